Context: an optimization exercise on an open-source flow, tuned for small area, a short achievable clock period and few clock cycles per item. The choices shown serve that exercise and are no tape-out recipe.
Where RTL was checked, it was by simulation tests only, not by an equivalence proof against the original.
The runs stand in the order in which they began. Some may have run side by side, so a run need not build on the results above it, and the first need not be the original design.
Some runs may be left out. An edit can pass the tests and still lose a function that they never use.
The RTL of run 1 was laid out without a check of its function.

<file path="flow/config.mk">
export PLATFORM = sky130hd
export DESIGN_NAME = timed_event_replay_queue
export DESIGN_NICKNAME = timed_event_replay_queue
export VERILOG_FILES = /design/flow/design.v
export SDC_FILE = /design/flow/constraint.sdc
export NUM_CORES = 4
export LEC_CHECK = 0
export CAP_MARGIN = 20
export CORE_MARGIN = 2
export CORE_UTILIZATION = 40
export SLEW_MARGIN = 20
</file>
<file path="flow/design.v">
package terq_pkg;
    typedef enum logic [2:0] {
        ST_PUSHED   = 3'd0,
        ST_DROPPED  = 3'd1,
        ST_EMPTY    = 3'd2,
        ST_WAIT     = 3'd3,
        ST_RELEASED = 3'd4
    } t_status;
    typedef struct packed {
        logic signed [31:0] stamp;
        logic               is_reset;
        logic        [31:0] payload;
    } t_entry;
    localparam logic [30:0] DELAY_MAX = 31'h7FFF_FFFF;
endpackage
module timed_event_replay_queue #(
    parameter int QUEUE_DEPTH = 16
) (
    input  logic               i_clk,
    input  logic               i_rst_n,
    input  logic               i_start,
    output logic               o_busy,
    input  logic               i_action,
    input  logic signed [31:0] i_now_time,
    input  logic signed [31:0] i_event_stamp,
    input  logic               i_event_is_reset,
    input  logic        [31:0] i_event_payload,
    output logic               o_valid,
    output logic        [2:0]  o_status,
    output logic        [30:0] o_wait_delay,
    output logic signed [31:0] o_out_stamp,
    output logic               o_out_is_reset,
    output logic        [31:0] o_out_payload
);
    localparam int MEM_DEPTH = QUEUE_DEPTH - 1;
    localparam int PTR_W     = $clog2(MEM_DEPTH);
    localparam int CNT_W     = $clog2(QUEUE_DEPTH + 1);
    localparam logic [PTR_W-1:0] PTR_LAST = PTR_W'(MEM_DEPTH - 1);
    localparam logic [CNT_W-1:0] CNT_FULL = CNT_W'(QUEUE_DEPTH);
    assign o_busy = 1'b0;
    logic        r_in_valid;
    logic        r_in_action;
    logic [31:0] r_in_val;       
    logic        r_in_isr;
    logic [31:0] r_in_payload;
    always_ff @(posedge i_clk) begin
        if (!i_rst_n) r_in_valid <= 1'b0;
        else          r_in_valid <= i_start;
    end
    always_ff @(posedge i_clk) begin
        r_in_action  <= i_action;
        r_in_val     <= i_action ? i_now_time : i_event_stamp;
        r_in_isr     <= i_event_is_reset;
        r_in_payload <= i_event_payload;
    end
    logic [64:0]      r_head_entry;           
    logic [64:0]      mem [MEM_DEPTH];
    logic [PTR_W-1:0] r_rd, r_wr;
    logic [CNT_W-1:0] r_count;
    logic [31:0]      r_ms, r_tb;
    logic             r_ms_set, r_tb_set;
    wire [31:0] h_stamp = r_head_entry[64:33];
    wire        h_isr   = r_head_entry[32];
    wire is_empty = (r_count == '0);
    wire is_one   = (r_count == CNT_W'(1));
    wire is_full  = (r_count == CNT_FULL);
    wire do_push = r_in_valid && !r_in_action && !is_full;
    wire do_poll = r_in_valid &&  r_in_action && !is_empty;
    wire [31:0] a = r_ms_set ? r_in_val : 32'd0;
    wire [31:0] b = r_ms_set ? r_ms     : 32'd0;
    wire [31:0] c = r_tb_set ? h_stamp  : 32'd0;
    wire [31:0] d = r_tb_set ? r_tb     : 32'd0;
    wire [31:0] elapsed = a - b;
    wire [31:0] offset  = c - d;
    wire [31:0] nb = ~b;
    wire [31:0] nc = ~c;
    wire [31:0] s1 = a ^ nb ^ nc;
    wire [31:0] k1 = {(a[30:0] & nb[30:0]) | (a[30:0] & nc[30:0]) | (nb[30:0] & nc[30:0]), 1'b1};
    wire [31:0] s2 = s1 ^ k1 ^ d;
    wire [31:0] k2 = {(s1[30:0] & k1[30:0]) | (s1[30:0] & d[30:0]) | (k1[30:0] & d[30:0]), 1'b1};
    wire [31:0] diff  = s2 + k2;              
    wire [31:0] ndiff = ~(s2 + {k2[31:1], 1'b0});   
    wire due = (elapsed[31] != offset[31]) ? !elapsed[31] : !diff[31];
    wire        sat   = !offset[31] && elapsed[31] && ndiff[31];
    wire [30:0] delay = sat ? 31'h7FFF_FFFF : ndiff[30:0];
    wire now_pos   = !r_in_val[31] && (r_in_val != 32'd0);
    wire stamp_pos = !h_stamp[31] && (h_stamp != 32'd0);
    wire release_h = do_poll && due;
    wire rebase    = release_h && h_isr;
    wire cap_ms    = do_poll && (!r_ms_set || rebase);
    wire cap_tb    = do_poll && (!r_tb_set || rebase);
    wire [64:0] in_entry = {r_in_val, r_in_isr, r_in_payload};
    always_ff @(posedge i_clk) begin
        if (!i_rst_n) begin
            r_rd     <= '0;
            r_wr     <= '0;
            r_count  <= '0;
            r_ms_set <= 1'b0;
            r_tb_set <= 1'b0;
        end else begin
            if (do_push && !is_empty) r_wr <= (r_wr == PTR_LAST) ? '0 : r_wr + 1'b1;
            if (release_h && !is_one) r_rd <= (r_rd == PTR_LAST) ? '0 : r_rd + 1'b1;
            if (do_push)        r_count <= r_count + 1'b1;
            else if (release_h) r_count <= r_count - 1'b1;
            if (cap_ms) r_ms_set <= now_pos;
            if (cap_tb) r_tb_set <= stamp_pos;
        end
    end
    always_ff @(posedge i_clk) begin
        if (cap_ms) r_ms <= r_in_val;
        if (cap_tb) r_tb <= h_stamp;
        if (do_push && is_empty)      r_head_entry <= in_entry;
        else if (release_h && !is_one) r_head_entry <= mem[r_rd];
    end
    always_ff @(posedge i_clk) begin
        for (int i = 0; i < MEM_DEPTH; i++) begin
            if (do_push && !is_empty && r_wr == PTR_W'(i)) mem[i] <= in_entry;
        end
    end
    logic        r_out_valid;
    logic [2:0]  r_out_status;
    logic [30:0] r_out_delay;
    logic [64:0] r_out_entry;
    always_ff @(posedge i_clk) begin
        if (!i_rst_n) r_out_valid <= 1'b0;
        else          r_out_valid <= r_in_valid;
    end
    always_ff @(posedge i_clk) begin
        if (!r_in_action)  r_out_status <= is_full ? terq_pkg::ST_DROPPED : terq_pkg::ST_PUSHED;
        else if (is_empty) r_out_status <= terq_pkg::ST_EMPTY;
        else               r_out_status <= due ? terq_pkg::ST_RELEASED : terq_pkg::ST_WAIT;
        r_out_delay <= (r_in_action && !is_empty && !due) ? delay : 31'd0;
        r_out_entry <= (r_in_action && !is_empty) ? r_head_entry : 65'd0;
    end
    assign o_valid        = r_out_valid;
    assign o_status       = r_out_status;
    assign o_wait_delay   = r_out_delay;
    assign o_out_stamp    = r_out_entry[64:33];
    assign o_out_is_reset = r_out_entry[32];
    assign o_out_payload  = r_out_entry[31:0];
endmodule
</file>
<file path="flow/constraint.sdc">
create_clock -name core_clock -period 9.0 [get_ports {i_clk}]
set_input_delay 1.8000 -clock core_clock [delete_from_list [all_inputs] [get_ports {i_clk}]]
set_output_delay 1.8000 -clock core_clock [all_outputs]
set_load 0.01 [all_outputs]
</file>
<file path="flow/run.sh">
#!/bin/bash
# synth_recipe.tcl (not shown) runs the flow's synth.tcl, then flattens the netlist and writes it again
# the make line also repeats each setting of config.mk as NAME=value (left out here)
make -C /OpenROAD-flow-scripts/flow DESIGN_CONFIG=/design/flow/config.mk WORK_HOME=/design/flow/orfs CLKGATE_MAP_FILE= SYNTH_SCRIPT=/design/flow/synth_recipe.tcl finish
</file>
==> results of run 1 <==
==> cells in the final DEF, fill, tap and decap left out, types with 8 or more instances in the layout <==
cell type / instances
dfxtp_1: 179
a211oi_1: 8
and2_1: 47
nor2b_1: 11
nor2_1: 38
clkbuf_8: 18
clkdlybuf4s50_1: 199
a22oi_1: 323
nand4_1: 84
o22ai_1: 68
a31oi_1: 9
a222oi_1: 62
xor2_1: 11
inv_1: 137
clkbuf_1: 35
buf_4: 68
nand3_1: 72
nor4_1: 17
ha_1: 95
nor2_4: 20
edfxtp_1: 1104
clkinv_1: 16
fa_1: 61
a21oi_1: 140
o21a_1: 11
nand2b_1: 17
clkbuf_16: 132
a21o_1: 19
nand2_1: 186
and3_1: 68
clkinv_2: 16
o21ai_0: 97
nor3_1: 8
xnor2_1: 22
mux2_2: 35
nor3_2: 9
==> worst max-delay path, delay by kind of cell (launching register included) <==
kind / cells / cell delay [ps]
flip-flops: 1 / 840
buffers and inverters: 4 / 1160
AO/OA/AOI/OAI: 7 / 1990
AND/OR/NAND/NOR: 3 / 610
adder cells (fa/ha/maj): 3 / 1390
==> registers in the layout, summed over array words and instances (netlist names) <==
register,count
mem,975
r_head_entry,65
r_out_entry,65
r_in_payload,32
r_in_val,32
r_ms,32
r_tb,32
r_out_delay,31
r_count,5
r_rd,4
r_wr,4
r_out_status,3
r_in_action,1
r_in_isr,1
r_in_valid,1
r_ms_set,1
r_out_valid,1
r_tb_set,1
==> cell type report <==
cell class,instances,share of cell area
flip-flops and latches,1286,0.633
multi-input cells,1619,0.205
clock buffers,186,0.0634
repair buffers,271,0.0445
well taps,1637,0.0352
clock inverters,56,0.0104
inverters,138,0.00890
diodes,1,0.0000430
==> kinds of logic (layout without fill, tap and decap cells) <==
kind of cell               Yosys count  count (layout)
AOI/OAI and AO/OA                  795             795
xor gates and xnor gates            34              34
adders and majority gates          156             156
buffers and inverters              312             651
DFF                               1286            1286
muxes                               39              39
other                                1               2
and+or+nand+nor                    594             594
==> per-stage QoR <==
| stage | cells | utilization |
|---|---|---|
| floorplan | 3217 | - |
| global placement | 4948 | 0.436 |
| detailed placement | 4951 | 0.436 |
| CTS | 5193 | 0.471 |
| global route | 5193 | 0.471 |
| finish | 5194 | 0.471 |
==> layer usage <==
layer  up-vias  GRT usage  share of wire
li1      13100          -              -
met1     15100      0.304           0.42
met2      1442      0.349           0.47
met3       194     0.0324          0.085
met4         2     0.0615          0.021
met5         -          0        0.00013
==> worst min path at each step <==
stage / from / end / slack, ps / cells past startpoint
floorplan: r_head_entry[0] / r_out_entry[0] / 450 / 1
global placement: r_head_entry[24] / r_out_entry[24] / 460 / 1
detailed placement: r_head_entry[27] / r_out_entry[27] / 460 / 1
CTS: r_head_entry[23] / r_out_entry[23] / 480 / 1
global route: r_head_entry[23] / r_out_entry[23] / 490 / 1
finish: r_head_entry[27] / r_out_entry[27] / 480 / 1
==> impl_results.md, run 1 <==
* Final period utilization at 0.725
* CP Capture Type: flip-flop
* Post-Route WL at 139000 um
* Simple-Gate Fraction of Synth Area at 0.0607
* Critical Path RT at 9380 ps
* Setup-failing EPs final at 0
* Post-CTS setup buffers at 0
* Nets at 3704
* Worst R2R End: r_head_entry[25]
* Die W at 356 um
* Core area at 0.123 mm^2
* Mean area per synthesized cell at 15.4 um^2
* First-pass iteration count of the detailed router at 6
* Die height at 356 um
* Cell chain of the critical path: buf_4 -> nand2_1 -> fa_1 -> inv_1 -> fa_1 -> inv_1 -> ha_1 -> nand4_1 -> a211oi_1 -> a211o_1 -> a221o_1 -> a21oi_2 -> a211o_1 -> o211a_1 -> nand3_1 -> o21ai_4 -> buf_4
* Post-synthesis cell area at 0.0497 mm^2
* Worst-path maximum fanout at 40
* Post-route minimum period at 6530 ps
* XOR/XNOR Fraction of Synth Area at 0.00615
* GRT Overall Usage at 0.216
* CTS Root Cell: clkbuf_16
* Seq cells post-synth at 1286
* Initial antenna violation count at 4
* Register area share after synthesis at 0.741
* Post-synth top area share at 0.668
* Post-route cell area at 0.0582 mm^2
* Layout fillers at 10500
* Setup TNS at 0 ps
* Final WS setup at 2470 ps
* Pre-CTS setup slack at 2450 ps
* Vias at 29800
* Synth async-reset ratio at 0
* Initial Util at 0.402
* DRC viols at 0
* RSZ-0062 raised after global routing: no
* Net count after synthesis at 3474
* Clock buffer depth at 3
* Top Ports at 202
* Post-synth EDFFs at 1104
* Vias per inst at 5.73
* Synth area leader: edfxtp_1
* CP Class: reg -> reg
* Final ANT Viol Nets at 0
* Synth top area cells: edfxtp_1 (67%), dfxtp_1 (7.3%), a22oi_1 (4.9%)
* YS warnings at 2
* Num CTS Buffers at 131
* H-tree level count at 4
* Placed cell areas at 0.0539 mm^2
* Global route overflow at 0
* Hold_ws at 478 ps
* Adder and majority gate portion of the synthesized area at 0.0485
* Proportion of layout cells with a drive suffix above 1 at 0.0987
* Global-route wire length before repair at 201000 um
* Reg-to-reg slack, setup at 2470 ps
* Multi-input gate area at 0.0119 mm^2
* Synth top cells by count: edfxtp_1 (1104), a22oi_1 (323), nand2_1 (186)
* Final Skew at 56.2 ps
* Reg-to-reg startpoint: r_tb_set
* Hpwl dp at 73700 um
* Largest family of logic cells by synthesized area: compound AO/OA/AOI/OAI gates
* Slew @ Worst Pin at 1110 ps
* Avg WL per Cell at 26.7 um
* Fmax at 153 MHz
* Most frequent cell after synthesis: edfxtp_1
* Port bufs at 200
* CTS Sinks at 1286
* R2R depth at 17
* Compound-gate portion of the synthesized area at 0.111
* Routability Congestion at 0.844
* Outcome: timing/DRC/antenna clean
* Post-CTS resize count at 0
* Pin count of the biggest net entering global routing at 73
* Max-slew headroom at 0.260
* Hold_buf cts at 0
* Critical Path Source: r_tb_set
* Worst setup SP type: flip-flop
* DIE AREA at 0.127 mm^2
* Count of different cell masters after synthesis at 69
* Slew Viols, Final at 0
* Predominant post-synthesis flop cell: edfxtp_1
* Placement row count at 129
* Hold Vio Cnt, Final at 0
* Worst Setup EP: r_head_entry[25]
* Max_cap viols at 0
* Mux share of post-synthesis cell area at 0.00874
* Vias in the first global route at 29300
* Crit-path max cell delay at 840 ps
* Post-Syn Instances at 3217
* FF+latch area at 0.0368 mm^2
* Detailed Route Iter0 Violations at 3489
* P&R area growth vs syn at 17.2%
* Critical Path Slowest Stage Cell: dfxtp_2
* WP data arrival at 6910 ps
* Clock Latency Late Sink at 770 ps
* Worst hold path class: reg -> reg
* CTS clock-pin slew for the worst setup and hold paths at 60 ps
* CTS tree: built
Power of run 1 is not shown: the default activity estimate is doubtful for this run.
==> inputs of run 2 (changes only) <==
==> flow/design.v (replaced) <==
package terq_pkg;
    typedef enum logic [2:0] {
        ST_PUSHED   = 3'd0,
        ST_DROPPED  = 3'd1,
        ST_EMPTY    = 3'd2,
        ST_WAIT     = 3'd3,
        ST_RELEASED = 3'd4
    } t_status;
    typedef struct packed {
        logic signed [31:0] stamp;
        logic               is_reset;
        logic        [31:0] payload;
    } t_entry;
    localparam logic [30:0] DELAY_MAX = 31'h7FFF_FFFF;
endpackage
module timed_event_replay_queue #(
    parameter int QUEUE_DEPTH = 16
) (
    input  logic               i_clk,
    input  logic               i_rst_n,
    input  logic               i_start,
    output logic               o_busy,
    input  logic               i_action,
    input  logic signed [31:0] i_now_time,
    input  logic signed [31:0] i_event_stamp,
    input  logic               i_event_is_reset,
    input  logic        [31:0] i_event_payload,
    output logic               o_valid,
    output logic        [2:0]  o_status,
    output logic        [30:0] o_wait_delay,
    output logic signed [31:0] o_out_stamp,
    output logic               o_out_is_reset,
    output logic        [31:0] o_out_payload
);
    localparam int MEM_DEPTH = QUEUE_DEPTH - 1;
    localparam int MCNT_W    = $clog2(MEM_DEPTH + 1);
    localparam logic [MCNT_W-1:0] MEM_FULL = MCNT_W'(MEM_DEPTH);
    assign o_busy = 1'b0;
    logic        r_in_valid;
    logic        r_in_action;
    logic [31:0] r_in_now;
    logic        r_in_drop;      
    logic [64:0]          r_head;             
    logic                 r_hv;               
    logic [64:0]          mem [MEM_DEPTH];
    logic [MEM_DEPTH-1:0] r_rd;               
    logic [MEM_DEPTH-1:0] r_wr;               
    logic [MCNT_W-1:0]    r_mc;               
    logic [31:0]          r_nms, r_tb, r_off;    
    logic                 r_ms_set, r_tb_set;
    wire [31:0] h_stamp = r_head[64:33];
    wire        h_isr   = r_head[32];
    logic [64:0] mem_rd;
    always_comb begin
        mem_rd = '0;
        for (int i = 0; i < MEM_DEPTH; i++) mem_rd = mem_rd | (r_rd[i] ? mem[i] : 65'd0);
    end
    wire mem_any  = (r_mc != '0);
    wire [MCNT_W-1:0] mc_inc = r_mc + 1'b1;
    wire [MCNT_W-1:0] mc_dec = r_mc - 1'b1;
    wire not_full = !r_hv || (r_mc != MEM_FULL);
    wire do_poll = r_in_valid && r_in_action && r_hv;
    wire [31:0] now = r_in_now;
    wire [31:0] nms = r_nms;
    wire [31:0] nof = ~r_off;
    wire [31:0] s   = now ^ nms ^ nof;
    wire [31:0] m   = {(now[30:0] & nms[30:0]) | (now[30:0] & nof[30:0]) | (nms[30:0] & nof[30:0]), 1'b0};
    wire [31:0] dm1 = s + m;                  
    wire [31:0] dif = s + {m[31:1], 1'b1};    
    wire [31:0] ela = now + nms;              
    wire off_le0 = r_off[31] || (r_off == 32'd0);
    wire due_set = (ela[31] != r_off[31]) ? !ela[31] : !dif[31];
    wire due     = r_ms_set ? due_set : off_le0;
    wire [31:0] wdel  = r_ms_set ? ~dm1 : r_off;
    wire        sat   = r_ms_set && !r_off[31] && ela[31] && wdel[31];
    wire [30:0] delay = sat ? 31'h7FFF_FFFF : wdel[30:0];
    wire now_pos   = !now[31] && (now != 32'd0);
    wire stamp_pos = !h_stamp[31] && (h_stamp != 32'd0);
    wire release_h = do_poll && due;
    wire rebase    = release_h && h_isr;
    wire cap_ms    = do_poll && (!r_ms_set || rebase);
    wire cap_tb    = do_poll && (!r_tb_set || rebase);
    wire load_head = (release_h || !r_hv) && mem_any;
    wire [31:0] x         = mem_rd[64:33];
    wire [31:0] x_tb      = x - r_tb;
    wire [31:0] x_h       = x - h_stamp;
    wire        tb_from_h = r_hv && (!r_tb_set || h_isr);
    wire        tb_set_nx = tb_from_h ? stamp_pos : r_tb_set;
    wire push_in = i_start && !i_action;
    wire room    = not_full || release_h;
    wire push_ok = push_in && room;
    always_ff @(posedge i_clk) begin
        if (!i_rst_n) r_in_valid <= 1'b0;
        else          r_in_valid <= i_start;
    end
    always_ff @(posedge i_clk) begin
        r_in_action <= i_action;
        r_in_now    <= i_now_time;
        r_in_drop   <= !room;
    end
    always_ff @(posedge i_clk) begin
        if (!i_rst_n) begin
            r_hv     <= 1'b0;
            r_rd     <= MEM_DEPTH'(1);
            r_wr     <= MEM_DEPTH'(1);
            r_mc     <= '0;
            r_ms_set <= 1'b0;
            r_tb_set <= 1'b0;
        end else begin
            if (load_head)      r_hv <= 1'b1;
            else if (release_h) r_hv <= 1'b0;
            if (load_head) r_rd <= {r_rd[MEM_DEPTH-2:0], r_rd[MEM_DEPTH-1]};
            if (push_ok)   r_wr <= {r_wr[MEM_DEPTH-2:0], r_wr[MEM_DEPTH-1]};
            if (push_ok && !load_head)      r_mc <= mc_inc;
            else if (load_head && !push_ok) r_mc <= mc_dec;
            if (cap_ms) r_ms_set <= now_pos;
            if (cap_tb) r_tb_set <= stamp_pos;
        end
    end
    always_ff @(posedge i_clk) begin
        if (cap_ms) r_nms <= -now;
        if (cap_tb) r_tb <= h_stamp;
        if (load_head) begin
            r_head <= mem_rd;
            r_off  <= !tb_set_nx ? 32'd0 : tb_from_h ? x_h : x_tb;
        end
    end
    wire [64:0] in_entry = {i_event_stamp, i_event_is_reset, i_event_payload};
    always_ff @(posedge i_clk) begin
        for (int i = 0; i < MEM_DEPTH; i++) begin
            if (push_in && r_wr[i] && room) mem[i] <= in_entry;
        end
    end
    logic        r_out_valid;
    logic [2:0]  r_out_status;
    logic [30:0] r_out_delay;
    logic [64:0] r_out_entry;
    always_ff @(posedge i_clk) begin
        if (!i_rst_n) r_out_valid <= 1'b0;
        else          r_out_valid <= r_in_valid;
    end
    always_ff @(posedge i_clk) begin
        if (!r_in_action)  r_out_status <= r_in_drop ? terq_pkg::ST_DROPPED : terq_pkg::ST_PUSHED;
        else if (!r_hv)    r_out_status <= terq_pkg::ST_EMPTY;
        else               r_out_status <= due ? terq_pkg::ST_RELEASED : terq_pkg::ST_WAIT;
        r_out_delay <= (r_in_action && r_hv && !due) ? delay : 31'd0;
        r_out_entry <= (r_in_action && r_hv) ? r_head : 65'd0;
    end
    assign o_valid        = r_out_valid;
    assign o_status       = r_out_status;
    assign o_wait_delay   = r_out_delay;
    assign o_out_stamp    = r_out_entry[64:33];
    assign o_out_is_reset = r_out_entry[32];
    assign o_out_payload  = r_out_entry[31:0];
endmodule
--- a/flow/config.mk
+++ b/flow/config.mk
@@ -8,4 +8,8 @@
 export CAP_MARGIN = 20
 export CORE_MARGIN = 2
 export CORE_UTILIZATION = 40
+export CTS_BUF_LIST = sky130_fd_sc_hd__clkbuf_8
+export CTS_CLUSTER_SIZE = 20
+export SETUP_SLACK_MARGIN = 5
 export SLEW_MARGIN = 20
+export TNS_END_PERCENT = 10
==> run 2 against run 1 <==
Clock skew rose by 19 ps. Still clean on timing, DRC and antenna. Setup slack better by 1600 ps. Non-clock buffer count is 172 higher. Highest routed layer unchanged. Largest cell class unchanged. Via count up 8.1%. Wire length rose by 19%. Core utilization grew 2.9 points.
==> impl_results.md, run 2 <==
* DIE AREA at 0.128 mm^2 (+1.2%)
* CTS Sinks at 1308 (+1.7%)
* Hold Vio Cnt, Final at 0 (unchanged)
* Post-route minimum period at 4900 ps (-1630 ps)
* YS warnings at 2 (unchanged)
* Vias in the first global route at 30700 (+4.9%)
* Final ANT Viol Nets at 0 (unchanged)
* Hpwl dp at 76900 um (+4.4%)
* Largest regs: mem: 975 flops, r_head: 65 flops, r_out_entry: 65 flops
* Synth top area cells: edfxtp_1 (68%), dfxtp_1 (6.9%), a22oi_1 (3.9%)
* CTS clock-pin slew for the worst setup and hold paths at 60 ps (about the same)
* Worst-path maximum fanout at 22 (-45%)
* Vias per inst at 5.88 (+2.6%)
* Placement row count at 130 (+0.78%)
* CTS tree: built
* Most common cell after layout, fill and taps aside: edfxtp_1
* Final Skew at 75.4 ps (+19.2 ps)
* Clock buffer depth at 3 (unchanged)
* Initial Util at 0.402 (about the same)
* Commonest non-fill, non-tap cells in the layout: edfxtp_1 (1136), a22oi_1 (263), clkbuf_8 (224)
* Pin count of the biggest net entering global routing at 71 (-2.7%)
* Core area at 0.125 mm^2 (+1.3%)
* Hold_buf cts at 0 (unchanged)
* Busiest grt layer: met2
* Seq cells post-synth at 1308 (+1.7%)
* Detailed Route Iter0 Violations at 4330 (+24%)
* Slew Viols, Final at 0 (unchanged)
* Max_cap viols at 0 (unchanged)
* Synth area leader: edfxtp_1
* DRC viols at 0 (unchanged)
* Worst setup SP type: flip-flop
* Post-Route WL at 164000 um (+19%)
* Post-synth EDFFs at 1136 (+2.9%)
* Routability Congestion at 0.864 (+2.5%)
* R2R depth at 17 (unchanged)
* Most frequent cell after synthesis: edfxtp_1
* CP Class: reg -> reg
* First-pass iteration count of the detailed router at 8 (+2)
* Post-synthesis cell area at 0.0503 mm^2 (+1.2%)
* Num CTS Buffers at 200 (+53%)
* Met3 global-route usage at 0.0452 (+0.0128)
* Met2 GRT Util at 0.388 (+0.0391)
* Synth async-reset ratio at 0 (unchanged)
* Setup TNS at 0 ps (unchanged)
* Post-synth top area share at 0.679 (+0.0111)
* Final period utilization at 0.545 (-0.181)
* Critical Path RT at 9670 ps (+290 ps)
* Met1 Use GR at 0.320 (+0.0159)
* Fmax at 204 MHz (+33%)
* Nets at 3872 (+4.5%)
* CP Capture Type: flip-flop
* H-tree level count at 4 (unchanged)
* Initial antenna violation count at 22 (+18)
* Net count after synthesis at 3353 (-3.5%)
* P&R area growth vs syn at 24.6%
* Max-slew headroom at 0.327 (+0.0672)
* Outcome: timing/DRC/antenna clean
* Hold depth at 1 (unchanged)
* Synth top cells by count: edfxtp_1 (1136), a22oi_1 (263), dfxtp_1 (172)
* Register area share after synthesis at 0.747 (+0.00623)
* WP data arrival at 5580 ps (-1330 ps)
* Proportion of layout cells with a drive suffix above 1 at 0.183 (+0.0842)
* Predominant post-synthesis flop cell: edfxtp_1
* Most flop-heavy register: mem
* Post-Syn Instances at 3122 (-3.0%)
* Port bufs at 200 (unchanged)
* Mean area per synthesized cell at 16.1 um^2 (+4.3%)
* Global route overflow at 0 (unchanged)
* Die height at 358 um (+0.60%)
* Count of different cell masters after synthesis at 71 (+2.9%)
* Worst hold path class: reg -> reg
* Top Ports at 202 (unchanged)
* GRT Overall Usage at 0.237 (+0.0212)
* Setup-failing EPs final at 0 (unchanged)
* Max FFs per register at 975 (unchanged)
* Die W at 358 um (+0.60%)
* Slew @ Worst Pin at 1010 ps (-96.6 ps)
* Global-route wire length before repair at 218000 um (+8.7%)
* RSZ-0062 raised after global routing: yes
* Clock Latency Late Sink at 950 ps (+180 ps)
* Vias at 32200 (+8.1%)
* CTS Root Cell: clkbuf_8
* Avg WL per Cell at 30.0 um (+13%)
## run 2: changes by cell type after synthesis, sizes merged, moves of 28 or more
cell | before | now
a21oi | 144 | 70
a221oi | 3 | 67
a22o | 3 | 64
a22oi | 323 | 263
and3 | 68 | 140
edfxtp | 1104 | 1136
mux2 | 35 | 3
mux2i | 4 | 63
nand2 | 186 | 87
nand3 | 72 | 19
nor2 | 58 | 91
o21ai | 104 | 37
o22ai | 68 | 17
xnor2 | 22 | 50
## run 2: final cells by class
| class | instances | area [um^2] |
|---|---|---|
| Antenna cell | 6 | 15.0 |
| Clock buffer | 224 | 3080 |
| Clock inverter | 154 | 916 |
| Fill cell | 10300 | 62500 |
| Inverter | 142 | 552 |
| Multi-Input combinational cell | 1544 | 12500 |
| Sequential cell | 1308 | 37600 |
| Tap cell | 1650 | 2060 |
| Timing Repair Buffer | 443 | 5810 |
| Timing Repair inverter | 2 | 17.5 |
## run 2: per-stage QoR
step	util	setup slack (ps)	instances	hold slack, ps	area (um^2)
2_1_floorplan	-	4300	3122	415	50600
3_3_place_gp	0.436	3480	4866	451	54500
3_5_place_dp	0.436	3400	4866	451	54500
4_1_cts	0.482	4160	5330	460	60300
5_1_grt	0.501	3980	5470	489	62600
6_report	0.501	4100	5473	465	62600
## run 2: worst paths after layout
check / from / end / slack [ps]
max: r_off[21] / mem[1][13] / 4100
min: r_head[6] / r_out_entry[6] / 470
max reg2reg: r_off[21] / mem[1][13] / 4100
min reg2reg: r_head[6] / r_out_entry[6] / 470
## run 2: cell families after synthesis
| group | count (synthesis) | synth area share |
|---|---|---|
| other | 1 | 0.0000746 |
| multiplexers | 66 | 0.0132 |
| adder cells (fa/ha/maj) | 130 | 0.0374 |
| buffers and inverters | 291 | 0.0220 |
| AO/OA/AOI/OAI | 694 | 0.106 |
| flip-flops | 1308 | 0.747 |
| AND/OR/NAND/NOR | 554 | 0.0605 |
| XOR/XNOR | 78 | 0.0136 |
## run 2: what timing repair did
action                                  in CTS  in global routing
cloned                                      49                 27
pin swaps                                   31                 52
endpoints found under the setup margin    1212               1225
setup buffers                               37                109
gates resized for setup                    100                162
## run 2: worst max-delay path, cell delays in order (launching register included)
cell	delay, ps
edfxtp_1	510
fa_1	530
inv_1	50
ha_1	240
a21oi_4	190
nand2_1	80
o311a_1	330
or3_1	320
o211a_1	290
o31a_1	420
a311oi_4	460
nor2_4	70
buf_4	150
buf_12	140
buf_12	120
buf_16	170
and2_4	220
bufbuf_16	340
## run 2: routing by layer
layer  vias up  part of all wire
li1      13600                 -
met1     16300              0.38
met2      1910              0.47
met3       321              0.11
met4        24             0.038
met5         -           0.00093
Testbench counts for the RTL of run 2, summed over its fixed seeds: cycles 16,016, items 16,000.
Power of run 2 is not shown: the default activity estimate is doubtful for this run.
==> inputs of run 3 (changes only) <==
--- a/flow/design.v
+++ b/flow/design.v
@@ -32,13 +32,15 @@
     output logic               o_out_is_reset,
     output logic        [31:0] o_out_payload
 );
-    localparam int MEM_DEPTH = QUEUE_DEPTH - 1;
-    localparam int MCNT_W    = $clog2(MEM_DEPTH + 1);
-    localparam logic [MCNT_W-1:0] MEM_FULL = MCNT_W'(MEM_DEPTH);
+    localparam int MEM_DEPTH = QUEUE_DEPTH;
+    localparam int MEM_MAX   = QUEUE_DEPTH - 1;    
+    localparam int MCNT_W    = $clog2(MEM_MAX + 1);
+    localparam logic [MCNT_W-1:0] MEM_FULL = MCNT_W'(MEM_MAX);
     assign o_busy = 1'b0;
     logic        r_in_valid;
     logic        r_in_action;
     logic [31:0] r_in_now;
+    logic [31:0] r_in_ela;       
     logic        r_in_drop;      
     logic [64:0]          r_head;             
     logic                 r_hv;               
@@ -46,7 +48,7 @@
     logic [MEM_DEPTH-1:0] r_rd;               
     logic [MEM_DEPTH-1:0] r_wr;               
     logic [MCNT_W-1:0]    r_mc;               
-    logic [31:0]          r_nms, r_tb, r_off;    
+    logic [31:0]          r_ms, r_tb, r_off;
     logic                 r_ms_set, r_tb_set;
     wire [31:0] h_stamp = r_head[64:33];
     wire        h_isr   = r_head[32];
@@ -61,15 +63,12 @@
     wire not_full = !r_hv || (r_mc != MEM_FULL);
     wire do_poll = r_in_valid && r_in_action && r_hv;
     wire [31:0] now = r_in_now;
-    wire [31:0] nms = r_nms;
-    wire [31:0] nof = ~r_off;
-    wire [31:0] s   = now ^ nms ^ nof;
-    wire [31:0] m   = {(now[30:0] & nms[30:0]) | (now[30:0] & nof[30:0]) | (nms[30:0] & nof[30:0]), 1'b0};
-    wire [31:0] dm1 = s + m;                  
-    wire [31:0] dif = s + {m[31:1], 1'b1};    
-    wire [31:0] ela = now + nms;              
+    wire [31:0] ela = r_in_ela;               
+    wire [31:0] dm1 = ela + ~r_off;           
     wire off_le0 = r_off[31] || (r_off == 32'd0);
-    wire due_set = (ela[31] != r_off[31]) ? !ela[31] : !dif[31];
+    wire signed [31:0] ela_s = ela;
+    wire signed [31:0] off_s = r_off;
+    wire due_set = ela_s >= off_s;
     wire due     = r_ms_set ? due_set : off_le0;
     wire [31:0] wdel  = r_ms_set ? ~dm1 : r_off;
     wire        sat   = r_ms_set && !r_off[31] && ela[31] && wdel[31];
@@ -86,6 +85,8 @@
     wire [31:0] x_h       = x - h_stamp;
     wire        tb_from_h = r_hv && (!r_tb_set || h_isr);
     wire        tb_set_nx = tb_from_h ? stamp_pos : r_tb_set;
+    wire [31:0] ela_new = i_now_time - now;
+    wire [31:0] ela_old = i_now_time - r_ms;
     wire push_in = i_start && !i_action;
     wire room    = not_full || release_h;
     wire push_ok = push_in && room;
@@ -96,6 +97,7 @@
     always_ff @(posedge i_clk) begin
         r_in_action <= i_action;
         r_in_now    <= i_now_time;
+        r_in_ela    <= (ela_new & {32{cap_ms}}) | (ela_old & {32{!cap_ms}});
         r_in_drop   <= !room;
     end
     always_ff @(posedge i_clk) begin
@@ -111,14 +113,15 @@
             else if (release_h) r_hv <= 1'b0;
             if (load_head) r_rd <= {r_rd[MEM_DEPTH-2:0], r_rd[MEM_DEPTH-1]};
             if (push_ok)   r_wr <= {r_wr[MEM_DEPTH-2:0], r_wr[MEM_DEPTH-1]};
-            if (push_ok && !load_head)      r_mc <= mc_inc;
-            else if (load_head && !push_ok) r_mc <= mc_dec;
+            r_mc <= (mc_inc & {MCNT_W{push_ok && !load_head}})
+                  | (mc_dec & {MCNT_W{load_head && !push_ok}})
+                  | (r_mc   & {MCNT_W{push_ok == load_head}});
             if (cap_ms) r_ms_set <= now_pos;
             if (cap_tb) r_tb_set <= stamp_pos;
         end
     end
     always_ff @(posedge i_clk) begin
-        if (cap_ms) r_nms <= -now;
+        if (cap_ms) r_ms <= now;
         if (cap_tb) r_tb <= h_stamp;
         if (load_head) begin
             r_head <= mem_rd;
@@ -128,7 +131,7 @@
     wire [64:0] in_entry = {i_event_stamp, i_event_is_reset, i_event_payload};
     always_ff @(posedge i_clk) begin
         for (int i = 0; i < MEM_DEPTH; i++) begin
-            if (push_in && r_wr[i] && room) mem[i] <= in_entry;
+            if (push_in && r_wr[i]) mem[i] <= in_entry;
         end
     end
     logic        r_out_valid;
@@ -143,12 +146,12 @@
         if (!r_in_action)  r_out_status <= r_in_drop ? terq_pkg::ST_DROPPED : terq_pkg::ST_PUSHED;
         else if (!r_hv)    r_out_status <= terq_pkg::ST_EMPTY;
         else               r_out_status <= due ? terq_pkg::ST_RELEASED : terq_pkg::ST_WAIT;
-        r_out_delay <= (r_in_action && r_hv && !due) ? delay : 31'd0;
+        r_out_delay <= (r_in_action && r_hv) ? delay : 31'd0;    
         r_out_entry <= (r_in_action && r_hv) ? r_head : 65'd0;
     end
     assign o_valid        = r_out_valid;
     assign o_status       = r_out_status;
-    assign o_wait_delay   = r_out_delay;
+    assign o_wait_delay   = r_out_status[2] ? 31'd0 : r_out_delay;
     assign o_out_stamp    = r_out_entry[64:33];
     assign o_out_is_reset = r_out_entry[32];
     assign o_out_payload  = r_out_entry[31:0];
--- a/flow/config.mk
+++ b/flow/config.mk
@@ -7,7 +7,7 @@
 export LEC_CHECK = 0
 export CAP_MARGIN = 20
 export CORE_MARGIN = 2
-export CORE_UTILIZATION = 40
+export CORE_UTILIZATION = 65
 export CTS_BUF_LIST = sky130_fd_sc_hd__clkbuf_8
 export CTS_CLUSTER_SIZE = 20
 export SETUP_SLACK_MARGIN = 5
==> run 3 against run 2 <==
Still clean. Final area grew 2.1%. Hold slack gained 2.2 ps. Critical path depth is the same. Non-clock buffer count decreased by 131.
==> impl_results.md, run 3 <==
* Mean area per synthesized cell at 15.4 um^2 (-4.3%)
* WP data arrival at 4670 ps (-910 ps)
* Slew Viols, Final at 0 (unchanged)
* Vias per inst at 6.76 (+15%)
* Final ANT Viol Nets at 0 (unchanged)
* Post-route minimum period at 4060 ps (-841 ps)
* Nets at 4170 (+7.7%)
* Initial antenna violation count at 7 (-68%)
* CTS tree: built
* CTS Sinks at 1407 (+7.6%)
* Largest regs: mem: 1040 flops, r_head: 65 flops, r_out_entry: 65 flops
* Reg-to-reg slack, setup at 4940 ps (+840 ps)
* Synth top area cells: edfxtp_1 (65%), dfxtp_1 (7.5%), a221oi_1 (4.1%)
* CTS Root Cell: clkbuf_8
* R2R depth at 17 (unchanged)
* Slew @ Worst Pin at 1160 ps (+149 ps)
* Num CTS Buffers at 211 (+5.5%)
* GRT Overall Usage at 0.358 (+0.121)
* Most frequent cell after synthesis: edfxtp_1
* Synth area leader: edfxtp_1
* H-tree level count at 4 (unchanged)
* Die W at 295 um (-18%)
* Vias in the first global route at 35200 (+15%)
* Setup-failing EPs final at 0 (unchanged)
* Hpwl dp at 82500 um (+7.3%)
* Most common cell after layout, fill and taps aside: edfxtp_1
* Net count after synthesis at 3818 (+14%)
* Fmax at 246 MHz (+21%)
* Max-slew headroom at 0.228 (-0.0995)
* Commonest non-fill, non-tap cells in the layout: edfxtp_1 (1201), a22o_1 (256), a221oi_1 (252)
* Seq cells post-synth at 1407 (+7.6%)
* Reg-to-reg startpoint: r_rd[12]
* RSZ-0062 raised after global routing: yes
* Worst setup SP type: flip-flop
* Post-Syn Instances at 3583 (+15%)
* Global-route wire length before repair at 225000 um (+3.0%)
* Buf/Inv on CP at 3 (-3)
* Detailed Route Iter0 Violations at 4356 (+0.60%)
* Post-synthesis cell area at 0.0552 mm^2 (+9.8%)
* Post-synth EDFFs at 1201 (+5.7%)
* Core area at 0.0838 mm^2 (-33%)
* Hold_buf cts at 0 (unchanged)
* Clock buffer depth at 3 (unchanged)
* Routability Congestion at 0.903 (+4.5%)
* Pin count of the biggest net entering global routing at 70 (-1.4%)
* Port bufs at 200 (unchanged)
* Post-synth top area share at 0.654 (-0.0253)
* Most numerous cell on the critical path: a21oi_2
* Hold Vio Cnt, Final at 0 (unchanged)
* Most flop-heavy register: mem
* Synth async-reset ratio at 0 (unchanged)
* Largest delay share family, worst path: compound AO/OA/AOI/OAI gates
* Global route overflow at 0 (unchanged)
* P&R area growth vs syn at 15.9%
* Post-Route WL at 157000 um (-4.5%)
* Max_cap viols at 0 (unchanged)
* Synth top cells by count: edfxtp_1 (1201), a221oi_1 (258), a22o_1 (256)
* Worst Setup EP: r_off[31]
* CP Depth at 17 (unchanged)
* Worst R2R End: r_off[31]
* Setup TNS at 0 ps (unchanged)
* CP Capture Type: flip-flop
* Critical Path Slowest Stage Cell: ha_1
* DRC viols at 0 (unchanged)
* Initial Util at 0.658 (+0.257)
* Worst hold path class: reg -> reg
* CP Class: reg -> reg
* Critical Path RT at 9610 ps (-60 ps)
* Register area share after synthesis at 0.728 (-0.0191)
* YS warnings at 2 (unchanged)
* CTS clock-pin slew for the worst setup and hold paths at 70 ps (about the same)
* First-pass iteration count of the detailed router at 6 (-2)
* Crit-path max cell delay at 360 ps (-170 ps)
* Count of different cell masters after synthesis at 77 (+8.5%)
* Predominant post-synthesis flop cell: edfxtp_1
* Proportion of layout cells with a drive suffix above 1 at 0.122 (-0.0613)
* Placement row count at 106 (-18%)
* Avg WL per Cell at 29.8 um (-0.66%)
* Final Skew at 59.9 ps (-15.5 ps)
* Top Ports at 202 (unchanged)
* Die height at 295 um (-18%)
* DIE AREA at 0.0872 mm^2 (-32%)
* Vias at 35600 (+10%)
* Final period utilization at 0.451 (-0.0935)
* Cell chain of the critical path: buf_12 -> buf_16 -> a22o_1 -> a221oi_2 -> nand4_1 -> buf_4 -> ha_1 -> and2_1 -> o311a_1 -> o31ai_2 -> a21oi_2 -> a32oi_2 -> a21oi_2 -> a211o_1 -> a21oi_1 -> xnor2_1 -> nor2_1
* Outcome: timing/DRC/antenna clean
* Worst-path maximum fanout at 37 (+68%)
* Critical Path Source: r_rd[12]
* Clock Latency Late Sink at 920 ps (-30 ps)
* Max FFs per register at 1040 (+6.7%)
==> run 3: cell count changes in the layout (fill, tap and decap cells not counted), sizes merged, moves of 52 or more <==
cell	delta
a222oi	-65
o21ai	+90
a22o	+192
edfxtp	+65
a21oi	+52
and3	-63
a22oi	-250
buf	-106
a221oi	+191
==> run 3: worst reg2reg max path: stages (launching register included) <==
cell and delay [ps]:
dfxtp_2 340, buf_12 200, buf_16 220, a22o_1 250
a221oi_2 280, nand4_1 140, buf_4 190, ha_1 360
and2_1 190, o311a_1 110, o31ai_2 290, a21oi_2 150
a32oi_2 230, a21oi_2 130, a211o_1 270, a21oi_1 200
xnor2_1 140, nor2_1 50
==> run 3: area by class of cell <==
| class | count | area (um^2) |
|---|---|---|
| Fill cell | 5022 | 19900 |
| Clock inverter | 169 | 861 |
| Timing Repair Buffer | 312 | 3470 |
| Antenna cell | 5 | 12.5 |
| Clock buffer | 229 | 3150 |
| Sequential cell | 1407 | 40200 |
| Tap cell | 1134 | 1420 |
| Multi-Input combinational cell | 1873 | 14300 |
| Inverter | 130 | 494 |
==> run 3: layer usage <==
layer	global-route usage	share of wire	vias to the layer above
li1	-	-	15100
met1	0.462	0.36	17600
met2	0.583	0.48	2429
met3	0.0800	0.11	485
met4	0.172	0.048	6
met5	0	0.00024	-
==> run 3: repair_timing <==
| item | in CTS | in global routing |
|---|---|---|
| resized for setup | 107 | 45 |
| hold endpoints to repair | 0 | 0 |
| setup buffers | 44 | 9 |
| gates cloned | 9 | 1 |
| endpoints found under the setup margin | 154 | 54 |
| pin swaps | 23 | 16 |
==> run 3: cell families (layout without fill, tap and decap cells) <==
logic type / after synthesis / in the layout / synth area share
AND/OR/NAND/NOR: 612 / 612 / 0.0583
multiplexers: 71 / 71 / 0.0129
flip-flops: 1407 / 1407 / 0.728
buffers and inverters: 303 / 840 / 0.0215
XOR/XNOR: 105 / 105 / 0.0167
AO/OA/AOI/OAI: 950 / 950 / 0.131
adder cells (fa/ha/maj): 134 / 134 / 0.0309
other: 1 / 6 / 0.0000680
==> run 3: worst min path at each step <==
stage	from	to	slack [ps]	depth (start not counted)
2_1_floorplan	r_in_now[12]	r_ms[12]	430	0
3_3_place_gp	r_in_now[27]	r_ms[27]	450	0
3_5_place_dp	r_in_now[22]	r_ms[22]	450	0
4_1_cts	r_in_now[22]	r_ms[22]	460	0
5_1_grt	r_in_now[22]	r_ms[22]	490	0
6_report	r_in_now[22]	r_ms[22]	470	0
==> run 3: through the flow <==
step | area [um^2] | instances | worst slack (ps) | util | hold WS [ps]
3_5_place_dp | 58500 | 4793 | 3690 | 0.697 | 448
6_report | 63900 | 5259 | 4940 | 0.763 | 467
5_1_grt | 63900 | 5256 | 4760 | 0.763 | 486
2_1_floorplan | 55300 | 3583 | 4510 | - | 431
3_3_place_gp | 58500 | 4793 | 3720 | 0.697 | 451
4_1_cts | 63600 | 5244 | 4920 | 0.759 | 462
Testbench counts for the RTL of run 3, summed over its fixed seeds: cycles 16,016, items 16,000.
Power of run 3 is not shown: the default activity estimate is doubtful for this run.
==> inputs of run 4 (changes only) <==
--- a/flow/config.mk
+++ b/flow/config.mk
@@ -9,7 +9,8 @@
 export CORE_MARGIN = 2
 export CORE_UTILIZATION = 65
 export CTS_BUF_LIST = sky130_fd_sc_hd__clkbuf_8
-export CTS_CLUSTER_SIZE = 20
+export CTS_CLUSTER_DIAMETER = 150
+export CTS_CLUSTER_SIZE = 14
 export SETUP_SLACK_MARGIN = 5
 export SLEW_MARGIN = 20
-export TNS_END_PERCENT = 10
+export TNS_END_PERCENT = 2
==> run 4 against run 3 <==
Cell count shrank 3.8%. Synthesized cell count is the same. Core utilization shrank 2.4 points. Non-clock buffer count grew 1. Hold slack gained 11 ps. Synthesized area is the same. Critical path type unchanged. Largest cell class unchanged.
==> impl_results.md, run 4 <==
* Buf/Inv on CP at 2 (-1)
* DIE AREA at 0.0872 mm^2 (unchanged)
* CTS Sinks at 1407 (unchanged)
* Detailed Route Iter0 Violations at 4616 (+6.0%)
* Layout fillers at 5185 (+3.2%)
* Slew @ Worst Pin at 1120 ps (-41.5 ps)
* Post-synthesis cell area at 0.0552 mm^2 (unchanged)
* YS warnings at 2 (unchanged)
* Core area at 0.0838 mm^2 (unchanged)
* Most frequent cell after synthesis: edfxtp_1
* Crit-path max cell delay at 500 ps (+140 ps)
* Fmax at 243 MHz (-1.2%)
* Max-slew headroom at 0.256 (+0.0277)
* Avg WL per Cell at 29.9 um (+0.44%)
* Worst hold path class: reg -> reg
* Pin count of the biggest net entering global routing at 70 (unchanged)
* Hold endpoint: r_ms[21]
* Initial antenna violation count at 13 (+6)
* Post-synth top area share at 0.654 (unchanged)
* Worst setup SP type: flip-flop
* Final period utilization at 0.457 (+0.00570)
* Top Ports at 202 (unchanged)
* Commonest non-fill, non-tap cells in the layout: edfxtp_1 (1201), a22o_1 (256), a221oi_1 (254)
* Vias at 34500 (-3.0%)
* Max_cap viols at 0 (unchanged)
* Die W at 295 um (unchanged)
* Slew Viols, Final at 0 (unchanged)
* Hold Crit Start: r_in_now[21]
* Reg-to-reg startpoint: r_rd[4]
* Placement row count at 106 (unchanged)
* Setup-failing EPs final at 0 (unchanged)
* Net count after synthesis at 3818 (unchanged)
* Port bufs at 200 (unchanged)
* Post-route minimum period at 4110 ps (+51.3 ps)
* Post-Route WL at 152000 um (-3.4%)
* RSZ-0062 raised after global routing: yes
* Clock Latency Late Sink at 820 ps (-100 ps)
* H-tree level count at 3 (-1)
* Die height at 295 um (unchanged)
* Nets at 4071 (-2.4%)
* Hold depth at 0 (unchanged)
* WP data arrival at 4640 ps (-30 ps)
* CTS clock-pin slew for the worst setup and hold paths at 110 ps (+40 ps)
* DRC viols at 0 (unchanged)
* Hold_buf cts at 0 (unchanged)
* Seq cells post-synth at 1407 (unchanged)
* Count of different cell masters after synthesis at 77 (unchanged)
* Mean area per synthesized cell at 15.4 um^2 (unchanged)
* Vias in the first global route at 33100 (-6.1%)
* Global-route wire length before repair at 213000 um (-5.3%)
* Most flop-heavy register: mem
* R2R depth at 17 (unchanged)
* Clock buffer depth at 3 (unchanged)
* CP Capture Type: flip-flop
* CTS tree: built
* Synth area leader: edfxtp_1
* Cell chain of the critical path: buf_6 -> a22oi_1 -> nand2_1 -> nor3_4 -> ha_2 -> inv_1 -> fa_2 -> a21o_1 -> a21oi_2 -> o21ai_1 -> a31o_2 -> a31oi_4 -> o31ai_4 -> or4b_4 -> a41oi_2 -> xor2_1 -> nor2_1
* Outcome: timing/DRC/antenna clean
* Worst-path maximum fanout at 33 (-11%)
* Post-Syn Instances at 3583 (unchanged)
* Most common cell after layout, fill and taps aside: edfxtp_1
* Proportion of layout cells with a drive suffix above 1 at 0.0947 (-0.0269)
* First-pass iteration count of the detailed router at 5 (-1)
* Critical Path Slowest Stage Cell: or4b_4
* Initial Util at 0.658 (unchanged)
* GRT Overall Usage at 0.336 (-0.0228)
* Worst R2R End: r_off[24]
* Hold_ws at 478 ps (+10.8 ps)
* Largest delay share family, worst path: compound AO/OA/AOI/OAI gates
* Hold Vio Cnt, Final at 0 (unchanged)
* Reg-to-reg slack, setup at 4890 ps (-50 ps)
* Post-synth EDFFs at 1201 (unchanged)
* Num CTS Buffers at 110 (-48%)
* CTS Root Cell: clkbuf_8
* CP Class: reg -> reg
* Synth top cells by count: edfxtp_1 (1201), a221oi_1 (258), a22o_1 (256)
* Critical Path RT at 9530 ps (-80 ps)
* Largest regs: mem: 1040 flops, r_head: 65 flops, r_out_entry: 65 flops
* Synth async-reset ratio at 0 (unchanged)
* P&R area growth vs syn at 12.3%
* Global route overflow at 0 (unchanged)
* Vias per inst at 6.82 (+0.80%)
* Hpwl dp at 82600 um (+0.19%)
* Final ANT Viol Nets at 0 (unchanged)
* Max FFs per register at 1040 (unchanged)
* Synth top area cells: edfxtp_1 (65%), dfxtp_1 (7.5%), a221oi_1 (4.1%)
* Predominant post-synthesis flop cell: edfxtp_1
* Routability Congestion at 0.931 (+3.1%)
* Final Skew at 68.4 ps (+8.48 ps)
* Setup TNS at 0 ps (unchanged)
* Register area share after synthesis at 0.728 (unchanged)
[run 4: cell counts after synthesis]
Identical to the previous run, type by type.
[run 4: final cells by class]
| type | instances | area (um^2) | share of cell area |
|---|---|---|---|
| timing repair buffer | 313 | 3480 | 0.0562 |
| tap | 1134 | 1420 | 0.0229 |
| inverter | 130 | 492 | 0.00794 |
| clock buffer | 110 | 1510 | 0.0244 |
| sequential | 1407 | 40200 | 0.649 |
| clock inverter | 82 | 382 | 0.00616 |
| antenna | 9 | 22.5 | 0.000364 |
| multi-input combinational | 1874 | 14400 | 0.233 |
[run 4: per-stage QoR]
stage | instance area (um^2) | utilization | std cells | worst slack (ps)
5_1_grt | 61900 | 0.739 | 5054 | 4730
3_5_place_dp | 58500 | 0.698 | 4800 | 3600
3_3_place_gp | 58500 | 0.698 | 4800 | 3570
4_1_cts | 60800 | 0.725 | 5008 | 4640
2_1_floorplan | 55300 | - | 3583 | 4510
6_report | 62000 | 0.739 | 5059 | 4890
[run 4: worst max path at each step]
stage             startpoint  slack, ps  cells past startpoint            to
6_report             r_rd[4]       4890                     17     r_off[24]
5_1_grt              r_rd[4]       4730                     17     r_off[24]
4_1_cts              r_rd[1]       4640                     17     r_off[24]
3_5_place_dp   i_now_time[0]       3600                     14  r_in_ela[30]
3_3_place_gp   i_now_time[0]       3570                     14  r_in_ela[30]
2_1_floorplan       r_off[7]       4510                     17       r_mc[3]
[run 4: cell families (layout without fill, tap and decap cells)]
logic type,after synthesis,in the layout,synth area share
DFF,1407,1407,0.728
AOI/OAI and AO/OA,950,950,0.131
and+or+nand+nor,612,613,0.0583
buffers and inverters,303,635,0.0215
adders and majority gates,134,134,0.0309
xor gates and xnor gates,105,105,0.0167
muxes,71,71,0.0129
other,1,10,0.0000680
[run 4: per-layer routing]
| metal | track usage | vias up | wire length [um] |
|---|---|---|---|
| met5 | 0 | - | 72 |
| met4 | 0.124 | 10 | 6120 |
| met3 | 0.0616 | 337 | 16400 |
| met2 | 0.548 | 2142 | 73000 |
| met1 | 0.456 | 17200 | 55900 |
| li1 | - | 14800 | - |
[run 4: timing repair]
item                       in CTS  in global routing
hold endpoints to repair        0                  0
pin swaps                       8                 42
setup endpoints to repair     179                193
setup buffers                  15                 29
cloned                          1                 12
resized for setup              55                135
Power of run 4 is not shown: the default activity estimate is doubtful for this run.
==> inputs of run 5 (changes only) <==
==> flow/flow/run.sh (new file) <==
#!/bin/bash
# The standard layout, with buf_2 cells as the port buffers (the standard flow's
# buffer_ports picks a slow delay buffer). Everything else is standard.sh.
set -euo pipefail
export BUFFER_PORTS_ARGS="-buffer_cell sky130_fd_sc_hd__buf_2"
bash standard.sh > standard.log 2>&1
==> flow/standard.sh (new file) <==
#!/bin/bash
# synth_recipe.tcl (not shown) runs the flow's synth.tcl, then flattens the netlist and writes it again
# the make line also repeats each setting of config.mk as NAME=value (left out here)
make -C /OpenROAD-flow-scripts/flow DESIGN_CONFIG=/design/flow/config.mk WORK_HOME=/design/flow/orfs CLKGATE_MAP_FILE= SYNTH_SCRIPT=/design/flow/synth_recipe.tcl "${@:-finish}"
removed: flow/run.sh
==> run 5 against run 4 <==
Still clean. Hold slack lost 27 ps. Core utilization shrank 0.65 points. Global-route usage grew 1.3 points. Wire length grew 3.8%. Critical path type unchanged. Largest cell class unchanged.
==> impl_results.md, run 5 <==
* Outcome: timing/DRC/antenna clean
* Proportion of layout cells with a drive suffix above 1 at 0.148 (+0.0534)
* Synth async-reset ratio at 0 (unchanged)
* Max-slew headroom at 0.268 (+0.0123)
* Initial antenna violation count at 13 (unchanged)
* Compound-gate portion of the synthesized area at 0.131 (unchanged)
* Synth area leader: edfxtp_1
* Post-Route WL at 157000 um (+3.8%)
* Placement row count at 106 (unchanged)
* CTS Sinks at 1407 (unchanged)
* Synth top area cells: edfxtp_1 (65%), dfxtp_1 (7.5%), a221oi_1 (4.1%)
* YS warnings at 2 (unchanged)
* Simple-Gate Fraction of Synth Area at 0.0583 (unchanged)
* Slew @ Worst Pin at 1100 ps (-18.5 ps)
* Fmax at 249 MHz (+2.4%)
* Top Ports at 202 (unchanged)
* Net count after synthesis at 3818 (unchanged)
* Detailed Route Iter0 Violations at 4359 (-5.6%)
* Mux share of post-synthesis cell area at 0.0129 (unchanged)
* Largest delay share family, worst path: compound AO/OA/AOI/OAI gates
* Most numerous cell on the critical path: nor2_1
* Nets at 4108 (+0.91%)
* Global route overflow at 0 (unchanged)
* Pin count of the biggest net entering global routing at 70 (unchanged)
* Post-Syn Instances at 3583 (unchanged)
* Largest family of logic cells by synthesized area: compound AO/OA/AOI/OAI gates
* Clock Latency Late Sink at 820 ps (about the same)
* Predominant post-synthesis flop cell: edfxtp_1
* Vias in the first global route at 33800 (+2.1%)
* Num CTS Buffers at 110 (unchanged)
* Synth top cells by count: edfxtp_1 (1201), a221oi_1 (258), a22o_1 (256)
* Post-synthesis cell area at 0.0552 mm^2 (unchanged)
* Critical Path Slowest Stage Cell: or4b_4
* Most common cell after layout, fill and taps aside: edfxtp_1
* Clock buffer depth at 3 (unchanged)
* Pre-CTS setup slack at 3980 ps (+376 ps)
* CP Capture Type: flip-flop
* Routability Congestion at 0.927 (-0.46%)
* Slew Viols, Final at 0 (unchanged)
* Final Skew at 75.3 ps (+6.93 ps)
* Worst hold path class: reg -> reg
* CTS Root Cell: clkbuf_8
* Vias at 34900 (+1.3%)
* Max_cap viols at 0 (unchanged)
* Most flop-heavy register: mem
* Die height at 295 um (unchanged)
* Max FFs per register at 1040 (unchanged)
* Worst-path maximum fanout at 13 (-61%)
* Most frequent cell after synthesis: edfxtp_1
* Post-synth EDFFs at 1201 (unchanged)
* Mean area per synthesized cell at 15.4 um^2 (unchanged)
* Largest regs: mem: 1040 flops, r_head: 65 flops, r_out_entry: 65 flops
* WP data arrival at 4580 ps (-60 ps)
* Die W at 295 um (unchanged)
* Worst setup SP type: flip-flop
* Setup-failing EPs final at 0 (unchanged)
* DIE AREA at 0.0872 mm^2 (unchanged)
* Cell chain of the critical path: buf_16 -> buf_12 -> a22o_1 -> a221oi_1 -> nand4_1 -> buf_4 -> ha_1 -> nor3_1 -> nor2_1 -> a31o_2 -> a31oi_4 -> o31ai_4 -> or4b_4 -> a41oi_2 -> xor2_1 -> nor2_1
* Hpwl dp at 82700 um (+0.10%)
* Post-route minimum period at 4020 ps (-94.4 ps)
* Setup TNS at 0 ps (unchanged)
* Seq cells post-synth at 1407 (unchanged)
* P&R area growth vs syn at 11.3%
* Final period utilization at 0.446 (-0.0105)
* XOR/XNOR Fraction of Synth Area at 0.0167 (unchanged)
* Global-route wire length before repair at 219000 um (+3.1%)
* First-pass iteration count of the detailed router at 9 (+4)
* Core area at 0.0838 mm^2 (unchanged)
* Final ANT Viol Nets at 0 (unchanged)
* Port bufs at 200 (unchanged)
* RSZ-0062 raised after global routing: yes
* Register area share after synthesis at 0.728 (unchanged)
* CTS tree: built
* Hold Vio Cnt, Final at 0 (unchanged)
* GRT Overall Usage at 0.348 (+0.0125)
* CP Class: reg -> reg
* Crit-path max cell delay at 560 ps (+60 ps)
* Initial Util at 0.658 (unchanged)
* CTS clock-pin slew for the worst setup and hold paths at 110 ps (about the same)
* Post-synth top area share at 0.654 (unchanged)
* Count of different cell masters after synthesis at 77 (unchanged)
* Critical Path RT at 9560 ps (+30 ps)
* Vias per inst at 6.84 (+0.27%)
* Avg WL per Cell at 30.8 um (+2.8%)
* Final WS setup at 4980 ps (+94.4 ps)
* Buf/Inv on CP at 3 (+1)
* H-tree level count at 3 (unchanged)
* DRC viols at 0 (unchanged)
* Commonest non-fill, non-tap cells in the layout: edfxtp_1 (1201), a22o_1 (256), a221oi_1 (248)
* Adder and majority gate portion of the synthesized area at 0.0309 (unchanged)
## run 5: path summary, 6_finish.rpt
kind                                 start        end  slack (ps)  cells past startpoint
worst min-delay path            r_head[62]   r_tb[29]         450                      0
worst max register to register     r_rd[0]  r_off[24]        4980                     16
worst max-delay path               r_rd[0]  r_off[24]        4980                     16
worst min register to register  r_head[62]   r_tb[29]         450                      0
## run 5: kinds of logic (layout without fill, tap and decap cells)
kind of cell    count (synthesis)  in the layout
simple gates                  612            612
other cells                     1              8
flops                        1407           1407
buf+inv                       303            690
fa+ha+maj                     134            134
compound gates                950            950
mux                            71             71
xor+xnor                      105            105
## run 5: area by class of cell
class | instances | area (um^2)
Clock buffer | 111 | 1530
Timing Repair Buffer | 351 | 3070
Tap cell | 1134 | 1420
Sequential cell | 1407 | 40300
Multi-Input combinational cell | 1873 | 14200
Clock inverter | 98 | 425
Fill cell | 5232 | 22400
Antenna cell | 7 | 17.5
Inverter | 130 | 494
## run 5: worst register-to-register path, cell delays in order, from the launching register on
cell	delay, ps
dfxtp_4	400
buf_16	150
buf_12	150
a22o_1	230
a221oi_1	350
nand4_1	140
buf_4	190
ha_1	370
nor3_1	190
nor2_1	60
a31o_2	280
a31oi_4	260
o31ai_4	80
or4b_4	560
a41oi_2	170
xor2_1	180
nor2_1	50
## run 5: metal layers
metal	vias to the layer above	global-route usage	share of wire
li1	14900	-	-
met1	17400	0.458	0.36
met2	2259	0.572	0.47
met3	426	0.0718	0.11
met4	12	0.143	0.049
met5	-	0	0.00046
## run 5: repair_timing
action / 4_1_cts / 5_1_grt
setup buffers: 32 / 56
setup endpoints to repair: 94 / 102
pin swaps: 17 / 23
resized for setup: 75 / 60
hold buffers: 0 / 0
cloned: 7 / 11
## run 5: stage by stage
| step | cell area [um^2] | utilization | cells | hold WS (ps) |
|---|---|---|---|---|
| 3_5_place_dp | 57400 | 0.685 | 4789 | 447 |
| 6_report | 61400 | 0.733 | 5111 | 452 |
| 4_1_cts | 60300 | 0.720 | 5037 | 444 |
| 5_1_grt | 61400 | 0.733 | 5108 | 477 |
| 2_1_floorplan | 55300 | - | 3583 | 431 |
| 3_3_place_gp | 57400 | 0.685 | 4789 | 446 |
Power of run 5 is not shown: the default activity estimate is doubtful for this run.
==> inputs of run 6 (changes only) <==
--- a/flow/design.v
+++ b/flow/design.v
@@ -146,12 +146,12 @@
         if (!r_in_action)  r_out_status <= r_in_drop ? terq_pkg::ST_DROPPED : terq_pkg::ST_PUSHED;
         else if (!r_hv)    r_out_status <= terq_pkg::ST_EMPTY;
         else               r_out_status <= due ? terq_pkg::ST_RELEASED : terq_pkg::ST_WAIT;
-        r_out_delay <= (r_in_action && r_hv) ? delay : 31'd0;    
+        r_out_delay <= (r_in_action && r_hv && !due) ? delay : 31'd0;
         r_out_entry <= (r_in_action && r_hv) ? r_head : 65'd0;
     end
     assign o_valid        = r_out_valid;
     assign o_status       = r_out_status;
-    assign o_wait_delay   = r_out_status[2] ? 31'd0 : r_out_delay;
+    assign o_wait_delay   = r_out_delay;
     assign o_out_stamp    = r_out_entry[64:33];
     assign o_out_is_reset = r_out_entry[32];
     assign o_out_payload  = r_out_entry[31:0];
==> run 6 against run 5 <==
Synthesized area about the same. Synthesized cell count down 0.39%. Still clean on timing, DRC and antenna. Clock-buffer cell count up 1. Non-clock buffer count up 9. Maximum frequency down 2.3%. Sequential share of layout area down 0.20 points. Core utilization up 0.22 points. Critical path depth down 1. Critical endpoint is now r_off[29]. Setup slack worse by 92 ps.
==> impl_results.md, run 6 <==
* Slew @ Worst Pin at 1100 ps (-2.94 ps)
* Hold Vio Cnt, Final at 0 (unchanged)
* Initial antenna violation count at 16 (+3)
* Die height at 295 um (about the same)
* Final Skew at 41.2 ps (-34.1 ps)
* Setup-failing EPs final at 0 (unchanged)
* Reg-to-reg slack, setup at 4890 ps (-90 ps)
* Setup TNS at 0 ps (unchanged)
* Nets at 4102 (-0.15%)
* Largest delay share family, worst path: compound AO/OA/AOI/OAI gates
* GRT Overall Usage at 0.362 (+0.0142)
* Largest regs: mem: 1040 flops, r_head: 65 flops, r_out_entry: 65 flops
* Met1 Use GR at 0.480 (+0.0228)
* Worst R2R End: r_off[29]
* DIE AREA at 0.0872 mm^2 (about the same)
* Core area at 0.0838 mm^2 (unchanged)
* Initial Util at 0.658 (about the same)
* Worst-path maximum fanout at 21 (+8)
* Worst hold path class: reg -> reg
* Register area share after synthesis at 0.729 (about the same)
* Cell chain of the critical path: buf_16 -> a22o_1 -> a221oi_1 -> nand4_1 -> ha_1 -> a21o_1 -> a21o_1 -> a21oi_1 -> o21a_1 -> o21ai_1 -> o221a_2 -> nor3b_1 -> o31ai_1 -> nor3b_2 -> nor3_1
* Hpwl dp at 83800 um (+1.4%)
* P&R area growth vs syn at 11.7%
* Critical Path RT at 9540 ps (-20 ps)
* Post-Route WL at 160000 um (+1.6%)
* Busiest grt layer: met2
* CTS Sinks at 1407 (unchanged)
* Count of different cell masters after synthesis at 88 (+14%)
* Vias at 35300 (+0.92%)
* Most numerous cell on the critical path: a21o_1
* Max FFs per register at 1040 (unchanged)
* Layout fillers at 5231 (-0.019%)
* Clock Latency Late Sink at 800 ps (-20 ps)
* Post-route minimum period at 4110 ps (+92.5 ps)
* Die W at 295 um (about the same)
* Synth top cells by count: edfxtp_1 (1201), a221oi_1 (260), a22o_1 (254)
* Max-slew headroom at 0.270 (+0.00196)
* Worst Setup EP: r_off[29]
* YS warnings at 2 (unchanged)
* First-pass iteration count of the detailed router at 8 (-1)
* Final period utilization at 0.457 (+0.0103)
* Fmax at 243 MHz (-2.3%)
* Net count after synthesis at 3804 (-0.37%)
* Vias per inst at 6.90 (+0.92%)
* CTS clock-pin slew for the worst setup and hold paths at 100 ps (about the same)
* Most common cell after layout, fill and taps aside: edfxtp_1
* Multi-input gate area at 0.0142 mm^2 (-0.18%)
* Worst setup SP type: flip-flop
* Pin count of the biggest net entering global routing at 71 (+1.4%)
* Slew Viols, Final at 0 (unchanged)
* DRC viols at 0 (unchanged)
* Most frequent cell after synthesis: edfxtp_1
* Hold depth at 0 (unchanged)
* Met2 GRT Util at 0.591 (+0.0184)
* Hold_buf cts at 0 (unchanged)
* CP Depth at 15 (-1)
* Buf/Inv on CP at 1 (-2)
* RSZ-0062 raised after global routing: yes
* WP data arrival at 4650 ps (+70 ps)
* Post-synth top area share at 0.654 (about the same)
* Commonest non-fill, non-tap cells in the layout: edfxtp_1 (1201), a22o_1 (254), a221oi_1 (244)
* R2R depth at 15 (-1)
* Predominant post-synthesis flop cell: edfxtp_1
* Synth async-reset ratio at 0 (unchanged)
* Synth area leader: edfxtp_1
* FF+latch area at 0.0403 mm^2 (about the same)
* Met3 global-route usage at 0.0731 (+0.00128)
* Synth top area cells: edfxtp_1 (65%), dfxtp_1 (7.5%), a221oi_1 (4.1%)
* Placement row count at 106 (unchanged)
* H-tree level count at 3 (unchanged)
* Seq cells post-synth at 1407 (unchanged)
* Critical Path Slowest Stage Cell: nand4_1
* CTS Root Cell: clkbuf_8
* Layout Utilization at 0.735 (+0.00218)
* Routability Congestion at 0.943 (+1.7%)
* Num CTS Buffers at 110 (unchanged)
* Global route overflow at 0 (unchanged)
* Avg WL per Cell at 31.3 um (+1.6%)
* Global-route wire length before repair at 227000 um (+3.5%)
* CP Capture Type: flip-flop
* Detailed Route Iter0 Violations at 4289 (-1.6%)
* Final ANT Viol Nets at 0 (unchanged)
* Post-synth EDFFs at 1201 (unchanged)
* CTS tree: built
* Clock buffer depth at 3 (unchanged)
* Vias in the first global route at 34300 (+1.4%)
* Mean area per synthesized cell at 15.5 um^2 (+0.33%)
* Reg-to-reg startpoint: r_rd[8]
* Crit-path max cell delay at 500 ps (-60 ps)
* Post-Syn Instances at 3569 (-0.39%)
* Top Ports at 202 (unchanged)
* CP Class: reg -> reg
* Critical Path Source: r_rd[8]
* Most flop-heavy register: mem
* Post-synthesis cell area at 0.0552 mm^2 (about the same)
* Outcome: timing/DRC/antenna clean
* Port bufs at 200 (unchanged)
* Max_cap viols at 0 (unchanged)
* Proportion of layout cells with a drive suffix above 1 at 0.151 (+0.00325)
run 6: stage by stage:
| step | area, um^2 | worst slack, ps | cells | hold WS (ps) |
|---|---|---|---|---|
| 5_1_grt | 61600 | 4770 | 5103 | 489 |
| 4_1_cts | 60800 | 4880 | 5058 | 475 |
| 3_3_place_gp | 57400 | 4160 | 4770 | 445 |
| 2_1_floorplan | 55200 | 4160 | 3569 | 430 |
| 3_5_place_dp | 57400 | 4010 | 4770 | 448 |
| 6_report | 61600 | 4890 | 5111 | 474 |
run 6: how the worst min path moves through the flow:
stage | startpoint | endpoint
2_1_floorplan | r_in_drop | r_out_status[0]
3_3_place_gp | r_in_now[29] | r_ms[29]
3_5_place_dp | r_in_now[25] | r_ms[25]
4_1_cts | r_in_now[19] | r_ms[19]
5_1_grt | r_in_now[19] | r_ms[19]
6_report | r_in_now[19] | r_ms[19]
run 6: cell type report:
class / instances / share of cell area
Inverter: 131 / 0.00811
Multi-Input combinational cell: 1857 / 0.230
Timing Repair Buffer: 360 / 0.0530
Antenna cell: 13 / 0.000528
Tap cell: 1134 / 0.0230
Sequential cell: 1407 / 0.654
Clock inverter: 97 / 0.00654
Clock buffer: 112 / 0.0250
run 6: timing repair:
| action | in CTS | in global routing |
|---|---|---|
| hold endpoints to repair | 0 | 0 |
| gates cloned | 14 | 8 |
| setup endpoints to repair | 159 | 140 |
| setup buffers | 65 | 31 |
| gates resized for setup | 89 | 47 |
| pin swaps | 15 | 30 |
run 6: kinds of logic (layout without fill, tap and decap cells):
family,after synthesis,count (layout),synth area share
fa+ha+maj,134,134,0.0309
mux,72,72,0.0132
xor+xnor,107,107,0.0170
flops,1407,1407,0.729
other cells,1,14,0.0000680
compound gates,950,951,0.133
simple gates,592,592,0.0554
buf+inv,306,700,0.0218
run 6: metal layers:
metal,vias up,share of wire
met5,-,0.00026
met4,6,0.043
met3,422,0.12
met2,2369,0.48
met1,17600,0.36
li1,14900,-
Testbench counts for the RTL of run 6, summed over its fixed seeds: cycles 16,016, items 16,000.
Power of run 6 is not shown: the default activity estimate is doubtful for this run.
==> inputs of run 7 (changes only) <==
--- a/flow/design.v
+++ b/flow/design.v
@@ -146,12 +146,12 @@
         if (!r_in_action)  r_out_status <= r_in_drop ? terq_pkg::ST_DROPPED : terq_pkg::ST_PUSHED;
         else if (!r_hv)    r_out_status <= terq_pkg::ST_EMPTY;
         else               r_out_status <= due ? terq_pkg::ST_RELEASED : terq_pkg::ST_WAIT;
-        r_out_delay <= (r_in_action && r_hv && !due) ? delay : 31'd0;
+        r_out_delay <= (r_in_action && r_hv) ? delay : 31'd0;    
         r_out_entry <= (r_in_action && r_hv) ? r_head : 65'd0;
     end
     assign o_valid        = r_out_valid;
     assign o_status       = r_out_status;
-    assign o_wait_delay   = r_out_delay;
+    assign o_wait_delay   = r_out_status[2] ? 31'd0 : r_out_delay;
     assign o_out_stamp    = r_out_entry[64:33];
     assign o_out_is_reset = r_out_entry[32];
     assign o_out_payload  = r_out_entry[31:0];
--- a/flow/config.mk
+++ b/flow/config.mk
@@ -11,6 +11,7 @@
 export CTS_BUF_LIST = sky130_fd_sc_hd__clkbuf_8
 export CTS_CLUSTER_DIAMETER = 150
 export CTS_CLUSTER_SIZE = 14
+export PLACE_DENSITY = 0.8
 export SETUP_SLACK_MARGIN = 5
 export SLEW_MARGIN = 20
 export TNS_END_PERCENT = 2
==> run 7 against run 6 <==
Still clean. Hold slack got worse by 1.9 ps. Synthesized area hardly changed. Cell count fell by 0.74%. Sequential share of layout area up 1.0 points. Core utilization decreased by 1.1 points. First-iteration DRC count increased by 14%. Setup slack improved by 92 ps. Sequential cell count stayed put. Clock skew rose by 19 ps. Critical path type unchanged. Critical endpoint is now r_off[15].
==> impl_results.md, run 7 <==
* Most frequent cell after synthesis: edfxtp_1
* Synth async-reset ratio at 0 (unchanged)
* Buf/Inv on CP at 1 (unchanged)
* Synth top cells by count: edfxtp_1 (1201), a221oi_1 (258), a22o_1 (256)
* Vias in the first global route at 33100 (-3.5%)
* Initial antenna violation count at 18 (+2)
* Max_cap viols at 0 (unchanged)
* DRC viols at 0 (unchanged)
* Clock buffer depth at 3 (unchanged)
* CTS clock-pin slew for the worst setup and hold paths at 110 ps (about the same)
* FF+latch area at 0.0403 mm^2 (about the same)
* Routability Congestion at 0.924 (-2.0%)
* P&R area growth vs syn at 9.88%
* CTS Root Cell: clkbuf_8
* Top Ports at 202 (unchanged)
* Die W at 295 um (about the same)
* Layout fillers at 5103 (-2.4%)
* Most flop-heavy register: mem
* Cell chain of the critical path: buf_12 -> a22o_1 -> a221oi_1 -> nand4_1 -> ha_4 -> o21a_1 -> o311a_1 -> o31ai_2 -> a21oi_2 -> and2_1 -> o21ai_1 -> a21oi_1 -> a31oi_1 -> xor2_1 -> nor2_1
* Die height at 295 um (about the same)
* Hold Vio Cnt, Final at 0 (unchanged)
* Worst setup SP type: flip-flop
* Fmax at 249 MHz (+2.3%)
* CP Class: reg -> reg
* Setup-failing EPs final at 0 (unchanged)
* Max-slew headroom at 0.193 (-0.0771)
* Pin count of the biggest net entering global routing at 70 (-1.4%)
* RSZ-0062 raised after global routing: yes
* Core area at 0.0838 mm^2 (unchanged)
* First-pass iteration count of the detailed router at 6 (-2)
* DIE AREA at 0.0872 mm^2 (about the same)
* Critical Path Slowest Stage Cell: dfxtp_4
* Post-route minimum period at 4020 ps (-91.9 ps)
* CP Capture Type: flip-flop
* Clock Latency Late Sink at 800 ps (about the same)
* Critical Path RT at 9500 ps (-40 ps)
* Net count after synthesis at 3818 (+0.37%)
* Final period utilization at 0.446 (-0.0102)
* H-tree level count at 3 (unchanged)
* Final Skew at 59.8 ps (+18.6 ps)
* Cells after DPL at 4784 (+0.29%)
* Outcome: timing/DRC/antenna clean
* Largest delay share family, worst path: compound AO/OA/AOI/OAI gates
* YS warnings at 2 (unchanged)
* Worst-path maximum fanout at 42 (+100%)
* Global route overflow at 0 (unchanged)
* Slew Viols, Final at 0 (unchanged)
* Detailed Route Iter0 Violations at 4880 (+14%)
* Post-synth EDFFs at 1201 (unchanged)
* Most common cell after layout, fill and taps aside: edfxtp_1
* Synth area leader: edfxtp_1
* Global-route wire length before repair at 213000 um (-6.3%)
* Seq cells post-synth at 1407 (unchanged)
* Crit-path max cell delay at 460 ps (-40 ps)
* Slew @ Worst Pin at 1210 ps (+116 ps)
* Count of different cell masters after synthesis at 77 (-13%)
* Post-synth top area share at 0.654 (about the same)
* Placement row count at 106 (unchanged)
* Num CTS Buffers at 110 (unchanged)
* Proportion of layout cells with a drive suffix above 1 at 0.137 (-0.0147)
* Commonest non-fill, non-tap cells in the layout: edfxtp_1 (1201), a22o_1 (256), a221oi_1 (251)
* Nets at 4070 (-0.78%)
* Port bufs at 200 (unchanged)
* Largest regs: mem: 1040 flops, r_head: 65 flops, r_out_entry: 65 flops
* CTS tree: built
* Predominant post-synthesis flop cell: edfxtp_1
* Initial Util at 0.658 (about the same)
* GRT Overall Usage at 0.336 (-0.0265)
* Non-Filler Instances at 5073 (-0.74%)
* Vias at 34700 (-1.7%)
* Hpwl dp at 81900 um (-2.3%)
* Synth top area cells: edfxtp_1 (65%), dfxtp_1 (7.5%), a221oi_1 (4.1%)
* CTS Sinks at 1407 (unchanged)
* Vias per inst at 6.83 (-0.98%)
* Final ANT Viol Nets at 0 (unchanged)
* Post-Route WL at 150000 um (-6.3%)
* Worst hold path class: reg -> reg
* Max FFs per register at 1040 (unchanged)
* Mean area per synthesized cell at 15.4 um^2 (-0.33%)
* Multi-input gate area at 0.0142 mm^2 (-0.11%)
* WP data arrival at 4520 ps (-130 ps)
* Setup TNS at 0 ps (unchanged)
* Post-Syn Instances at 3583 (+0.39%)
* Post-synthesis cell area at 0.0552 mm^2 (about the same)
* Register area share after synthesis at 0.728 (about the same)
* Avg WL per Cell at 29.5 um (-5.6%)
run 7: changes by cell type after synthesis, moves of 6 or more:
cell / before / now
o21ai_1: 4 / 15
a21o_1: 59 / 44
o211ai_1: 19 / 6
xor2_1: 46 / 38
clkbuf_1: 118 / 126
nor2b_1: 17 / 52
xnor2_1: 61 / 67
a31oi_1: 11 / 18
buf_2: 13 / 6
nand2_1: 133 / 114
a21oi_1: 108 / 118
nor3_1: 27 / 36
run 7: worst reg2reg max path, cell delays in order, from the launching register on:
cell,delay (ps)
dfxtp_4,460
buf_12,260
a22o_1,270
a221oi_1,300
nand4_1,330
ha_4,370
o21a_1,110
o311a_1,140
o31ai_2,290
a21oi_2,140
and2_1,200
o21ai_1,180
a21oi_1,140
a31oi_1,210
xor2_1,240
nor2_1,120
run 7: through the flow:
step	cell area, um^2	utilization	hold WS, ps	setup slack (ps)
global placement	57400	0.685	441	4060
CTS	59900	0.715	470	4670
finish	60600	0.723	472	4980
global route	60600	0.723	484	4830
detailed placement	57400	0.685	446	3950
floorplan	55300	-	431	4510
run 7: cell type report:
cell class / instances / area share
Sequential cell: 1407 / 0.664
Antenna cell: 11 / 0.000454
Inverter: 130 / 0.00815
Timing Repair Buffer: 312 / 0.0386
Multi-Input combinational cell: 1873 / 0.234
Timing Repair inverter: 1 / 0.000124
Tap cell: 1134 / 0.0234
Clock inverter: 93 / 0.00646
Clock buffer: 112 / 0.0254
run 7: cells by family (layout without fill, tap and decap cells):
| kind of cell | Yosys count | count (layout) | synth area share |
|---|---|---|---|
| AOI/OAI and AO/OA | 950 | 950 | 0.131 |
| adders and majority gates | 134 | 134 | 0.0309 |
| xor gates and xnor gates | 105 | 105 | 0.0167 |
| muxes | 71 | 71 | 0.0129 |
| and+or+nand+nor | 612 | 612 | 0.0583 |
| DFF | 1407 | 1407 | 0.728 |
| other | 1 | 12 | 0.0000680 |
| buffers and inverters | 303 | 648 | 0.0215 |
run 7: what timing repair did:
| item | CTS | global route |
|---|---|---|
| resized for setup | 37 | 53 |
| cloned | 3 | 1 |
| setup endpoints to repair | 125 | 131 |
| hold buffers | 0 | 0 |
| setup buffers | 26 | 43 |
| pin swaps | 11 | 25 |
run 7: metal layers:
layer | part of all wire | wire length [um] | track usage | vias to the layer above
li1 | - | - | - | 14800
met1 | 0.35 | 52800 | 0.450 | 16800
met2 | 0.47 | 69900 | 0.539 | 2626
met3 | 0.13 | 19800 | 0.0627 | 472
met4 | 0.049 | 7290 | 0.156 | 8
met5 | 0.00038 | 57 | 0 | -
run 7: final timing paths:
kind           startpoint        end  slack, ps  cells after the start
max reg2reg       r_rd[5]  r_off[15]       4980                     15
min          r_in_now[12]   r_ms[12]        470                      0
max               r_rd[5]  r_off[15]       4980                     15
min reg2reg  r_in_now[12]   r_ms[12]        470                      0
Testbench counts for the RTL of run 7, summed over its fixed seeds: cycles 16,016, items 16,000.
Power of run 7 is not shown: the default activity estimate is doubtful for this run.
==> inputs of run 8 (changes only) <==
--- a/flow/design.v
+++ b/flow/design.v
@@ -32,7 +32,7 @@
     output logic               o_out_is_reset,
     output logic        [31:0] o_out_payload
 );
-    localparam int MEM_DEPTH = QUEUE_DEPTH;
+    localparam int MEM_DEPTH = QUEUE_DEPTH - 1;
     localparam int MEM_MAX   = QUEUE_DEPTH - 1;    
     localparam int MCNT_W    = $clog2(MEM_MAX + 1);
     localparam logic [MCNT_W-1:0] MEM_FULL = MCNT_W'(MEM_MAX);
@@ -131,7 +131,7 @@
     wire [64:0] in_entry = {i_event_stamp, i_event_is_reset, i_event_payload};
     always_ff @(posedge i_clk) begin
         for (int i = 0; i < MEM_DEPTH; i++) begin
-            if (push_in && r_wr[i]) mem[i] <= in_entry;
+            if (push_in && r_wr[i] && room) mem[i] <= in_entry;
         end
     end
     logic        r_out_valid;
==> run 8 against run 7 <==
Wire length increased by 2.4%. First-iteration DRC count increased by 19%. Synthesized cell count decreased by 1.0%. Maximum frequency decreased by 0.51%. Non-clock buffer count increased by 67. Sequential share of layout area decreased by 2.0 points. Critical endpoint is now r_off[26]. Critical path depth increased by 1.
==> impl_results.md, run 8 <==
* Outcome: timing/DRC/antenna clean
* Predominant post-synthesis flop cell: edfxtp_1
* Final period utilization at 0.449 (+0.00227)
* GRT Overall Usage at 0.342 (+0.00582)
* Post-route minimum period at 4040 ps (+20.4 ps)
* Hold_buf cts at 0 (unchanged)
* Initial Util at 0.657 (-0.00141)
* Vias in the first global route at 32700 (-1.2%)
* Post-route cell area at 0.0594 mm^2 (-2.0%)
* Global route overflow at 0 (unchanged)
* Clock buffer depth at 3 (unchanged)
* Port bufs at 200 (unchanged)
* Vias per inst at 6.92 (+1.3%)
* Num CTS Buffers at 105 (-4.5%)
* CTS Root Cell: clkbuf_8
* Nets at 4106 (+0.88%)
* Net count after synthesis at 3781 (-0.97%)
* RSZ-0062 raised after global routing: yes
* XOR/XNOR Fraction of Synth Area at 0.0131 (-0.00361)
* H-tree level count at 3 (unchanged)
* Max_cap viols at 0 (unchanged)
* Detailed Route Iter0 Violations at 5795 (+19%)
* CP Capture Type: flip-flop
* Placement row count at 104 (-1.9%)
* Synth top area cells: edfxtp_1 (64%), dfxtp_1 (7.7%), a22oi_1 (3.7%)
* Max FFs per register at 975 (-6.3%)
* Max-slew headroom at 0.407 (+0.214)
* Simple-Gate Fraction of Synth Area at 0.0700 (+0.0117)
* Synth top cells by count: edfxtp_1 (1136), a22oi_1 (264), dfxtp_1 (204)
* YS warnings at 2 (unchanged)
* CTS clock-pin slew for the worst setup and hold paths at 100 ps (about the same)
* Top Ports at 202 (unchanged)
* Critical Path RT at 9590 ps (+90 ps)
* Setup TNS at 0 ps (unchanged)
* Mean area per synthesized cell at 14.9 um^2 (-3.0%)
* Worst setup SP type: flip-flop
* Most frequent cell after synthesis: edfxtp_1
* Synth area leader: edfxtp_1
* Largest family of logic cells by synthesized area: compound AO/OA/AOI/OAI gates
* Fmax at 248 MHz (-0.51%)
* Most common cell after layout, fill and taps aside: edfxtp_1
* Worst-path maximum fanout at 35 (-17%)
* CP Class: reg -> reg
* Post-synth EDFFs at 1136 (-5.4%)
* Hpwl dp at 76800 um (-6.3%)
* Slew Viols, Final at 0 (unchanged)
* Final WS setup at 4960 ps (-20.4 ps)
* Worst hold path class: reg -> reg
* Synth async-reset ratio at 0 (unchanged)
* Die W at 290 um (-2.0%)
* Final ANT Viol Nets at 0 (unchanged)
* Core area at 0.0807 mm^2 (-3.7%)
* CTS Sinks at 1340 (-4.8%)
* First-pass iteration count of the detailed router at 6 (unchanged)
* Setup-failing EPs final at 0 (unchanged)
* P&R area growth vs syn at 12.1%
* Count of different cell masters after synthesis at 82 (+6.5%)
* Post-synth top area share at 0.644 (-0.00991)
* Die height at 290 um (-2.0%)
* Mux share of post-synthesis cell area at 0.0158 (+0.00285)
* Final Skew at 71.5 ps (+11.7 ps)
* Placed cell areas at 0.0551 mm^2 (-4.1%)
* WP data arrival at 4630 ps (+110 ps)
* Avg WL per Cell at 30.5 um (+3.4%)
* Pre-CTS setup slack at 4160 ps (+215 ps)
* Post-Route WL at 153000 um (+2.4%)
* Seq cells post-synth at 1340 (-4.8%)
* Initial antenna violation count at 23 (+5)
* Global-route wire length before repair at 208000 um (-2.2%)
* Post-synthesis cell area at 0.0530 mm^2 (-4.0%)
* Vias at 34800 (+0.31%)
* DIE AREA at 0.0838 mm^2 (-3.9%)
* Proportion of layout cells with a drive suffix above 1 at 0.152 (+0.0157)
* Largest regs: mem: 975 flops, r_head: 65 flops, r_out_entry: 65 flops
* Register area share after synthesis at 0.721 (-0.00758)
* CTS tree: built
* Routability Congestion at 0.934 (+1.1%)
* DRC viols at 0 (unchanged)
* Hold Vio Cnt, Final at 0 (unchanged)
* Commonest non-fill, non-tap cells in the layout: edfxtp_1 (1136), a22oi_1 (263), inv_1 (208)
* Adder and majority gate portion of the synthesized area at 0.0322 (+0.00127)
* Most flop-heavy register: mem
* Pin count of the biggest net entering global routing at 71 (+1.4%)
* Post-Syn Instances at 3546 (-1.0%)
* Compound-gate portion of the synthesized area at 0.126 (-0.00552)
* Slew @ Worst Pin at 889 ps (-322 ps)
* Clock Latency Late Sink at 780 ps (-20 ps)
[run 8: repair_timing]
action	CTS	global route
endpoints found under the setup margin	960	964
pin swaps	16	45
gates resized for setup	93	75
gates cloned	8	12
setup buffers	37	87
[run 8: layer usage]
layer	routed length (um)	global-route usage
met3	21400	0.0843
met2	71400	0.546
met5	188	0
met1	52400	0.453
met4	7950	0.144
[run 8: cell type report]
class | instances | area, um^2
antenna | 13 | 32.5
clock buffer | 105 | 1450
clock inverter | 82 | 399
fill | 4827 | 21300
inverter | 139 | 569
multi-input combinational | 1906 | 14000
sequential | 1340 | 38300
tap | 1060 | 1330
timing repair buffer | 379 | 3400
[run 8: worst max-delay path, stage by stage, from the launching register on]
cell and delay [ps]:
dfxtp_2 430, buf_12 260, o21ai_4 130, buf_12 170
mux2_2 300, ha_2 210, inv_1 80, fa_2 260
a211oi_4 90, o21a_1 190, o31a_1 320, o211a_1 230
o311ai_2 230, a31oi_2 170, o21a_2 260, or3_1 360
a21oi_2 130
[run 8: final timing paths]
check                    to          from  slack, ps  depth (start not counted)
setup reg to reg  r_off[26]          r_hv       4960                         16
hold reg to reg    r_ms[21]  r_in_now[21]        460                          0
setup / recovery  r_off[26]          r_hv       4960                         16
hold / removal     r_ms[21]  r_in_now[21]        460                          0
[run 8: metrics by stage]
stage / std cells / hold WS, ps / utilization
final: 5024 / 455 / 0.736
after global routing: 5016 / 461 / 0.736
after CTS: 4911 / 454 / 0.718
after detailed placement: 4679 / 443 / 0.683
after global placement: 4679 / 445 / 0.683
after floorplan: 3546 / 431 / -
[run 8: logic make-up after synthesis]
group,after synthesis
compound gates,908
xor+xnor,79
fa+ha+maj,134
buf+inv,305
flops,1340
mux,83
other cells,1
simple gates,696
Testbench counts for the RTL of run 8, summed over its fixed seeds: cycles 16,016, items 16,000.
Power of run 8 is not shown: the default activity estimate is doubtful for this run.
==> inputs of run 9 (changes only) <==
--- a/flow/design.v
+++ b/flow/design.v
@@ -32,7 +32,7 @@
     output logic               o_out_is_reset,
     output logic        [31:0] o_out_payload
 );
-    localparam int MEM_DEPTH = QUEUE_DEPTH - 1;
+    localparam int MEM_DEPTH = QUEUE_DEPTH;
     localparam int MEM_MAX   = QUEUE_DEPTH - 1;    
     localparam int MCNT_W    = $clog2(MEM_MAX + 1);
     localparam logic [MCNT_W-1:0] MEM_FULL = MCNT_W'(MEM_MAX);
@@ -131,7 +131,7 @@
     wire [64:0] in_entry = {i_event_stamp, i_event_is_reset, i_event_payload};
     always_ff @(posedge i_clk) begin
         for (int i = 0; i < MEM_DEPTH; i++) begin
-            if (push_in && r_wr[i] && room) mem[i] <= in_entry;
+            if (push_in && r_wr[i]) mem[i] <= in_entry;
         end
     end
     logic        r_out_valid;
--- a/flow/config.mk
+++ b/flow/config.mk
@@ -7,11 +7,11 @@
 export LEC_CHECK = 0
 export CAP_MARGIN = 20
 export CORE_MARGIN = 2
-export CORE_UTILIZATION = 65
+export CORE_UTILIZATION = 72
 export CTS_BUF_LIST = sky130_fd_sc_hd__clkbuf_8
 export CTS_CLUSTER_DIAMETER = 150
 export CTS_CLUSTER_SIZE = 14
-export PLACE_DENSITY = 0.8
+export PLACE_DENSITY = 0.85
 export SETUP_SLACK_MARGIN = 5
 export SLEW_MARGIN = 20
 export TNS_END_PERCENT = 2
==> run 9 against run 8 <==
Synthesized area increased by 4.1%. Maximum frequency decreased by 6.9%. Wire length increased by 3.5%. Sequential cell count increased by 67. Critical path type unchanged.
==> impl_results.md, run 9 <==
* Outcome: timing/DRC/antenna clean
* Mean area per synthesized cell at 15.4 um^2 (+3.0%)
* R2R depth at 16 (unchanged)
* Placed cell areas at 0.0573 mm^2 (+4.0%)
* Final ANT Viol Nets at 0 (unchanged)
* Synth top area cells: edfxtp_1 (65%), dfxtp_1 (7.5%), a221oi_1 (4.1%)
* Setup TNS at 0 ps (unchanged)
* Layout fillers at 3776 (-22%)
* First-pass iteration count of the detailed router at 8 (+2)
* Synth area leader: edfxtp_1
* Top Ports at 202 (unchanged)
* Compound-gate portion of the synthesized area at 0.131 (+0.00552)
* Pre-CTS setup slack at 3920 ps (-244 ps)
* CTS tree: built
* Simple-Gate Fraction of Synth Area at 0.0583 (-0.0117)
* Synth top cells by count: edfxtp_1 (1201), a221oi_1 (258), a22o_1 (256)
* Adder and majority gate portion of the synthesized area at 0.0309 (-0.00127)
* Placement row count at 101 (-2.9%)
* Nets at 4076 (-0.73%)
* Post-Route WL at 159000 um (+3.5%)
* Num CTS Buffers at 110 (+4.8%)
* Largest regs: mem: 1040 flops, r_head: 65 flops, r_out_entry: 65 flops
* Critical Path RT at 9530 ps (-60 ps)
* CTS Sinks at 1407 (+5.0%)
* CP Class: reg -> reg
* Slew @ Worst Pin at 1190 ps (+297 ps)
* Avg WL per Cell at 31.8 um (+4.3%)
* Hold_buf cts at 0 (unchanged)
* Count of different cell masters after synthesis at 77 (-6.1%)
* Port bufs at 200 (unchanged)
* Final Skew at 52.5 ps (-19.0 ps)
* Synth async-reset ratio at 0 (unchanged)
* Worst hold path class: reg -> reg
* Clock buffer depth at 3 (unchanged)
* Pin count of the biggest net entering global routing at 71 (unchanged)
* Global route overflow at 0 (unchanged)
* Proportion of layout cells with a drive suffix above 1 at 0.138 (-0.0142)
* Global-route wire length before repair at 214000 um (+2.7%)
* Vias per inst at 7.27 (+5.1%)
* Worst-path maximum fanout at 31 (-11%)
* Detailed Route Iter0 Violations at 5872 (+1.3%)
* Max-slew headroom at 0.209 (-0.197)
* Post-Syn Instances at 3583 (+1.0%)
* CP Capture Type: flip-flop
* Initial Util at 0.727 (+0.0696)
* Hold depth at 0 (unchanged)
* Max FFs per register at 1040 (+6.7%)
* YS warnings at 2 (unchanged)
* Post-route minimum period at 4340 ps (+301 ps)
* Post-route cell area at 0.0606 mm^2 (+2.1%)
* Post-synth top area share at 0.654 (+0.00991)
* Mux share of post-synthesis cell area at 0.0129 (-0.00285)
* Hpwl dp at 84100 um (+9.6%)
* Core area at 0.0759 mm^2 (-5.9%)
* Final period utilization at 0.482 (+0.0334)
* Initial antenna violation count at 21 (-8.7%)
* DIE AREA at 0.0789 mm^2 (-5.9%)
* H-tree level count at 3 (unchanged)
* Die height at 281 um (-3.0%)
* Routability Congestion at 0.973 (+4.1%)
* Most common cell after layout, fill and taps aside: edfxtp_1
* Fmax at 230 MHz (-6.9%)
* Most frequent cell after synthesis: edfxtp_1
* XOR/XNOR Fraction of Synth Area at 0.0167 (+0.00361)
* Final WS setup at 4660 ps (-301 ps)
* Vias in the first global route at 34900 (+6.7%)
* Register area share after synthesis at 0.728 (+0.00758)
* Seq cells post-synth at 1407 (+5.0%)
* P&R area growth vs syn at 9.90%
* Post-synthesis cell area at 0.0552 mm^2 (+4.1%)
* Slew Viols, Final at 0 (unchanged)
* Clock Latency Late Sink at 810 ps (+30 ps)
* GRT Overall Usage at 0.370 (+0.0282)
* RSZ-0062 raised after global routing: yes
* Worst setup SP type: flip-flop
* Post-synth EDFFs at 1201 (+5.7%)
* Hold Vio Cnt, Final at 0 (unchanged)
* Die W at 281 um (-3.0%)
* Vias at 36200 (+4.2%)
* Commonest non-fill, non-tap cells in the layout: edfxtp_1 (1201), a22o_1 (256), a221oi_1 (250)
* Largest family of logic cells by synthesized area: compound AO/OA/AOI/OAI gates
* WP data arrival at 4870 ps (+240 ps)
* Max_cap viols at 0 (unchanged)
* CTS clock-pin slew for the worst setup and hold paths at 110 ps (about the same)
* DRC viols at 0 (unchanged)
* Setup-failing EPs final at 0 (unchanged)
* Most flop-heavy register: mem
* Predominant post-synthesis flop cell: edfxtp_1
* Net count after synthesis at 3818 (+0.98%)
* CTS Root Cell: clkbuf_8
==> run 9: changes by cell type in the layout (fill, tap and decap cells not counted), moves of 13 or more <==
cell,change
buf_12,-14
a22o_1,+192
xnor2_1,+17
and3_1,-59
o21ai_1,+13
buf_4,-30
o21ai_0,+21
a221oi_1,+186
a22oi_1,-254
edfxtp_1,+65
a21oi_1,-19
nand2_1,-15
a222oi_1,-65
==> run 9: final cells by class <==
class / count / area, um^2 / share of cell area
diodes: 17 / 42.5 / 0.000701
clock buffers: 110 / 1510 / 0.0250
clock inverters: 97 / 443 / 0.00730
inverters: 130 / 492 / 0.00811
multi-input cells: 1873 / 14100 / 0.233
flip-flops and latches: 1407 / 40200 / 0.664
well taps: 1030 / 1290 / 0.0212
repair buffers: 318 / 2480 / 0.0408
repair inverters: 1 / 7.51 / 0.000124
==> run 9: per-layer routing <==
metal | track usage | share of wire | routed length, um | vias up
met5 | 0 | 0.00050 | 80 | -
met4 | 0.168 | 0.059 | 9310 | 12
met3 | 0.0922 | 0.14 | 22400 | 694
met2 | 0.611 | 0.47 | 75000 | 3267
met1 | 0.467 | 0.33 | 51900 | 17500
li1 | - | - | - | 14800
==> run 9: worst paths after layout <==
path | from | endpoint | slack [ps]
setup / recovery | r_rd[1] | r_off[24] | 4660
hold / removal | r_in_now[5] | r_ms[5] | 470
setup reg to reg | r_rd[1] | r_off[24] | 4660
hold reg to reg | r_in_now[5] | r_ms[5] | 470
==> run 9: stage by stage <==
step            util  hold WS, ps  cells
5_1_grt        0.798          493   4977
3_5_place_dp   0.754          446   4686
6_report       0.799          471   4983
4_1_cts        0.782          472   4899
2_1_floorplan      -          431   3583
3_3_place_gp   0.754          445   4686
==> run 9: repair_timing <==
action | 4_1_cts | 5_1_grt
gates cloned | 1 | 11
setup endpoints to repair | 130 | 160
gates resized for setup | 29 | 105
pin swaps | 2 | 28
setup buffers | 5 | 56
==> run 9: kinds of logic (layout without fill, tap and decap cells) <==
kind of cell               count (synthesis)  count (layout)
xor gates and xnor gates                 105             105
adders and majority gates                134             134
AOI/OAI and AO/OA                        950             950
DFF                                     1407            1407
buffers and inverters                    303             656
and+or+nand+nor                          612             612
muxes                                     71              71
other                                      1              18
==> run 9: critical path, stage by stage, from the launching register on <==
cell and delay (ps):
dfxtp_4 460, buf_12 220, a22o_1 250, a221oi_1 300, nand4_1 180, buf_4 200
ha_1 360, a21o_1 230, a21oi_4 160, o21ai_2 90, a31o_2 290, a31oi_4 230
o31ai_4 120, or4b_4 570, a41oi_2 160, xor2_1 170, nor2_1 60
Testbench counts for the RTL of run 9, summed over its fixed seeds: cycles 16,016, items 16,000.
Power of run 9 is not shown: the default activity estimate is doubtful for this run.
==> inputs of run 10 (changes only) <==
--- a/flow/design.v
+++ b/flow/design.v
@@ -32,7 +32,7 @@
     output logic               o_out_is_reset,
     output logic        [31:0] o_out_payload
 );
-    localparam int MEM_DEPTH = QUEUE_DEPTH;
+    localparam int MEM_DEPTH = QUEUE_DEPTH - 1;
     localparam int MEM_MAX   = QUEUE_DEPTH - 1;    
     localparam int MCNT_W    = $clog2(MEM_MAX + 1);
     localparam logic [MCNT_W-1:0] MEM_FULL = MCNT_W'(MEM_MAX);
@@ -131,7 +131,7 @@
     wire [64:0] in_entry = {i_event_stamp, i_event_is_reset, i_event_payload};
     always_ff @(posedge i_clk) begin
         for (int i = 0; i < MEM_DEPTH; i++) begin
-            if (push_in && r_wr[i]) mem[i] <= in_entry;
+            if (push_in && r_wr[i] && room) mem[i] <= in_entry;
         end
     end
     logic        r_out_valid;
==> flow/flow/run.sh (replaced) <==
#!/bin/bash
# The standard layout, with buf_2 cells as the port buffers (the standard flow's
# buffer_ports picks a slow delay buffer), and a clock tree without dummy loads.
# Everything else is standard.sh.
set -euo pipefail
export BUFFER_PORTS_ARGS="-buffer_cell sky130_fd_sc_hd__buf_2"
export CTS_ARGS="-sink_clustering_enable -repair_clock_nets -sink_clustering_size 14 -sink_clustering_max_diameter 150 -buf_list sky130_fd_sc_hd__clkbuf_8 -dont_use_dummy_load"
bash standard.sh > standard.log 2>&1
--- a/flow/config.mk
+++ b/flow/config.mk
@@ -7,11 +7,11 @@
 export LEC_CHECK = 0
 export CAP_MARGIN = 20
 export CORE_MARGIN = 2
-export CORE_UTILIZATION = 72
+export CORE_UTILIZATION = 65
 export CTS_BUF_LIST = sky130_fd_sc_hd__clkbuf_8
 export CTS_CLUSTER_DIAMETER = 150
 export CTS_CLUSTER_SIZE = 14
-export PLACE_DENSITY = 0.85
+export PLACE_DENSITY = 0.8
 export SETUP_SLACK_MARGIN = 5
 export SLEW_MARGIN = 20
 export TNS_END_PERCENT = 2
==> run 10 against run 9 <==
Still clean on timing, DRC and antenna. Core utilization is 7.5 points lower. Non-clock buffer count is 12 higher. Highest routed layer unchanged. Largest cell class unchanged. Hold slack worse by 6.7 ps. Via count is 5.1% lower.
==> impl_results.md, run 10 <==
* Net count after synthesis at 3781 (-0.97%)
* Post-Route WL at 150000 um (-5.5%)
* Nets at 4058 (-0.44%)
* Pre-CTS setup slack at 4160 ps (+244 ps)
* CP Class: reg -> reg
* Post-route minimum period at 4140 ps (-194 ps)
* Setup-failing EPs final at 0 (unchanged)
* CTS clock-pin slew for the worst setup and hold paths at 100 ps (about the same)
* Hold Vio Cnt, Final at 0 (unchanged)
* CTS Sinks at 1340 (-4.8%)
* Worst setup SP type: flip-flop
* Mean area per synthesized cell at 14.9 um^2 (-3.0%)
* Setup TNS at 0 ps (unchanged)
* Top Ports at 202 (unchanged)
* Synth area leader: edfxtp_1
* Proportion of layout cells with a drive suffix above 1 at 0.138 (+0.000234)
* Vias at 34400 (-5.1%)
* Hpwl dp at 76800 um (-8.7%)
* Most common cell after layout, fill and taps aside: edfxtp_1
* Num CTS Buffers at 105 (-4.5%)
* Commonest non-fill, non-tap cells in the layout: edfxtp_1 (1136), a22oi_1 (264), buf_2 (200)
* Die W at 290 um (+3.1%)
* Post-synthesis cell area at 0.0530 mm^2 (-4.0%)
* Max FFs per register at 975 (-6.3%)
* RSZ-0062 raised after global routing: yes
* Critical Path RT at 9420 ps (-110 ps)
* Post-synth EDFFs at 1136 (-5.4%)
* Post-Syn Instances at 3546 (-1.0%)
* Detailed Route Iter0 Violations at 5658 (-3.6%)
* Count of different cell masters after synthesis at 82 (+6.5%)
* Slew @ Worst Pin at 883 ps (-303 ps)
* Slew Viols, Final at 0 (unchanged)
* Layout fillers at 4967 (+32%)
* CTS Root Cell: clkbuf_8
* Fmax at 241 MHz (+4.7%)
* H-tree level count at 3 (unchanged)
* Met2 GRT Util at 0.544 (-0.0673)
* Global route overflow at 0 (unchanged)
* Final ANT Viol Nets at 0 (unchanged)
* Final Skew at 103 ps (+50.2 ps)
* Max-slew headroom at 0.411 (+0.201)
* Most flop-heavy register: mem
* DIE AREA at 0.0838 mm^2 (+6.3%)
* Post-synth top area share at 0.644 (-0.00991)
* Largest regs: mem: 975 flops, r_head: 65 flops, r_out_entry: 65 flops
* Routability Congestion at 0.934 (-4.0%)
* Met1 Use GR at 0.455 (-0.0115)
* Vias per inst at 7.02 (-3.4%)
* Predominant post-synthesis flop cell: edfxtp_1
* Vias in the first global route at 32700 (-6.3%)
* CP Capture Type: flip-flop
* Port bufs at 200 (unchanged)
* Most frequent cell after synthesis: edfxtp_1
* Outcome: timing/DRC/antenna clean
* Final WS setup at 4860 ps (+194 ps)
* Clock buffer depth at 3 (unchanged)
* Synth top cells by count: edfxtp_1 (1136), a22oi_1 (264), dfxtp_1 (204)
* Pin count of the biggest net entering global routing at 77 (+8.5%)
* Initial antenna violation count at 19 (-9.5%)
* Avg WL per Cell at 30.6 um (-3.8%)
* Met3 global-route usage at 0.0758 (-0.0164)
* Initial Util at 0.657 (-0.0696)
* Busiest grt layer: met2
* WP data arrival at 4570 ps (-300 ps)
* Seq cells post-synth at 1340 (-4.8%)
* P&R area growth vs syn at 10.2%
* Max_cap viols at 0 (unchanged)
* DRC viols at 0 (unchanged)
* First-pass iteration count of the detailed router at 7 (-1)
* GRT Overall Usage at 0.343 (-0.0272)
* Worst hold path class: reg -> reg
* Global-route wire length before repair at 208000 um (-2.4%)
* YS warnings at 2 (unchanged)
* Clock Latency Late Sink at 800 ps (about the same)
* CTS tree: built
* Register area share after synthesis at 0.721 (-0.00758)
* Core area at 0.0807 mm^2 (+6.2%)
* Synth top area cells: edfxtp_1 (64%), dfxtp_1 (7.7%), a22oi_1 (3.7%)
* Synth async-reset ratio at 0 (unchanged)
* Placement row count at 104 (+3.0%)
* Hold_buf cts at 0 (unchanged)
* Worst-path maximum fanout at 38 (+23%)
* Final period utilization at 0.461 (-0.0215)
* Die height at 290 um (+3.1%)
-- run 10: cell types whose count changed in the layout (fill, tap and decap cells not counted), sizes merged, moves of 15 or more --
cell | previous run | this run
a21oi | 122 | 138
a221oi | 258 | 66
a222oi | 0 | 65
a22o | 256 | 64
a22oi | 13 | 264
and3 | 77 | 136
edfxtp | 1201 | 1136
inv | 223 | 138
nand2 | 114 | 129
o21ai | 127 | 93
xnor2 | 67 | 50
-- run 10: final cells by class --
class / instances / area (um^2) / area share
Tap cell: 1060 / 1330 / 0.0227
Multi-Input combinational cell: 1906 / 13900 / 0.237
Antenna cell: 14 / 35.0 / 0.000600
Clock buffer: 105 / 1450 / 0.0247
Timing Repair inverter: 1 / 8.76 / 0.000150
Inverter: 139 / 552 / 0.00945
Sequential cell: 1340 / 38300 / 0.655
Timing Repair Buffer: 330 / 2910 / 0.0499
-- run 10: final timing paths --
check,depth (start not counted),start,endpoint,slack [ps]
setup / recovery,13,r_off[9],mem[14][8],4860
hold / removal,0,r_in_now[21],r_ms[21],460
setup reg to reg,13,r_off[9],mem[14][8],4860
hold reg to reg,0,r_in_now[21],r_ms[21],460
-- run 10: routing by layer --
metal | vias to the layer above | wire (um)
met2 | 2743 | 70300
met4 | 20 | 7150
met5 | - | 132
met1 | 16600 | 51900
met3 | 448 | 20500
li1 | 14600 | -
-- run 10: worst max-delay path, stage by stage, from the launching register on --
cell and delay, ps:
edfxtp_1 410, inv_1 70, ha_1 360, a21o_1 210
a21o_1 170, a211oi_1 240, o31a_1 240, o21ai_1 160
a311oi_4 540, nor3_2 100, buf_4 170, o211ai_1 460
inv_6 270, buf_8 360
-- run 10: what timing repair did --
item / in CTS / in global routing
pin swaps: 18 / 19
setup buffers: 44 / 34
resized for setup: 96 / 37
gates cloned: 9 / 10
endpoints found under the setup margin: 949 / 980
-- run 10: cell families (layout without fill, tap and decap cells) --
| kind of cell | Yosys count | count (layout) | share of synthesized area |
|---|---|---|---|
| flip-flops | 1340 | 1340 | 0.721 |
| AO/OA/AOI/OAI | 908 | 908 | 0.126 |
| AND/OR/NAND/NOR | 696 | 701 | 0.0700 |
| buffers and inverters | 305 | 575 | 0.0224 |
| adder cells (fa/ha/maj) | 134 | 134 | 0.0322 |
| multiplexers | 83 | 83 | 0.0158 |
| XOR/XNOR | 79 | 79 | 0.0131 |
| other | 1 | 15 | 0.0000708 |
-- run 10: metrics by stage --
step                utilization  cells  instance area [um^2]  hold slack [ps]
finish                    0.724   4895                 58400              465
global route              0.724   4887                 58400              459
CTS                       0.715   4837                 57600              452
detailed placement        0.683   4679                 55100              443
global placement          0.683   4679                 55100              445
floorplan                     -   3546                 53000              431
Testbench counts for the RTL of run 10, summed over its fixed seeds: cycles 16,016, items 16,000.
Power of run 10 is not shown: the default activity estimate is doubtful for this run.
==> inputs of run 11 (changes only) <==
--- a/flow/design.v
+++ b/flow/design.v
@@ -33,6 +33,8 @@
     output logic        [31:0] o_out_payload
 );
     localparam int MEM_DEPTH = QUEUE_DEPTH - 1;
+    localparam int PTR_W     = $clog2(MEM_DEPTH);
+    localparam logic [PTR_W-1:0] PTR_LAST = PTR_W'(MEM_DEPTH - 1);
     localparam int MEM_MAX   = QUEUE_DEPTH - 1;    
     localparam int MCNT_W    = $clog2(MEM_MAX + 1);
     localparam logic [MCNT_W-1:0] MEM_FULL = MCNT_W'(MEM_MAX);
@@ -46,7 +48,7 @@
     logic                 r_hv;               
     logic [64:0]          mem [MEM_DEPTH];
     logic [MEM_DEPTH-1:0] r_rd;               
-    logic [MEM_DEPTH-1:0] r_wr;               
+    logic [PTR_W-1:0]     r_wr;               
     logic [MCNT_W-1:0]    r_mc;               
     logic [31:0]          r_ms, r_tb, r_off;
     logic                 r_ms_set, r_tb_set;
@@ -104,7 +106,7 @@
         if (!i_rst_n) begin
             r_hv     <= 1'b0;
             r_rd     <= MEM_DEPTH'(1);
-            r_wr     <= MEM_DEPTH'(1);
+            r_wr     <= '0;
             r_mc     <= '0;
             r_ms_set <= 1'b0;
             r_tb_set <= 1'b0;
@@ -112,7 +114,7 @@
             if (load_head)      r_hv <= 1'b1;
             else if (release_h) r_hv <= 1'b0;
             if (load_head) r_rd <= {r_rd[MEM_DEPTH-2:0], r_rd[MEM_DEPTH-1]};
-            if (push_ok)   r_wr <= {r_wr[MEM_DEPTH-2:0], r_wr[MEM_DEPTH-1]};
+            if (push_ok)   r_wr <= (r_wr == PTR_LAST) ? '0 : r_wr + 1'b1;
             r_mc <= (mc_inc & {MCNT_W{push_ok && !load_head}})
                   | (mc_dec & {MCNT_W{load_head && !push_ok}})
                   | (r_mc   & {MCNT_W{push_ok == load_head}});
@@ -131,7 +133,7 @@
     wire [64:0] in_entry = {i_event_stamp, i_event_is_reset, i_event_payload};
     always_ff @(posedge i_clk) begin
         for (int i = 0; i < MEM_DEPTH; i++) begin
-            if (push_in && r_wr[i] && room) mem[i] <= in_entry;
+            if (push_in && r_wr == PTR_W'(i) && room) mem[i] <= in_entry;
         end
     end
     logic        r_out_valid;
==> run 11 against run 10 <==
Clock-buffer cell count down 1. Sequential cell count down 11. Largest cell class unchanged. Final area up 1.0%. Maximum frequency up 1.0%. Via count down 1.4%.
==> impl_results.md, run 11 <==
* Worst-path maximum fanout at 14 (-63%)
* Worst setup SP type: flip-flop
* Synth area leader: edfxtp_1
* Synth top area cells: edfxtp_1 (65%), dfxtp_1 (7.3%), a22oi_1 (3.8%)
* Post-route cell area at 0.0590 mm^2 (+1.0%)
* Clock Latency Late Sink at 780 ps (-20 ps)
* Core area at 0.0803 mm^2 (-0.48%)
* Outcome: timing/DRC/antenna clean
* YS warnings at 2 (unchanged)
* Hold Vio Cnt, Final at 0 (unchanged)
* Synth async-reset ratio at 0 (unchanged)
* Critical Path RT at 9410 ps (about the same)
* Register area share after synthesis at 0.722 (+0.00176)
* Fmax at 244 MHz (+1.0%)
* Commonest non-fill, non-tap cells in the layout: edfxtp_1 (1136), a22oi_1 (262), buf_2 (199)
* Final Skew at 88.1 ps (-14.6 ps)
* Vias at 33900 (-1.4%)
* Initial Util at 0.655 (-0.00221)
* WP data arrival at 4520 ps (-50 ps)
* Vias in the first global route at 32300 (-1.1%)
* Layout fillers at 4810 (-3.2%)
* Most common cell after layout, fill and taps aside: edfxtp_1
* H-tree level count at 3 (unchanged)
* Multi-input gate area at 0.0141 mm^2 (+1.9%)
* Post-synth EDFFs at 1136 (unchanged)
* Port bufs at 200 (unchanged)
* Proportion of layout cells with a drive suffix above 1 at 0.177 (+0.0382)
* Top Ports at 202 (unchanged)
* Most frequent cell after synthesis: edfxtp_1
* Mean area per synthesized cell at 15.1 um^2 (+1.3%)
* CTS Root Cell: clkbuf_8
* Final ANT Viol Nets at 0 (unchanged)
* CTS clock-pin slew for the worst setup and hold paths at 120 ps (+20 ps)
* Synth top cells by count: edfxtp_1 (1136), a22oi_1 (266), dfxtp_1 (193)
* First-pass iteration count of the detailed router at 8 (+1)
* CTS tree: built
* Vias per inst at 6.94 (-1.2%)
* Global-route wire length before repair at 208000 um (-0.18%)
* Post-synthesis cell area at 0.0526 mm^2 (-0.82%)
* Net count after synthesis at 3708 (-1.9%)
* RSZ-0062 raised after global routing: yes
* Count of different cell masters after synthesis at 85 (+3.7%)
* Nets at 4041 (-0.42%)
* Worst hold path class: reg -> reg
* FF+latch area at 0.0380 mm^2 (-0.59%)
* Avg WL per Cell at 30.7 um (about the same)
* Placed cell areas at 0.0548 mm^2 (-0.50%)
* Setup TNS at 0 ps (unchanged)
* Die height at 288 um (-0.41%)
* Post-Syn Instances at 3473 (-2.1%)
* Detailed Route Iter0 Violations at 5086 (-10%)
* Routability Congestion at 0.925 (-0.97%)
* Reg-to-reg startpoint: r_off[27]
* Placement row count at 104 (unchanged)
* DIE AREA at 0.0832 mm^2 (-0.81%)
* GRT Overall Usage at 0.346 (+0.00346)
* Setup-failing EPs final at 0 (unchanged)
* Post-route minimum period at 4100 ps (-41.2 ps)
* Hold Crit Start: r_in_now[14]
* Final period utilization at 0.456 (-0.00458)
* Max-slew headroom at 0.375 (-0.0351)
* P&R area growth vs syn at 12.3%
* Slew Viols, Final at 0 (unchanged)
* DRC viols at 0 (unchanged)
* Initial antenna violation count at 23 (+4)
* CP Class: reg -> reg
* Die W at 288 um (-0.41%)
* Max_cap viols at 0 (unchanged)
* Reg-to-reg slack, setup at 4900 ps (+40 ps)
* Max FFs per register at 975 (unchanged)
* CP Capture Type: flip-flop
* Num CTS Buffers at 104 (-0.95%)
* Critical Path Source: r_off[27]
* Post-synth top area share at 0.649 (+0.00532)
* Global route overflow at 0 (unchanged)
* Largest regs: mem: 975 flops, r_head: 65 flops, r_out_entry: 65 flops
* Seq cells post-synth at 1329 (-0.82%)
* Slew @ Worst Pin at 936 ps (+52.8 ps)
* Clock buffer depth at 3 (unchanged)
* Post-Route WL at 150000 um (-0.17%)
* Hpwl dp at 78100 um (+1.7%)
* Pin count of the biggest net entering global routing at 94 (+22%)
* Predominant post-synthesis flop cell: edfxtp_1
* Most flop-heavy register: mem
* CTS Sinks at 1329 (-0.82%)
run 11: cell types whose count changed after synthesis, moves of 7 or more:
cell      previous run  this run
a21oi_1            138       116
nand2_1            128       110
o21ai_2              0        17
xor2_1              29        46
and2_1              23         8
mux2i_1             78        64
dfxtp_1            204       193
a211oi_1            21        11
nand3_1             41        31
nor2_1             108       118
buf_1               40        31
o211ai_1            13         5
o31ai_1             11        19
nor3b_1              9         2
run 11: kinds of logic (layout without fill, tap and decap cells):
logic type	count (synthesis)	after routing	share of synthesized area
simple gates	659	662	0.0677
compound gates	874	874	0.124
flops	1329	1329	0.722
buf+inv	306	634	0.0237
other cells	1	20	0.0000713
mux	69	69	0.0133
xor+xnor	101	101	0.0168
fa+ha+maj	134	134	0.0325
run 11: routing by layer:
metal  track usage  wire, um  up-vias
li1              -         -    14300
met1         0.451     51400    16500
met2         0.550     70300     2583
met3        0.0855     19900      477
met4         0.170      8020       10
met5             0        67        -
run 11: timing repair:
action | in CTS | in global routing
pin swaps | 23 | 52
hold buffers | 0 | 0
gates resized for setup | 135 | 113
setup endpoints to repair | 1049 | 1047
setup buffers | 62 | 59
gates cloned | 12 | 6
run 11: path summary, 6_finish.rpt:
check | cells past startpoint | end
worst max-delay path | 14 | mem[0][23]
worst min-delay path | 0 | r_ms[14]
worst max register to register | 14 | mem[0][23]
worst min register to register | 0 | r_ms[14]
run 11: cell type report:
cell class	instances	share of cell area
flip-flops and latches	1329	0.645
clock buffers	104	0.0243
inverters	142	0.00912
diodes	19	0.000806
multi-input cells	1841	0.239
repair buffers	388	0.0593
well taps	1060	0.0225
run 11: stage by stage:
| stage | instances | util | hold WS (ps) | worst slack (ps) |
|---|---|---|---|---|
| global placement | 4620 | 0.682 | 443 | 3900 |
| CTS | 4799 | 0.720 | 467 | 4860 |
| global route | 4879 | 0.735 | 476 | 4770 |
| floorplan | 3473 | - | 431 | 4110 |
| detailed placement | 4621 | 0.683 | 441 | 3820 |
| finish | 4883 | 0.735 | 469 | 4900 |
run 11: critical path, cell delays in order (launching register included):
cell and delay, ps:
edfxtp_1 400, inv_1 60, ha_2 410, and4_4 280, nand2_1 130, or3_4 420, o21ba_4 240, o31ai_2 80
a31oi_4 220, a31o_4 190, nand3b_4 150, or3_4 470, nor3_4 250, buf_6 230, buf_16 220
Testbench counts for the RTL of run 11, summed over its fixed seeds: cycles 16,016, items 16,000.
Power of run 11 is not shown: the default activity estimate is doubtful for this run.

## separate check: timing with driven ports
No port has a modelled driver above. Below, the same layouts with a new extraction and two added sets of constraints. Step 1 sets driving cells, clkbuf_16 on the clock port and buf_2 on the other inputs (assumed; they add their load-dependent delay and slew). Step 2 moves the port delays by t, midway between the first and last clock arrival at a register: inputs arrive t later, outputs are due t later. That takes back most of the time a late clock gives input paths. Slacks: ideal / step 1 / step 2; pairs: ideal / step 1.
run | shift t [ns] | slack for setup (ns) | hold slack, ns | cell pins on the clock port's net
run 1 | 0.807 | 2.471 / 2.471 / 2.471 | 0.478 / 0.478 / 0.478 | 1
run 2 | 0.986 | 4.099 / 4.099 / 4.099 | 0.465 / 0.465 / 0.465 | 1
run 3 | 0.960 | 4.940 / 4.940 / 4.004 | 0.467 / 0.467 / 0.467 | 1
run 4 | 0.855 | 4.889 / 4.889 / 4.217 | 0.478 / 0.478 / 0.478 | 1
run 5 | 0.850 | 4.983 / 4.983 / 4.267 | 0.452 / 0.452 / 0.452 | 1
run 6 | 0.848 | 4.890 / 4.890 / 4.162 | 0.474 / 0.474 / 0.474 | 1
run 7 | 0.843 | 4.982 / 4.982 / 4.244 | 0.472 / 0.472 / 0.472 | 1
run 8 | 0.816 | 4.962 / 4.962 / 4.272 | 0.455 / 0.455 / 0.455 | 1
run 9 | 0.847 | 4.661 / 4.661 / 4.152 | 0.471 / 0.471 / 0.471 | 1
run 10 | 0.813 | 4.855 / 4.855 / 4.185 | 0.465 / 0.465 / 0.465 | 1
run 11 | 0.794 | 4.897 / 4.897 / 4.171 | 0.469 / 0.469 / 0.469 | 1
After both steps every run listed still meets setup and hold. For run 3, which loses most, drivers alone change the setup slack by 0.000 ns; drivers and shift together by -0.936 ns.
